Context: an optimization exercise on an open-source flow, tuned for small area and a short achievable clock period. The choices shown serve that exercise and are no tape-out recipe. At most, simulation tests tie the RTL to the original design; equivalence was not proved. The runs stand in the order in which they began. Some may have run side by side, so a run need not build on the results above it, and the first need not be the original design. Some runs may be left out. An edit can pass the tests and still lose a function that they never use. For runs 2 and 3, only the layout was checked, not whether the RTL still works. No driver is modelled on the clock port, so clocking that relies on it looks cheaper here than on a real chip.

### flow/run.sh
#!/bin/bash
# synth_recipe.tcl (not shown) runs the flow's synth.tcl, then flattens the netlist and writes it again
# the make line also repeats each setting of config.mk as NAME=value (left out here)
make -C /OpenROAD-flow-scripts/flow DESIGN_CONFIG=/design/flow/config.mk WORK_HOME=/design/flow/orfs CLKGATE_MAP_FILE= SYNTH_SCRIPT=/design/flow/synth_recipe.tcl finish
### flow/config.mk
export PLATFORM = sky130hd
export DESIGN_NAME = merge_fifo_ctrl
export DESIGN_NICKNAME = merge_fifo_ctrl
export VERILOG_FILES = /design/flow/design.v
export SDC_FILE = /design/flow/constraint.sdc
export NUM_CORES = 4
export LEC_CHECK = 0
export CAP_MARGIN = 20
export CORE_MARGIN = 2
export CORE_UTILIZATION = 45
export SLEW_MARGIN = 20
export SYNTH_MEMORY_MAX_BITS = 8192
### flow/constraint.sdc
create_clock -name core_clock -period 10.0 [get_ports {clk_i}]
set_input_delay 2.0000 -clock core_clock [delete_from_list [all_inputs] [get_ports {clk_i}]]
set_output_delay 2.0000 -clock core_clock [all_outputs]
set_load 0.01 [all_outputs]
### flow/design.v
package merge_fifo_ctrl_pkg;
   localparam int OUT_DEPTH = 2;
   typedef enum logic {CH0 = 1'b0, CH1 = 1'b1} chan_e;
endpackage
module tdpram_v #(
   parameter int AWIDTH = 8,
   parameter int DWIDTH = 17,
   parameter int DEPTH  = 0
) (
   input  logic              clk1_i,
   input  logic              clk2_i,
   input  logic              wen1_i,
   input  logic [AWIDTH-1:0] addr1_i,
   input  logic [DWIDTH-1:0] data1_i,
   input  logic              wen2_i,
   input  logic [AWIDTH-1:0] addr2_i,
   input  logic [DWIDTH-1:0] data2_i,
   output logic [DWIDTH-1:0] q2_o
);
   localparam int NWORDS = (DEPTH == 0) ? (2 ** AWIDTH) : DEPTH;
   logic [DWIDTH-1:0] mem [NWORDS];
   always_ff @(posedge clk1_i) begin
      if (wen1_i)
         mem[addr1_i] <= data1_i;
      else if (wen2_i)
         mem[addr2_i] <= data2_i;
   end
   always_ff @(posedge clk2_i)
      q2_o <= mem[addr2_i];
endmodule
module merge_fifo_ctrl #(
   parameter int AWIDTH = 8,
   parameter int DWIDTH = 16
) (
   input  logic              clk_i,
   input  logic              rst_i,
   input  logic [DWIDTH-1:0] s0_data_i,
   input  logic              s0_valid_i,
   output logic              s0_ready_o,
   input  logic [DWIDTH-1:0] s1_data_i,
   input  logic              s1_valid_i,
   output logic              s1_ready_o,
   output logic [DWIDTH-1:0] m_data_o,
   output logic              m_chan_o,
   output logic              m_valid_o,
   input  logic              m_ready_i,
   output logic [AWIDTH+1:0] level_o,
   output logic              full_o,
   output logic              empty_o
);
   localparam int PTR_W    = AWIDTH + 1;   
   localparam int CHAN_BIT = DWIDTH;
   localparam int RW       = DWIDTH + 1;
   localparam int LW       = AWIDTH + 2;
   logic [PTR_W-1:0] wr_ptr, rd_ptr, occ;
   logic             rd_pend;
   logic [1:0]       out_cnt;
   merge_fifo_ctrl_pkg::chan_e last_grant;
   logic [RW-1:0]    out_q, skid_q, ram_q, wr_word;
   logic             gnt0, gnt1, acc0, acc1, acc, pop, issue, ram_empty;
   logic [2:0]       nxt_busy;
   assign occ       = wr_ptr - rd_ptr;
   assign full_o    = (wr_ptr[AWIDTH] != rd_ptr[AWIDTH]) &&
                      (wr_ptr[AWIDTH-1:0] == rd_ptr[AWIDTH-1:0]);
   assign ram_empty = (wr_ptr == rd_ptr);
   assign gnt0 = s0_valid_i && (!s1_valid_i || last_grant == merge_fifo_ctrl_pkg::CH1);
   assign gnt1 = s1_valid_i && (!s0_valid_i || last_grant == merge_fifo_ctrl_pkg::CH0);
   assign s0_ready_o = gnt0 && !full_o && !rst_i;
   assign s1_ready_o = gnt1 && !full_o && !rst_i;
   assign acc0       = s0_valid_i && s0_ready_o;
   assign acc1       = s1_valid_i && s1_ready_o;
   assign acc        = acc0 || acc1;
   assign wr_word    = acc1 ? {1'b1, s1_data_i} : {1'b0, s0_data_i};
   assign m_valid_o = (out_cnt != 2'd0);
   assign m_data_o  = out_q[DWIDTH-1:0];
   assign m_chan_o  = out_q[CHAN_BIT];
   assign pop       = m_valid_o && m_ready_i;
   assign nxt_busy = 3'(out_cnt) + 3'(rd_pend) - 3'(pop);
   assign issue    = !ram_empty && (nxt_busy < 3'(merge_fifo_ctrl_pkg::OUT_DEPTH));
   assign level_o = LW'(occ) + LW'(rd_pend) + LW'(out_cnt);
   assign empty_o = (level_o == '0);
   always_ff @(posedge clk_i) begin
      if (rst_i) begin
         wr_ptr     <= '0;
         rd_ptr     <= '0;
         rd_pend    <= 1'b0;
         out_cnt    <= 2'd0;
         last_grant <= merge_fifo_ctrl_pkg::CH1;
         out_q      <= '0;
         skid_q     <= '0;
      end else begin
         if (acc) begin
            wr_ptr     <= wr_ptr + PTR_W'(1);
            last_grant <= acc1 ? merge_fifo_ctrl_pkg::CH1 : merge_fifo_ctrl_pkg::CH0;
         end
         if (issue)
            rd_ptr <= rd_ptr + PTR_W'(1);
         rd_pend <= issue;
         if (pop) begin
            if (out_cnt == 2'd2) begin
               out_q <= skid_q;
               if (rd_pend)
                  skid_q <= ram_q;
               else
                  out_cnt <= 2'd1;
            end else if (rd_pend) begin
               out_q <= ram_q;
            end else begin
               out_cnt <= 2'd0;
            end
         end else if (rd_pend) begin
            if (out_cnt == 2'd0) begin
               out_q   <= ram_q;
               out_cnt <= 2'd1;
            end else begin
               skid_q  <= ram_q;
               out_cnt <= 2'd2;
            end
         end
      end
   end
   tdpram_v #(
      .AWIDTH (AWIDTH),
      .DWIDTH (RW),
      .DEPTH  (0)
   ) u_ram (
      .clk1_i  (clk_i),
      .clk2_i  (clk_i),
      .wen1_i  (acc),
      .addr1_i (wr_ptr[AWIDTH-1:0]),
      .data1_i (wr_word),
      .wen2_i  (1'b0),
      .addr2_i (rd_ptr[AWIDTH-1:0]),
      .data2_i (RW'(0)),
      .q2_o    (ram_q)
   );
endmodule
==> results of run 1 <==
-- through the flow --
stage                     cells  cell area (sq um)  hold slack (ps)  setup WS (ps)
after floorplan            8219             172000              458           1440
after global placement    13100             179000              468           3370
after detailed placement  13100             179000              476           3630
after CTS                 14000             194000              484           2840
after global routing      14000             194000              500           2680
final                     14000             194000              488           2770
-- flip-flops by register name, summed over array words and instances (netlist names) --
register,cells
u_ram.mem,4352
out_q,17
skid_q,17
u_ram.q2_o,17
rd_ptr,9
wr_ptr,9
out_cnt,2
last_grant,1
rd_pend,1
-- final cells by class --
type	instances	area [sq um]	area share, %
well taps	5016	6280	3.23
clock inverters	271	3060	1.58
repair buffers	413	3680	1.89
inverters	27	121	0.0624
multi-input cells	3271	37200	19.1
flip-flops and latches	4425	132000	68.0
clock buffers	551	11800	6.08
diodes	13	32.5	0.0167
-- cells in the mapped netlist (all sizes together), types with 12 or more instances --
| library cell | count |
|---|---|
| o21ai | 102 |
| nor2 | 389 |
| xnor2 | 15 |
| nand3 | 90 |
| xor2 | 12 |
| o211ai | 19 |
| mux4 | 866 |
| nor2b | 23 |
| mux2i | 474 |
| ha | 16 |
| dfxtp | 73 |
| a22oi | 118 |
| nor3 | 35 |
| nand2b | 12 |
| a31oi | 27 |
| o41ai | 12 |
| buf | 331 |
| a311oi | 19 |
| mux2 | 61 |
| a22o | 28 |
| o221ai | 52 |
| a2111oi | 13 |
| a21oi | 185 |
| a221oi | 120 |
| o22ai | 113 |
| inv | 24 |
| nand4 | 12 |
| edfxtp | 4352 |
| clkbuf | 160 |
| a211oi | 68 |
| nand2 | 246 |
| nor4 | 15 |
-- worst max-delay path, cell delays in order (launching register included) --
cell and delay (ps):
dfxtp_4 860, inv_8 290, ha_1 460, nor2_1 120
nor2_1 50, o31a_1 120, or3_4 360, and2_1 190
or4_1 490, a2111oi_2 560, clkdlybuf4s50_1 640
-- cell families after synthesis --
logic type | after synthesis
buffers and inverters | 523
AND/OR/NAND/NOR | 870
flip-flops | 4425
XOR/XNOR | 27
AO/OA/AOI/OAI | 953
multiplexers | 1401
adder cells (fa/ha/maj) | 20
-- layer usage --
| layer | track usage [%] | vias up | part of all wire (%) |
|---|---|---|---|
| met3 | 6.54 | 887 | 11 |
| met4 | 9.28 | 10 | 3.9 |
| met2 | 39.8 | 5728 | 45 |
| li1 | - | 35200 | - |
| met5 | 0 | - | 0.011 |
| met1 | 37.6 | 48200 | 39 |
-- worst max path at each step --
stage               slack (ps)  cells past startpoint               end
floorplan                 1440                     14  u_ram.mem[0][10]
global placement          3370                      9     u_ram.q2_o[3]
CTS                       2840                     10           empty_o
finish                    2770                     10           empty_o
detailed placement        3630                      9   u_ram.mem[3][9]
global route              2680                     10           empty_o
==> flow_summary_export.csv, run 1 <==
group,metric,value,unit
timing,fmax,138,MHz
timing,fin_crit_sh,72.3,%
route,dr.first_iter.drc_count,14500,
finish,fillCellCount,29500,
finish,area_growth,13.3,%
worst_setup_path,setup.worst_path.start,"rd_ptr[3]",
logic_synthesis,synth_area,172000,sq um
clock_network,cts_tree,"done",
logic_synthesis,synth_fp_nets,8276,
placed_design,port_buffers,68,
global_route,grt_max_degree,186,
clock_network,post_cts_buffers,0,
timing,worst_pin_slew,1360,ps
route,routed_via_density,6.43,
worst_setup_path,cp.arrival,5230,ps
worst_setup_path,end_kind,"output pin",
logic_synthesis,synth_edf_count,4352,
timing,skew,99.2,ps
floorplanning,initial_utilization,45.3,%
logic_synthesis,synth_ff_type,"edfxtp_1",
logic_synthesis,netlist_top_cells_area,"edfxtp_1, mux4_2, mux2i_1",
logic_synthesis,synth_cell_type_count,89,
min_path,min_to,"out_q[14]",
min_path,hp-start,"skid_q[14]",
logic_synthesis,synth_compound_area_share,3.93,%
worst_setup_path,regToRegSetupSlack,3650,ps
clock_network,numCtsBuffers,445,
logic_synthesis,syn_inst,8219,
logic_synthesis,synth_mux_area_share,14.6,%
worst_setup_path,startpoint_type,"flop",
finish,nNetsFinal,8640,
route,routed_wl,519000,um
floorplanning,fp.dieW,622,um
floorplanning,fp.dieArea,386000,sq um
floorplanning,core,379000,sq um
logic_synthesis,yosys.area_share.simple,2.20,%
timing,finalHoldViolCount,0,
placed_design,place.gp.congestion,0.893,
route,wl_per_cell,37.1,um
min_path,hold_class,"flop to flop",
worst_setup_path,r2r_start,"rd_ptr[1]",
timing,relSlewSlack,9.34,%
logic_synthesis,synth_comb_area_leader,"multiplexers",
clock_network,cts-root-buf,"clkbuf_16",
worst_setup_path,worstSetupPathType,"flop to output pin",
logic_synthesis,ys_async_sr_fraction,0,%
clock_network,clock-sinks,4425,
global_route,grt_first_pass_wirelength,714000,um
worst_setup_path,rr_endpoint,"u_ram.q2_o[3]",
route,drt_pass1_iterations,6,
global_route,track_usage,26.4,%
finish,fin_util,51.3,%
floorplanning,ioPinCount,69,
placed_design,dp_hpwl,304000,um
floorplanning,die-height,622,um
logic_synthesis,synth_top_cell_area_share,76.2,%
logic_synthesis,ys.warnings.count,2,
timing,fin_setup_tns,0,ps
finish,drive_above_1_share,25.1,%
clock_network,cts_max_path_buffers,4,
finish,layout_commonest_cell,"edfxtp_1",
worst_setup_path,rr_worst_depth,11,
timing,slew_violations,0,
finish,layout_common_cells,"edfxtp_1, mux4_2, mux2i_1",
global_route,grt_overflow,0,
logic_synthesis,synthAdderAreaFrac,0.163,%
clock_network,cts_resized,0,
route,ant_nets,0,
logic_synthesis,synth_xor_area_share,0.138,%
route,drc,0,
global_route,grt_pass1_vias,86700,
timing,period_needed,7230,ps
logic_synthesis,syn_avg_cell_area,20.9,sq um
worst_setup_path,worst-path-max-fanout,29,
flow_run,maxCapViolCount,0,
logic_synthesis,synth_top_area_cell,"edfxtp_1",
timing,setup_violations,0,
clock_network,cts_hold_buf,0,
run_status,status,"finished clean",
global_route,antenna_found_initial,30,
timing,rsz0062_at_grt,"false",
clock_network,path_clk_slew,60,ps
logic_synthesis,ys_seq_area_share,77.0,%
route,vias,90000,
logic_synthesis,synth_seq_cells,4425,
clock_network,htree_levels,5,
floorplanning,num_rows,226,
worst_setup_path,critical_path_required,8000,ps
clock_network,clk_latency,1030,ps
min_path,whs_path_depth,2,
Power of run 1 is not shown: the default activity estimate is doubtful for this run.
==> run 2, diff against run 1 <==
==> flow/design.v (replaced) <==
package merge_fifo_ctrl_pkg;
   localparam int OUT_DEPTH = 2;
   typedef enum logic {CH0 = 1'b0, CH1 = 1'b1} chan_e;
endpackage
module tdpram_v #(
   parameter int NROW   = 16,
   parameter int NCOL   = 16,
   parameter int DWIDTH = 17
) (
   input  logic              clk_i,
   input  logic              wen_i,
   input  logic [NROW-1:0]   wrow_i,
   input  logic [NCOL-1:0]   wcol_i,
   input  logic [DWIDTH-1:0] wdata_i,
   input  logic [NROW-1:0]   rrow_i,
   input  logic [NCOL-1:0]   rcol_i,
   output logic [DWIDTH-1:0] rdata_o
);
   localparam int NWORDS = NROW * NCOL;
   logic [DWIDTH-1:0] mem [NWORDS];
   for (genvar w = 0; w < NWORDS; w++) begin : g_word
      always_ff @(posedge clk_i) begin
         if (wen_i && wrow_i[w / NCOL] && wcol_i[w % NCOL])
            mem[w] <= wdata_i;
      end
   end
   always_comb begin
      rdata_o = '0;
      for (int w = 0; w < NWORDS; w++)
         rdata_o = rdata_o | (mem[w] & {DWIDTH{rrow_i[w / NCOL] && rcol_i[w % NCOL]}});
   end
endmodule
module merge_fifo_ctrl #(
   parameter int AWIDTH = 8,
   parameter int DWIDTH = 16
) (
   input  logic              clk_i,
   input  logic              rst_i,
   input  logic [DWIDTH-1:0] s0_data_i,
   input  logic              s0_valid_i,
   output logic              s0_ready_o,
   input  logic [DWIDTH-1:0] s1_data_i,
   input  logic              s1_valid_i,
   output logic              s1_ready_o,
   output logic [DWIDTH-1:0] m_data_o,
   output logic              m_chan_o,
   output logic              m_valid_o,
   input  logic              m_ready_i,
   output logic [AWIDTH+1:0] level_o,
   output logic              full_o,
   output logic              empty_o
);
   localparam int PTR_W    = AWIDTH + 1;   
   localparam int CHAN_BIT = DWIDTH;
   localparam int RW       = DWIDTH + 1;
   localparam int LW       = AWIDTH + 2;
   localparam int NWORDS   = 2 ** AWIDTH;
   logic [PTR_W-1:0]  occ_q;
   logic [LW-1:0]     level_q;
   logic              full_q, empty_q, ram_empty_q, valid_q;
   logic              rd_pend;
   logic [1:0]        out_cnt;
   merge_fifo_ctrl_pkg::chan_e last_grant;
   localparam int NCOL = 2 ** (AWIDTH / 2);
   localparam int NROW = NWORDS / NCOL;
   logic [NROW-1:0]   wr_row, rd_row;
   logic [NCOL-1:0]   wr_col, rd_col;
   logic              wst_valid;
   logic [RW-1:0]     wst_data;
   logic [RW-1:0]     out_q, skid_q, ram_rd;
   logic              gnt0, gnt1, acc0, acc1, acc, pop, issue;
   assign gnt0 = s0_valid_i && (!s1_valid_i || last_grant == merge_fifo_ctrl_pkg::CH1);
   assign gnt1 = s1_valid_i && (!s0_valid_i || last_grant == merge_fifo_ctrl_pkg::CH0);
   assign s0_ready_o = gnt0 && !full_q && !rst_i;
   assign s1_ready_o = gnt1 && !full_q && !rst_i;
   assign acc0       = s0_ready_o;
   assign acc1       = s1_ready_o;
   assign acc        = acc0 || acc1;
   assign full_o    = full_q;
   assign empty_o   = empty_q;
   assign level_o   = level_q;
   assign m_valid_o = valid_q;
   assign m_data_o  = out_q[DWIDTH-1:0];
   assign m_chan_o  = out_q[CHAN_BIT];
   assign pop       = valid_q && m_ready_i;
   always_comb begin
      case ({out_cnt, rd_pend})
         3'b000, 3'b001, 3'b010: issue = !ram_empty_q;
         3'b011, 3'b100:         issue = !ram_empty_q && m_ready_i;
         default:                issue = 1'b0;
      endcase
   end
   always_ff @(posedge clk_i) begin
      if (rst_i) begin
         occ_q       <= '0;
         level_q     <= '0;
         full_q      <= 1'b0;
         empty_q     <= 1'b1;
         ram_empty_q <= 1'b1;
         valid_q     <= 1'b0;
         rd_pend     <= 1'b0;
         out_cnt     <= 2'd0;
         last_grant  <= merge_fifo_ctrl_pkg::CH1;
         wr_row      <= NROW'(1);
         wr_col      <= NCOL'(1);
         rd_row      <= NROW'(1);
         rd_col      <= NCOL'(1);
      end else begin
         if (acc && !issue) begin
            occ_q       <= occ_q + PTR_W'(1);
            full_q      <= (occ_q == PTR_W'(NWORDS - 1));
            ram_empty_q <= 1'b0;
         end else if (!acc && issue) begin
            occ_q       <= occ_q - PTR_W'(1);
            full_q      <= 1'b0;
            ram_empty_q <= (occ_q == PTR_W'(1));
         end
         if (acc && !pop) begin
            level_q <= level_q + LW'(1);
            empty_q <= 1'b0;
         end else if (!acc && pop) begin
            level_q <= level_q - LW'(1);
            empty_q <= (level_q == LW'(1));
         end
         if (acc)
            last_grant <= acc1 ? merge_fifo_ctrl_pkg::CH1 : merge_fifo_ctrl_pkg::CH0;
         rd_pend <= issue;
         out_cnt <= out_cnt + 2'(rd_pend) - 2'(pop);
         valid_q <= (out_cnt + 2'(rd_pend) - 2'(pop)) != 2'd0;
         if (wst_valid) begin
            wr_col <= {wr_col[NCOL-2:0], wr_col[NCOL-1]};
            if (wr_col[NCOL-1])
               wr_row <= {wr_row[NROW-2:0], wr_row[NROW-1]};
         end
         if (rd_pend) begin
            rd_col <= {rd_col[NCOL-2:0], rd_col[NCOL-1]};
            if (rd_col[NCOL-1])
               rd_row <= {rd_row[NROW-2:0], rd_row[NROW-1]};
         end
      end
   end
   always_ff @(posedge clk_i) begin
      wst_valid <= acc;
      wst_data  <= acc1 ? {1'b1, s1_data_i} : {1'b0, s0_data_i};
   end
   always_ff @(posedge clk_i) begin
      if (pop || out_cnt == 2'd0)
         out_q <= (out_cnt == 2'd2) ? skid_q : ram_rd;
      if (pop || out_cnt != 2'd2)
         skid_q <= ram_rd;
   end
   tdpram_v #(
      .NROW   (NROW),
      .NCOL   (NCOL),
      .DWIDTH (RW)
   ) u_ram (
      .clk_i   (clk_i),
      .wen_i   (wst_valid),
      .wrow_i  (wr_row),
      .wcol_i  (wr_col),
      .wdata_i (wst_data),
      .rrow_i  (rd_row),
      .rcol_i  (rd_col),
      .rdata_o (ram_rd)
   );
endmodule
--- a/flow/config.mk
+++ b/flow/config.mk
@@ -8,5 +8,6 @@
 export CAP_MARGIN = 20
 export CORE_MARGIN = 2
-export CORE_UTILIZATION = 45
+export CORE_UTILIZATION = 60
+export SETUP_SLACK_MARGIN = 5.0
 export SLEW_MARGIN = 20
 export SYNTH_MEMORY_MAX_BITS = 8192
==> flow_summary_export.csv, run 2 <==
group,metric,value,unit
run_status,status,"finished clean",
timing,slew_violations,0,
floorplanning,core,279000,sq um
finish,multiInputGateArea,30600,sq um
logic_synthesis,ys_top_cells_by_count,"edfxtp_1, a22oi_1, nand3_1, clkbuf_1, a22o_1",
route,routed_wl,561000,um
worst_setup_path,rr_endpoint,"out_q[2]",
placed_design,place.gp.congestion,0.993,
worst_setup_path,worst-path-buf-inv,3,
global_route,grt_overflow,0,
logic_synthesis,syn_inst,9891,
timing,fin_setup_tns,0,ps
flow_run,maxCapViolCount,0,
route,drc,0,
finish,largest_register_ffs,4352,
timing,finalHoldViolCount,0,
finish,fillCellCount,18900,
logic_synthesis,netlist_top_cells_area,"edfxtp_1, a22oi_1, nand3_1",
route,wl_met1,204000,um
finish,layout_commonest_cell,"edfxtp_1",
finish,final-seq-area,134000,sq um
timing,skew,54.9,ps
timing,fmax,196,MHz
route,dr.first_iter.drc_count,19500,
logic_synthesis,ys_seq_area_share,79.8,%
timing,setup_violations,0,
clock_network,cts_hold_buf,0,
placed_design,dp_hpwl,325000,um
min_path,hp-start,"wr_row[1]",
logic_synthesis,ys.warnings.count,3,
min_path,min_to,"wr_row[1]",
floorplanning,fp.dieW,533,um
clock_network,path_clk_slew,60,ps
min_path,whs_path_depth,2,
worst_setup_path,crit_top_cell,"buf_4",
route,dr_wl_met2,248000,um
route,route.met3.wl,76700,um
worst_setup_path,worst-path-max-fanout,43,
logic_synthesis,syn_avg_cell_area,17.0,sq um
floorplanning,initial_utilization,60.2,%
worst_setup_path,r2r_start,"rd_row[5]",
global_route,grt_first_pass_wirelength,769000,um
route,wl_per_cell,39.6,um
logic_synthesis,synth_top_area_cell,"edfxtp_1",
logic_synthesis,yosysMostFrequentCell,"edfxtp_1",
finish,layout_common_cells,"edfxtp_1, a22oi_1, nand3_1",
worst_setup_path,end_kind,"flop",
worst_setup_path,worstSetupPathType,"flop to flop",
worst_setup_path,critPathSlowestCell,"a211oi_1",
worst_setup_path,regToRegSetupSlack,4900,ps
worst_setup_path,startpoint_type,"flop",
worst_setup_path,critical_path_required,10680,ps
worst_setup_path,crit_family,"simple AND/OR/NAND/NOR gates",
timing,fin_crit_sh,51.0,%
timing,period_needed,5100,ps
finish,nNetsFinal,10100,
logic_synthesis,synth_fp_nets,9939,
floorplanning,ioPinCount,69,
logic_synthesis,synth_area,168000,sq um
floorplanning,fp.dieArea,284000,sq um
clock_network,numCtsBuffers,444,
route,ant_nets,0,
global_route,grt_max_degree,258,
logic_synthesis,synth_edf_count,4386,
placed_design,port_buffers,68,
timing,worst_pin_slew,1340,ps
clock_network,htree_levels,5,
clock_network,cts_max_path_buffers,4,
clock_network,clock-sinks,4495,
logic_synthesis,ys_async_sr_fraction,0,%
clock_network,cts-root-buf,"clkbuf_16",
finish,area_growth,11.9,%
route,routed_via_density,7.40,
route,vias,105000,
worst_setup_path,cp.arrival,5780,ps
min_path,hold_class,"flop to flop",
global_route,grt_pass1_vias,98100,
clock_network,cts_tree,"done",
worst_setup_path,max_stage_delay,920,ps
worst_setup_path,crit_chain,"inv_2 -> buf_4 -> buf_4 -> o22ai_1 -> a211oi_1 -> nand4_1 -> nor4_2 -> a41oi_1",
logic_synthesis,synth_ff_type,"edfxtp_1",
logic_synthesis,synth_seq_cells,4495,
timing,relSlewSlack,10.4,%
finish,top_register,"u_ram.mem",
finish,drive_above_1_share,11.7,%
logic_synthesis,synth_top_cell_area_share,78.5,%
route,highest_layer,"met5",
floorplanning,die-height,533,um
timing,rsz0062_at_grt,"true",
clock_network,clk_latency,990,ps
route,drt_pass1_iterations,9,
global_route,antenna_found_initial,30,
logic_synthesis,synth_cell_type_count,60,
floorplanning,num_rows,194,
global_route,track_usage,38.7,%
worst_setup_path,rr_worst_depth,8,
## run 2: cell count changes after synthesis, moves of 71 or more
cell / change
a222oi_1: +238
buf_1: +137
nand4_1: +258
mux4_2: -846
a22oi_1: +944
mux2i_1: -442
o22a_1: +116
a21oi_1: +71
nor2_1: -266
nor4_1: +94
nand3_1: +833
and3_1: +236
a22o_1: +329
clkbuf_1: +339
## run 2: layer usage
metal / vias up / track usage [%]
li1: 41500 / -
met1: 53500 / 53.9
met2: 8251 / 57.1
met3: 1484 / 10.9
met4: 24 / 18.2
met5: - / 0
## run 2: what timing repair did
item,CTS,global route
setup buffers,1,0
gates cloned,1,0
pin swaps,1,3
endpoints found under the setup margin,7,11
gates resized for setup,8,7
## run 2: how the worst max path moves through the flow
stage / startpoint / slack [ps] / to / cells after the start
after floorplan: rst_i / 5020 / s1_ready_o / 5
after global placement: s1_valid_i / 3960 / s1_ready_o / 4
after detailed placement: s1_valid_i / 3980 / s1_ready_o / 4
after CTS: s1_valid_i / 4900 / s1_ready_o / 4
after global routing: s1_valid_i / 4900 / s1_ready_o / 4
final: rd_row[5] / 4900 / out_q[2] / 8
## run 2: per-stage QoR
step / setup WS, ps / cells / utilization, % / hold WS (ps) / area [sq um]
global route: 4900 / 14100 / 67.4 / 482 / 188000
CTS: 4900 / 14100 / 67.3 / 459 / 188000
finish: 4900 / 14200 / 67.4 / 469 / 188000
global placement: 3960 / 13300 / 62.2 / 443 / 173000
floorplan: 5020 / 9891 / - / 463 / 168000
detailed placement: 3980 / 13300 / 62.3 / 451 / 174000
## run 2: cells by family after synthesis
kind of cell               share of synthesized area, %
DFF                                                79.8
AOI/OAI and AO/OA                                  11.4
and+or+nand+nor                                    6.25
buffers and inverters                              2.13
muxes                                             0.298
xor gates and xnor gates                         0.0783
adders and majority gates                        0.0820
## run 2: layout make-up
class | count | share of cell area (%)
antenna | 23 | 0.0306
clock buffer | 573 | 6.33
clock inverter | 253 | 1.15
inverter | 72 | 0.145
multi-input combinational | 4523 | 16.3
sequential | 4495 | 71.4
tap | 3724 | 2.48
timing repair buffer | 494 | 2.21
## run 2: worst min-delay path: cells and delay by family, from the launching register on
kind | cells | cell delay, ps
AO/OA/AOI/OAI | 1 | 50
flip-flops | 1 | 310
AND/OR/NAND/NOR | 1 | 50
Power of run 2 is not shown: the default activity estimate is doubtful for this run.
==> run 3, diff against run 2 <==
--- a/flow/config.mk
+++ b/flow/config.mk
@@ -9,4 +9,6 @@
 export CORE_MARGIN = 2
 export CORE_UTILIZATION = 60
+export CTS_BUF_LIST = sky130_fd_sc_hd__clkbuf_8
+export CTS_CLUSTER_SIZE = 30
 export SETUP_SLACK_MARGIN = 5.0
 export SLEW_MARGIN = 20
==> flow_summary_export.csv, run 3 <==
group,metric,value,unit
worst_setup_path,critical_path_required,10980,ps
logic_synthesis,synth_ff_type,"edfxtp_1",
floorplanning,initial_utilization,60.2,%
global_route,grt_overflow,0,
logic_synthesis,ys_top_cells_by_count,"edfxtp_1, a22oi_1, nand3_1, clkbuf_1, a22o_1",
timing,setup_violations,0,
finish,nNetsFinal,10300,
floorplanning,fp.dieArea,284000,sq um
timing,hold_ws,466,ps
logic_synthesis,synth_area,168000,sq um
timing,skew,85.9,ps
floorplanning,ioPinCount,69,
clock_network,cts_tree,"done",
logic_synthesis,netlist_top_cells_area,"edfxtp_1, a22oi_1, nand3_1",
global_route,track_usage,39.0,%
route,drc,0,
placed_design,place.gp.congestion,0.993,
worst_setup_path,worstSetupPathType,"flop to flop",
global_route,grt_max_degree,258,
placed_design,dp_slack,3980,ps
logic_synthesis,synth_fp_nets,9939,
logic_synthesis,synth_edf_count,4386,
route,vias,106000,
route,drt_pass1_iterations,10,
worst_setup_path,cp.arrival,6040,ps
floorplanning,num_rows,194,
clock_network,numCtsBuffers,701,
clock_network,htree_levels,6,
clock_network,path_clk_slew,60,ps
min_path,whs_path_depth,2,
route,ant_nets,0,
floorplanning,core,279000,sq um
logic_synthesis,synth_top_cell_area_share,78.5,%
clock_network,clock-sinks,4495,
route,dr.first_iter.drc_count,19500,
logic_synthesis,syn_inst,9891,
worst_setup_path,end_kind,"flop",
worst_setup_path,crit_top_cell,"buf_4",
placed_design,dp_hpwl,325000,um
global_route,grt_pass1_vias,100000,
logic_synthesis,synth_seq_cells,4495,
clock_network,cts-root-buf,"clkbuf_8",
timing,relSlewSlack,12.2,%
timing,fin_setup_tns,0,ps
route,routed_via_density,7.26,
timing,worst_pin_slew,1320,ps
logic_synthesis,yosysMostFrequentCell,"edfxtp_1",
logic_synthesis,ys_seq_area_share,79.8,%
route,wl_per_cell,38.8,um
worst_setup_path,crit_chain,"buf_4 -> buf_4 -> buf_4 -> a22oi_1 -> a21oi_1 -> nor3_1 -> nand4_1 -> nor4_1 -> a31oi_1",
finish,drive_above_1_share,13.3,%
clock_network,clk_latency,1270,ps
finish,largest_register_ffs,4352,
finish,fin_util,66.8,%
logic_synthesis,synth_top_area_cell,"edfxtp_1",
logic_synthesis,syn_avg_cell_area,17.0,sq um
finish,top_register,"u_ram.mem",
finish,layout_commonest_cell,"edfxtp_1",
timing,worst_slack,4940,ps
placed_design,port_buffers,68,
timing,period_needed,5060,ps
timing,rsz0062_at_grt,"false",
logic_synthesis,synth_cell_type_count,60,
finish,area_growth,10.9,%
timing,fin_crit_sh,50.6,%
logic_synthesis,ys_async_sr_fraction,0,%
clock_network,cts_max_path_buffers,4,
global_route,antenna_found_initial,27,
timing,finalHoldViolCount,0,
floorplanning,die-height,533,um
global_route,grt_first_pass_wirelength,776000,um
floorplanning,fp.dieW,533,um
worst_setup_path,critPathSlowestCell,"a21oi_1",
flow_run,maxCapViolCount,0,
worst_setup_path,max_stage_delay,880,ps
worst_setup_path,rr_worst_depth,9,
run_status,status,"finished clean",
timing,fmax,198,MHz
route,routed_wl,564000,um
worst_setup_path,worst-path-max-fanout,52,
worst_setup_path,startpoint_type,"flop",
finish,layout_common_cells,"edfxtp_1, a22oi_1, nand3_1",
min_path,hold_class,"flop to flop",
logic_synthesis,ys.warnings.count,3,
timing,slew_violations,0,
-- run 3: critical path, delay by kind of cell (launching register included) --
kind            cells  cell delay [ps]
compound gates      3             1410
simple gates        3              610
buf+inv             3             1910
flops               1              800
-- run 3: repair_timing --
item | CTS | global route
gates resized for setup | 8 | 11
cloned | 1 | 0
setup buffers | 1 | 1
hold buffers | 0 | 0
pin swaps | 1 | 4
setup endpoints to repair | 7 | 11
-- run 3: per-layer routing --
metal / global-route usage, % / wire [um] / vias up
met3: 11.4 / 78300 / 1516
met1: 53.8 / 205000 / 53700
met4: 17.9 / 30100 / 18
met5: 0 / 112 / -
met2: 58.0 / 251000 / 8421
li1: - / - / 42100
-- run 3: final timing paths --
kind	slack (ps)	endpoint	from
min	470	wr_row[1]	wr_row[1]
max	4940	out_q[14]	rd_col[11]
min reg2reg	470	wr_row[1]	wr_row[1]
max reg2reg	4940	out_q[14]	rd_col[11]
-- run 3: area by class of cell --
type / instances / area [sq um]
Multi-Input combinational cell: 4523 / 30600
Sequential cell: 4495 / 134000
Tap cell: 3724 / 4660
Timing Repair Buffer: 495 / 4140
Fill cell: 19500 / 92500
Clock inverter: 510 / 2350
Inverter: 72 / 275
Antenna cell: 15 / 37.5
Clock buffer: 726 / 9990
-- run 3: cells by family (layout without fill, tap and decap cells) --
| logic type | Yosys count | count (layout) | share of synthesized area, % |
|---|---|---|---|
| buffers and inverters | 874 | 1803 | 2.13 |
| AO/OA/AOI/OAI | 2475 | 2476 | 11.4 |
| flip-flops | 4495 | 4495 | 79.8 |
| XOR/XNOR | 15 | 15 | 0.0783 |
| other | 0 | 15 | 0 |
| adder cells (fa/ha/maj) | 11 | 11 | 0.0820 |
| AND/OR/NAND/NOR | 1973 | 1973 | 6.25 |
| multiplexers | 48 | 48 | 0.298 |
-- run 3: per-stage QoR --
stage / instance area [sq um] / instances
after floorplan: 168000 / 9891
after global placement: 173000 / 13300
after detailed placement: 174000 / 13300
after CTS: 186000 / 14500
after global routing: 186000 / 14500
final: 186000 / 14600
Power of run 3 is not shown: the default activity estimate is doubtful for this run.
==> run 4, diff against run 3 <==
--- a/flow/design.v
+++ b/flow/design.v
@@ -25,8 +25,14 @@
       end
    end
+   logic [DWIDTH-1:0] row_q [NROW];
    always_comb begin
+      for (int r = 0; r < NROW; r++) begin
+         row_q[r] = '0;
+         for (int c = 0; c < NCOL; c++)
+            row_q[r] = row_q[r] | (mem[r * NCOL + c] & {DWIDTH{rcol_i[c]}});
+      end
       rdata_o = '0;
-      for (int w = 0; w < NWORDS; w++)
-         rdata_o = rdata_o | (mem[w] & {DWIDTH{rrow_i[w / NCOL] && rcol_i[w % NCOL]}});
+      for (int r = 0; r < NROW; r++)
+         rdata_o = rdata_o | (row_q[r] & {DWIDTH{rrow_i[r]}});
    end
 endmodule
--- a/flow/config.mk
+++ b/flow/config.mk
@@ -8,7 +8,8 @@
 export CAP_MARGIN = 20
 export CORE_MARGIN = 2
-export CORE_UTILIZATION = 60
-export CTS_BUF_LIST = sky130_fd_sc_hd__clkbuf_8
-export CTS_CLUSTER_SIZE = 30
+export CORE_UTILIZATION = 65
+export CTS_BUF_LIST = sky130_fd_sc_hd__clkbuf_16
+export CTS_CLUSTER_DIAMETER = 100
+export CTS_CLUSTER_SIZE = 25
 export SETUP_SLACK_MARGIN = 5.0
 export SLEW_MARGIN = 20
==> flow_summary_export.csv, run 4 <==
group,metric,value,unit
route,drc,0,
logic_synthesis,ys.warnings.count,4,
clock_network,cts_tree,"done",
logic_synthesis,synth_area,162000,sq um
timing,relSlewSlack,19.0,%
global_route,antenna_found_initial,27,
logic_synthesis,synth_top_area_cell,"edfxtp_1",
clock_network,cts-root-buf,"clkbuf_16",
floorplanning,fp.dieArea,254000,sq um
finish,fillCellCount,15600,
logic_synthesis,syn_avg_cell_area,19.4,sq um
route,ant_nets,0,
run_status,status,"finished clean",
global_route,grt_max_degree,189,
timing,worst_pin_slew,1220,ps
clock_network,htree_levels,4,
logic_synthesis,yosys.area_share.simple,2.72,%
floorplanning,num_rows,183,
logic_synthesis,netlist_top_cells_area,"edfxtp_1, a221oi_1, a22o_1",
logic_synthesis,yosysMostFrequentCell,"edfxtp_1",
placed_design,dp_hpwl,252000,um
timing,finalHoldViolCount,0,
finish,layout_commonest_cell,"edfxtp_1",
clock_network,path_clk_slew,90,ps
finish,fin_util,69.2,%
placed_design,port_buffers,68,
clock_network,cts_max_path_buffers,3,
floorplanning,core,248000,sq um
global_route,grt_overflow,0,
logic_synthesis,synth_edf_count,4386,
logic_synthesis,synth_fp_nets,8404,
timing,hold_ws,461,ps
flow_run,maxCapViolCount,0,
route,wl_per_cell,38.4,um
finish,layout_common_cells,"edfxtp_1, a22o_1, a221oi_1",
worst_setup_path,startpoint_type,"input pin",
timing,fmax,203,MHz
worst_setup_path,critical_path_required,8000,ps
min_path,hold_class,"flop to flop",
logic_synthesis,synth_compound_area_share,12.7,%
route,routed_wl,447000,um
finish,finalInstanceArea,172000,sq um
timing,rsz0062_at_grt,"false",
logic_synthesis,syn_inst,8356,
global_route,grt_pass1_vias,81700,
timing,setup_violations,0,
timing,fin_setup_tns,0,ps
worst_setup_path,worstSetupPathType,"input pin to output pin",
timing,period_needed,4920,ps
logic_synthesis,ys_top_cells_by_count,"edfxtp_1, a221oi_1, a22o_1, clkbuf_1, nand4_1",
finish,top_register,"u_ram.mem",
logic_synthesis,synth_ff_type,"edfxtp_1",
logic_synthesis,ys_seq_area_share,82.5,%
finish,area_growth,5.88,%
finish,nNetsFinal,8230,
route,drt_pass1_iterations,6,
floorplanning,ioPinCount,69,
timing,fin_crit_sh,49.2,%
global_route,track_usage,34.7,%
floorplanning,fp.dieW,504,um
route,dr.first_iter.drc_count,14200,
global_route,grt_first_pass_wirelength,624000,um
route,routed_via_density,7.55,
finish,drive_above_1_share,5.70,%
worst_setup_path,cp.arrival,2920,ps
placed_design,place.gp.congestion,0.852,
logic_synthesis,synth_seq_cells,4495,
logic_synthesis,synth_comb_area_leader,"compound AO/OA/AOI/OAI gates",
floorplanning,initial_utilization,65.3,%
worst_setup_path,end_kind,"output pin",
logic_synthesis,synth_mux_area_share,0.302,%
timing,slew_violations,0,
finish,largest_register_ffs,4352,
route,vias,87900,
clock_network,clk_latency,920,ps
timing,skew,47.4,ps
logic_synthesis,synthAdderAreaFrac,0.0848,%
clock_network,cts_hold_buf,0,
logic_synthesis,ys_async_sr_fraction,0,%
clock_network,numCtsBuffers,197,
logic_synthesis,synth_top_cell_area_share,81.1,%
worst_setup_path,worst-path-max-fanout,46,
placed_design,placed_cell_area,166000,sq um
floorplanning,die-height,504,um
logic_synthesis,synth_cell_type_count,43,
clock_network,clock-sinks,4495,
logic_synthesis,synth_xor_area_share,0.0701,%
==> run 4: final timing paths <==
path         startpoint          to  slack (ps)  cells after the start
max reg2reg   rd_col[9]   out_q[14]        5470                      9
min          rd_row[12]  rd_row[12]         460                      2
max               rst_i  s1_ready_o        5080                      6
min reg2reg  rd_row[12]  rd_row[12]         460                      2
==> run 4: stage by stage <==
stage | setup WS (ps) | instances
floorplan | 5020 | 8356
global placement | 4380 | 11300
detailed placement | 4430 | 11300
CTS | 5050 | 11600
global route | 5030 | 11600
finish | 5080 | 11600
==> run 4: metal layers <==
metal / up-vias / global-route usage [%] / routed length, um
met5: - / 0 / 123
met4: 20 / 11.9 / 16800
met1: 46300 / 51.8 / 174000
met2: 5342 / 52.9 / 209000
met3: 665 / 5.81 / 47600
li1: 35600 / - / -
==> run 4: timing repair <==
action,4_1_cts,5_1_grt
gates cloned,1,0
setup buffers,2,0
resized for setup,16,1
endpoints found under the setup margin,2,1
pin swaps,1,0
==> run 4: cells by family (layout without fill, tap and decap cells) <==
kind of cell | after synthesis | count (layout)
adders and majority gates | 11 | 11
and+or+nand+nor | 755 | 755
other | 0 | 37
buffers and inverters | 629 | 547
muxes | 47 | 47
AOI/OAI and AO/OA | 2406 | 2406
DFF | 4495 | 4495
xor gates and xnor gates | 13 | 13
==> run 4: layout make-up <==
type / count / area, sq um / area share (%)
multi-input combinational: 3232 / 25800 / 15.0
timing repair buffer: 228 / 2230 / 1.30
antenna: 37 / 92.6 / 0.0539
tap: 3330 / 4170 / 2.42
clock buffer: 202 / 5050 / 2.94
sequential: 4495 / 134000 / 78.0
inverter: 28 / 105 / 0.0612
clock inverter: 89 / 358 / 0.208
==> run 4: worst max-delay path, cell delays in order <==
cell	delay [ps]
buf_6	190
nor2_4	130
nand2_2	80
a21oi_4	150
buf_12	140
clkdlybuf4s15_2	220
Power of run 4 is not shown: the default activity estimate is doubtful for this run.
==> run 5, diff against run 4 <==
--- a/flow/design.v
+++ b/flow/design.v
@@ -10,6 +10,4 @@
    input  logic              clk_i,
    input  logic              wen_i,
-   input  logic [NROW-1:0]   wrow_i,
-   input  logic [NCOL-1:0]   wcol_i,
    input  logic [DWIDTH-1:0] wdata_i,
    input  logic [NROW-1:0]   rrow_i,
@@ -19,8 +17,9 @@
    localparam int NWORDS = NROW * NCOL;
    logic [DWIDTH-1:0] mem [NWORDS];
-   for (genvar w = 0; w < NWORDS; w++) begin : g_word
-      always_ff @(posedge clk_i) begin
-         if (wen_i && wrow_i[w / NCOL] && wcol_i[w % NCOL])
-            mem[w] <= wdata_i;
+   always_ff @(posedge clk_i) begin
+      if (wen_i) begin
+         mem[0] <= wdata_i;
+         for (int w = 1; w < NWORDS; w++)
+            mem[w] <= mem[w - 1];
       end
    end
@@ -62,4 +61,7 @@
    localparam int LW       = AWIDTH + 2;
    localparam int NWORDS   = 2 ** AWIDTH;
+   localparam int CW       = AWIDTH / 2;
+   localparam int NCOL     = 2 ** CW;
+   localparam int NROW     = NWORDS / NCOL;
    logic [PTR_W-1:0]  occ_q;
    logic [LW-1:0]     level_q;
@@ -68,10 +70,9 @@
    logic [1:0]        out_cnt;
    merge_fifo_ctrl_pkg::chan_e last_grant;
-   localparam int NCOL = 2 ** (AWIDTH / 2);
-   localparam int NROW = NWORDS / NCOL;
-   logic [NROW-1:0]   wr_row, rd_row;
-   logic [NCOL-1:0]   wr_col, rd_col;
    logic              wst_valid;
    logic [RW-1:0]     wst_data;
+   logic [AWIDTH-1:0] rd_pos;
+   logic [NROW-1:0]   rd_row;
+   logic [NCOL-1:0]   rd_col;
    logic [RW-1:0]     out_q, skid_q, ram_rd;
    logic              gnt0, gnt1, acc0, acc1, acc, pop, issue;
@@ -108,8 +109,4 @@
          out_cnt     <= 2'd0;
          last_grant  <= merge_fifo_ctrl_pkg::CH1;
-         wr_row      <= NROW'(1);
-         wr_col      <= NCOL'(1);
-         rd_row      <= NROW'(1);
-         rd_col      <= NCOL'(1);
       end else begin
          if (acc && !issue) begin
@@ -134,15 +131,10 @@
          out_cnt <= out_cnt + 2'(rd_pend) - 2'(pop);
          valid_q <= (out_cnt + 2'(rd_pend) - 2'(pop)) != 2'd0;
-         if (wst_valid) begin
-            wr_col <= {wr_col[NCOL-2:0], wr_col[NCOL-1]};
-            if (wr_col[NCOL-1])
-               wr_row <= {wr_row[NROW-2:0], wr_row[NROW-1]};
-         end
-         if (rd_pend) begin
-            rd_col <= {rd_col[NCOL-2:0], rd_col[NCOL-1]};
-            if (rd_col[NCOL-1])
-               rd_row <= {rd_row[NROW-2:0], rd_row[NROW-1]};
-         end
       end
+   end
+   assign rd_pos = AWIDTH'(occ_q - PTR_W'(1));
+   always_ff @(posedge clk_i) begin
+      rd_col <= NCOL'(1) << rd_pos[CW-1:0];
+      rd_row <= NROW'(1) << rd_pos[AWIDTH-1:CW];
    end
    always_ff @(posedge clk_i) begin
@@ -163,6 +155,4 @@
       .clk_i   (clk_i),
       .wen_i   (wst_valid),
-      .wrow_i  (wr_row),
-      .wcol_i  (wr_col),
       .wdata_i (wst_data),
       .rrow_i  (rd_row),
==> flow/flow/run.sh (new file) <==
#!/bin/bash
export BUFFER_PORTS_ARGS="-buffer_cell sky130_fd_sc_hd__buf_2"
export SETUP_SLACK_MARGIN=5.5
export CTS_ARGS="-sink_clustering_enable -repair_clock_nets -buf_list sky130_fd_sc_hd__clkbuf_16 -sink_clustering_size 25 -sink_clustering_max_diameter 100 -dont_use_dummy_load"
bash standard.sh > standard.log 2>&1
==> flow/standard.sh (new file) <==
#!/bin/bash
# synth_recipe.tcl (not shown) runs the flow's synth.tcl, then flattens the netlist and writes it again
# the make line also repeats each setting of config.mk as NAME=value (left out here)
make -C /OpenROAD-flow-scripts/flow DESIGN_CONFIG=/design/flow/config.mk WORK_HOME=/design/flow/orfs CLKGATE_MAP_FILE= SYNTH_SCRIPT=/design/flow/synth_recipe.tcl "${@:-finish}"
--- a/flow/config.mk
+++ b/flow/config.mk
@@ -12,5 +12,4 @@
 export CTS_CLUSTER_DIAMETER = 100
 export CTS_CLUSTER_SIZE = 25
-export SETUP_SLACK_MARGIN = 5.0
 export SLEW_MARGIN = 20
 export SYNTH_MEMORY_MAX_BITS = 8192
removed: flow/run.sh
==> flow_summary_export.csv, run 5 <==
group,metric,value,unit
run_status,status,"finished clean",
global_route,antenna_found_initial,14,
clock_network,htree_levels,4,
global_route,grt_first_pass_wirelength,555000,um
worst_setup_path,cp.arrival,2610,ps
logic_synthesis,ys_seq_area_share,83.7,%
placed_design,dp_slack,4860,ps
worst_setup_path,critPathSlowestCell,"a21oi_4",
global_route,track_usage,30.4,%
logic_synthesis,ys.warnings.count,4,
worst_setup_path,startpoint_type,"input pin",
timing,hold_ws,415,ps
timing,worst_slack,5390,ps
clock_network,cts-root-buf,"clkbuf_16",
logic_synthesis,synth_compound_area_share,12.9,%
floorplanning,initial_utilization,65.4,%
route,routed_via_density,7.67,
route,route.met3.wl,44600,um
floorplanning,die-height,499,um
finish,fin_cells,11000,
finish,drive_above_1_share,5.86,%
logic_synthesis,synth_ff_type,"edfxtp_1",
logic_synthesis,synth_comb_area_leader,"compound AO/OA/AOI/OAI gates",
logic_synthesis,synth_top_cell_area_share,82.8,%
floorplanning,fp.dieArea,249000,sq um
route,ant_nets,0,
placed_design,place.gp.congestion,0.823,
logic_synthesis,synth_area,159000,sq um
logic_synthesis,synth_fp_nets,7966,
route,routed_wl,386000,um
worst_setup_path,worstSetupPathType,"input pin to output pin",
global_route,grt_overflow,0,
logic_synthesis,ys_async_sr_fraction,0,%
logic_synthesis,synth_mux_area_share,0.126,%
floorplanning,core,243000,sq um
timing,slew_violations,0,
timing,relSlewSlack,25.0,%
floorplanning,ioPinCount,69,
logic_synthesis,synth_edf_count,4386,
clock_network,clock-sinks,4463,
logic_synthesis,synth_xor_area_share,0.132,%
clock_network,cts_max_path_buffers,3,
clock_network,cts_tree,"done",
logic_synthesis,ys_top_cells_by_count,"edfxtp_1, a221oi_1, a22o_1, clkbuf_1, nand4_1",
timing,fmax,217,MHz
route,wl_per_cell,35.2,um
worst_setup_path,max_stage_delay,140,ps
finish,layout_commonest_cell,"edfxtp_1",
min_path,hold_class,"flop to flop",
logic_synthesis,synth_cell_type_count,45,
worst_setup_path,end_kind,"output pin",
route,dr.first_iter.drc_count,13900,
logic_synthesis,synth_top_area_cell,"edfxtp_1",
placed_design,port_buffers,68,
route,vias,84400,
route,dr_wl_met2,170000,um
floorplanning,fp.dieW,499,um
timing,fin_crit_sh,46.1,%
clock_network,numCtsBuffers,196,
clock_network,cts_hold_buf,0,
route,wl_met1,165000,um
finish,layout_common_cells,"edfxtp_1, a221oi_1, a22o_1",
worst_setup_path,worst-path-max-fanout,2,
logic_synthesis,yosys.area_share.simple,1.75,%
route,drt_pass1_iterations,6,
logic_synthesis,syn_avg_cell_area,20.1,sq um
logic_synthesis,netlist_top_cells_area,"edfxtp_1, a221oi_1, a22o_1",
timing,setup_violations,0,
timing,finalHoldViolCount,0,
finish,area_growth,5.67,%
logic_synthesis,syn_inst,7914,
placed_design,dp_hpwl,194000,um
global_route,grt_pass1_vias,80300,
timing,skew,40.8,ps
worst_setup_path,critical_path_required,8000,ps
floorplanning,num_rows,181,
clock_network,path_clk_slew,90,ps
route,drc,0,
timing,worst_pin_slew,1130,ps
flow_run,maxCapViolCount,0,
route,highest_layer,"met4",
logic_synthesis,yosysMostFrequentCell,"edfxtp_1",
worst_setup_path,crit_chain,"buf_16 -> nor2_4 -> nand2_2 -> a21oi_4 -> buf_8 -> buf_6",
placed_design,dp.cells,10800,
timing,rsz0062_at_grt,"true",
timing,fin_setup_tns,0,ps
finish,top_register,"u_ram.mem",
clock_network,clk_latency,870,ps
finish,nNetsFinal,7841,
finish,largest_register_ffs,4352,
logic_synthesis,synth_seq_cells,4463,
logic_synthesis,synthAdderAreaFrac,0.118,%
timing,period_needed,4610,ps
global_route,grt_max_degree,199,
[run 5: cell types whose count changed after synthesis, sizes merged, moves of 7 or more]
cell | before | now
a21oi | 53 | 22
and3 | 247 | 18
buf | 253 | 53
clkbuf | 348 | 478
dfxtp | 109 | 77
inv | 28 | 11
mux2i | 31 | 2
nand2 | 92 | 38
xor2 | 6 | 13
[run 5: worst paths after layout]
path                                          to         start  slack [ps]  depth (start not counted)
worst max register to register         out_q[10]     rd_col[8]        5940                          8
worst max-delay path                  s1_ready_o         rst_i        5390                          6
worst min-delay path            u_ram.mem[0][12]  wst_data[12]         420                          0
worst min register to register  u_ram.mem[0][12]  wst_data[12]         420                          0
[run 5: cell families (layout without fill, tap and decap cells)]
family	Yosys count	after routing
adders and majority gates	15	15
AOI/OAI and AO/OA	2376	2376
xor gates and xnor gates	24	24
and+or+nand+nor	476	476
buffers and inverters	542	415
other	0	3
muxes	18	18
DFF	4463	4463
[run 5: through the flow]
stage	cell area, sq um	util, %
global placement	163000	67.0
floorplan	159000	-
finish	168000	69.1
detailed placement	163000	67.0
global route	168000	69.1
CTS	168000	69.1
[run 5: cell type report]
class	instances	area, sq um
inverters	11	41.3
repair buffers	208	2040
diodes	3	7.51
clock buffers	196	4900
flip-flops and latches	4463	133000
fillers	15100	75300
multi-input cells	2909	23900
well taps	3202	4010
[run 5: worst max-delay path: cells and delay by family]
family                 cells  cell delay [ps]
AO/OA/AOI/OAI              1              140
buffers and inverters      3              310
AND/OR/NAND/NOR            2              150
[run 5: layer usage]
metal | up-vias | GRT usage (%)
met5 | - | 0
met4 | 0 | 5.72
met3 | 451 | 6.13
met2 | 5273 | 43.0
met1 | 44600 | 50.0
li1 | 34000 | -
[run 5: what timing repair did]
action / 4_1_cts / 5_1_grt
setup buffers: 4 / 0
hold endpoints to repair: 0 / 0
gates resized for setup: 13 / 0
setup endpoints to repair: 2 / 2
pin swaps: 2 / 1
gates cloned: 2 / 0
Power of run 5 is not shown: the default activity estimate is doubtful for this run.
==> run 6, diff against run 5 <==
--- a/flow/design.v
+++ b/flow/design.v
@@ -11,6 +11,6 @@
    input  logic              wen_i,
    input  logic [DWIDTH-1:0] wdata_i,
-   input  logic [NROW-1:0]   rrow_i,
-   input  logic [NCOL-1:0]   rcol_i,
+   input  logic [NROW-1:0]   rrow_n_i,
+   input  logic [NCOL-1:0]   rcol_n_i,
    output logic [DWIDTH-1:0] rdata_o
 );
@@ -27,11 +27,11 @@
    always_comb begin
       for (int r = 0; r < NROW; r++) begin
-         row_q[r] = '0;
+         row_q[r] = '1;
          for (int c = 0; c < NCOL; c++)
-            row_q[r] = row_q[r] | (mem[r * NCOL + c] & {DWIDTH{rcol_i[c]}});
+            row_q[r] = row_q[r] & (mem[r * NCOL + c] | {DWIDTH{rcol_n_i[c]}});
       end
-      rdata_o = '0;
+      rdata_o = '1;
       for (int r = 0; r < NROW; r++)
-         rdata_o = rdata_o | (row_q[r] & {DWIDTH{rrow_i[r]}});
+         rdata_o = rdata_o & (row_q[r] | {DWIDTH{rrow_n_i[r]}});
    end
 endmodule
@@ -61,5 +61,5 @@
    localparam int LW       = AWIDTH + 2;
    localparam int NWORDS   = 2 ** AWIDTH;
-   localparam int CW       = AWIDTH / 2;
+   localparam int CW       = 5;
    localparam int NCOL     = 2 ** CW;
    localparam int NROW     = NWORDS / NCOL;
@@ -73,6 +73,6 @@
    logic [RW-1:0]     wst_data;
    logic [AWIDTH-1:0] rd_pos;
-   logic [NROW-1:0]   rd_row;
-   logic [NCOL-1:0]   rd_col;
+   logic [NROW-1:0]   rd_row_n;
+   logic [NCOL-1:0]   rd_col_n;
    logic [RW-1:0]     out_q, skid_q, ram_rd;
    logic              gnt0, gnt1, acc0, acc1, acc, pop, issue;
@@ -135,6 +135,6 @@
    assign rd_pos = AWIDTH'(occ_q - PTR_W'(1));
    always_ff @(posedge clk_i) begin
-      rd_col <= NCOL'(1) << rd_pos[CW-1:0];
-      rd_row <= NROW'(1) << rd_pos[AWIDTH-1:CW];
+      rd_col_n <= ~(NCOL'(1) << rd_pos[CW-1:0]);
+      rd_row_n <= ~(NROW'(1) << rd_pos[AWIDTH-1:CW]);
    end
    always_ff @(posedge clk_i) begin
@@ -156,6 +156,6 @@
       .wen_i   (wst_valid),
       .wdata_i (wst_data),
-      .rrow_i  (rd_row),
-      .rcol_i  (rd_col),
+      .rrow_n_i (rd_row_n),
+      .rcol_n_i (rd_col_n),
       .rdata_o (ram_rd)
    );
==> flow_summary_export.csv, run 6 <==
group,metric,value,unit
run_status,status,"finished clean",
global_route,grt_first_pass_wirelength,607000,um
global_route,grt_pass1_vias,83200,
clock_network,cts_max_path_buffers,3,
flow_run,maxCapViolCount,0,
floorplanning,fp.dieArea,245000,sq um
timing,fmax,217,MHz
clock_network,cts_tree,"done",
global_route,grt_max_degree,203,
route,vias,89300,
logic_synthesis,synth_ff_type,"edfxtp_1",
clock_network,cts_hold_buf,0,
global_route,track_usage,35.0,%
clock_network,clk_latency,880,ps
logic_synthesis,synth_area,157000,sq um
route,dr.first_iter.drc_count,15900,
clock_network,clock-sinks,4471,
clock_network,htree_levels,4,
timing,fin_setup_tns,0,ps
logic_synthesis,synth_fp_nets,8305,
logic_synthesis,synth_edf_count,4386,
global_route,grt_overflow,0,
clock_network,path_clk_slew,90,ps
timing,slew_violations,0,
route,routed_wl,439000,um
timing,rsz0062_at_grt,"true",
worst_setup_path,worstSetupPathType,"input pin to output pin",
floorplanning,core,240000,sq um
placed_design,dp_hpwl,224000,um
logic_synthesis,ys.warnings.count,4,
finish,nNetsFinal,8206,
floorplanning,fp.dieW,495,um
finish,layout_commonest_cell,"edfxtp_1",
logic_synthesis,synth_cell_type_count,46,
worst_setup_path,worst-path-max-fanout,2,
timing,setup_violations,0,
worst_setup_path,critical_path_required,8000,ps
logic_synthesis,synth_top_cell_area_share,83.9,%
placed_design,port_buffers,68,
timing,fin_crit_sh,46.1,%
logic_synthesis,synth_seq_cells,4471,
logic_synthesis,ys_seq_area_share,85.0,%
logic_synthesis,syn_avg_cell_area,19.0,sq um
finish,finalInstanceArea,166000,sq um
finish,largest_register_ffs,4352,
min_path,hold_class,"flop to flop",
timing,relSlewSlack,20.1,%
logic_synthesis,yosysMostFrequentCell,"edfxtp_1",
finish,fin_cells,11300,
placed_design,place.gp.congestion,0.851,
route,drt_pass1_iterations,8,
route,ant_nets,0,
clock_network,cts-root-buf,"clkbuf_16",
worst_setup_path,end_kind,"output pin",
worst_setup_path,cp.arrival,2610,ps
logic_synthesis,ys_async_sr_fraction,0,%
worst_setup_path,startpoint_type,"input pin",
finish,multiInputGateArea,21100,sq um
finish,drive_above_1_share,6.53,%
finish,top_regs,"u_ram.mem: 4352 flops, rd_col_n: 32 flops",
finish,final-seq-area,134000,sq um
logic_synthesis,ys_top_cells_by_count,"edfxtp_1, o22ai_1, nor4_1, or4_1, buf_2",
floorplanning,die-height,495,um
route,wl_per_cell,38.7,um
clock_network,numCtsBuffers,196,
timing,period_needed,4610,ps
floorplanning,num_rows,180,
floorplanning,initial_utilization,65.3,%
finish,top_register,"u_ram.mem",
route,routed_via_density,7.87,
timing,finalHoldViolCount,0,
placed_design,placed_cell_area,161000,sq um
route,drc,0,
global_route,antenna_found_initial,6,
timing,worst_pin_slew,1200,ps
placed_design,dp.cells,11100,
logic_synthesis,synth_top_area_cell,"edfxtp_1",
logic_synthesis,netlist_top_cells_area,"edfxtp_1, o22ai_1, nor4_1",
finish,fillCellCount,15200,
floorplanning,ioPinCount,69,
finish,layout_common_cells,"edfxtp_1, o22ai_1, nor4_1",
logic_synthesis,syn_inst,8253,
timing,skew,53.2,ps
finish,area_growth,5.55,%
[run 6: area by class of cell]
class	instances	share of cell area, %
multi-input combinational	3254	12.8
sequential	4471	80.6
timing repair buffer	218	1.23
antenna	4	0.00604
tap	3185	2.41
inverter	13	0.0295
clock buffer	196	2.96
[run 6: metal layers]
layer	GRT usage [%]	part of all wire, %	vias to the layer above
met5	0.176	0.014	-
li1	-	-	34700
met3	8.14	14	904
met2	51.3	45	7487
met1	53.5	38	46100
met4	9.93	3.3	2
[run 6: cell families (layout without fill, tap and decap cells)]
group | count (synthesis) | count (layout) | synth area share (%)
AO/OA/AOI/OAI | 2374 | 2374 | 9.80
XOR/XNOR | 18 | 18 | 0.100
adder cells (fa/ha/maj) | 15 | 15 | 0.120
buffers and inverters | 528 | 427 | 1.57
flip-flops | 4471 | 4471 | 85.0
multiplexers | 21 | 21 | 0.147
other | 0 | 4 | 0
AND/OR/NAND/NOR | 826 | 826 | 3.26
[run 6: worst max-delay path: stages]
cell     delay, ps
buf_16         110
nor2_4          90
nand2_2         70
a21oi_4        200
buf_6          150
[run 6: stage by stage]
stage	util [%]	hold WS, ps	setup WS [ps]
2_1_floorplan	-	386	-20710
3_3_place_gp	66.8	389	4850
3_5_place_dp	66.8	389	4980
4_1_cts	68.9	407	5350
5_1_grt	68.9	429	5360
6_report	68.9	407	5390
[run 6: what timing repair did]
item,CTS,global route
setup buffers,1,2
gates cloned,1,0
resized for setup,10,0
pin swaps,2,2
setup endpoints to repair,2,4
[run 6: path summary, 6_finish.rpt]
check	depth (start not counted)	endpoint	start	slack, ps
worst max register to register	7	out_q[10]	rd_col_n[22]	5480
worst max-delay path	5	s1_ready_o	rst_i	5390
worst min-delay path	0	u_ram.mem[0][14]	wst_data[14]	410
worst min register to register	0	u_ram.mem[0][14]	wst_data[14]	410
Power of run 6 is not shown: the default activity estimate is doubtful for this run.
==> run 7, diff against run 6 <==
--- a/flow/design.v
+++ b/flow/design.v
@@ -76,12 +76,11 @@
    logic [NCOL-1:0]   rd_col_n;
    logic [RW-1:0]     out_q, skid_q, ram_rd;
-   logic              gnt0, gnt1, acc0, acc1, acc, pop, issue;
+   logic              gnt0, gnt1, acc, sel1, pop, issue;
    assign gnt0 = s0_valid_i && (!s1_valid_i || last_grant == merge_fifo_ctrl_pkg::CH1);
    assign gnt1 = s1_valid_i && (!s0_valid_i || last_grant == merge_fifo_ctrl_pkg::CH0);
    assign s0_ready_o = gnt0 && !full_q && !rst_i;
    assign s1_ready_o = gnt1 && !full_q && !rst_i;
-   assign acc0       = s0_ready_o;
-   assign acc1       = s1_ready_o;
-   assign acc        = acc0 || acc1;
+   assign acc        = (s0_valid_i || s1_valid_i) && !full_q && !rst_i;
+   assign sel1       = (last_grant == merge_fifo_ctrl_pkg::CH0) ? s1_valid_i : !s0_valid_i;
    assign full_o    = full_q;
    assign empty_o   = empty_q;
@@ -127,5 +126,5 @@
          end
          if (acc)
-            last_grant <= acc1 ? merge_fifo_ctrl_pkg::CH1 : merge_fifo_ctrl_pkg::CH0;
+            last_grant <= sel1 ? merge_fifo_ctrl_pkg::CH1 : merge_fifo_ctrl_pkg::CH0;
          rd_pend <= issue;
          out_cnt <= out_cnt + 2'(rd_pend) - 2'(pop);
@@ -140,5 +139,5 @@
    always_ff @(posedge clk_i) begin
       wst_valid <= acc;
-      wst_data  <= acc1 ? {1'b1, s1_data_i} : {1'b0, s0_data_i};
+      wst_data  <= sel1 ? {1'b1, s1_data_i} : {1'b0, s0_data_i};
    end
    always_ff @(posedge clk_i) begin
==> flow_summary_export.csv, run 7 <==
group,metric,value,unit
route,drt_pass1_iterations,6,
route,vias,88800,
clock_network,cts_max_path_buffers,3,
worst_setup_path,regToRegSetupSlack,5520,ps
logic_synthesis,syn_avg_cell_area,18.9,sq um
clock_network,clock-sinks,4471,
placed_design,dp_hpwl,213000,um
global_route,antenna_found_initial,9,
clock_network,numCtsBuffers,196,
global_route,grt_overflow,0,
floorplanning,die-height,495,um
logic_synthesis,synthAdderAreaFrac,0.120,%
logic_synthesis,ys_top_cells_by_count,"edfxtp_1, o22ai_1, nor4_1, buf_2, or4_1",
worst_setup_path,end_kind,"output pin",
logic_synthesis,synth_seq_cells,4471,
global_route,grt_busiest_layer,"met1",
logic_synthesis,syn_inst,8283,
global_route,met2_usage,51.2,%
logic_synthesis,synth_top_area_cell,"edfxtp_1",
placed_design,port_buffers,68,
timing,fin_crit_sh,44.9,%
timing,setup_violations,0,
floorplanning,initial_utilization,65.3,%
global_route,grt_pass1_vias,82400,
floorplanning,num_rows,180,
logic_synthesis,yosys.area_share.simple,3.38,%
finish,area_growth,5.52,%
logic_synthesis,ys.warnings.count,4,
floorplanning,fp.dieW,495,um
finish,nNetsFinal,8217,
clock_network,cts-root-buf,"clkbuf_16",
global_route,grt_max_degree,214,
min_path,hold_class,"flop to flop",
finish,layout_common_cells,"edfxtp_1, o22ai_1, nor4_1",
run_status,status,"finished clean",
logic_synthesis,synth_cell_type_count,52,
floorplanning,ioPinCount,69,
logic_synthesis,synth_edf_count,4386,
logic_synthesis,synth_compound_area_share,9.79,%
route,ant_nets,0,
timing,slew_violations,0,
logic_synthesis,synth_ff_type,"edfxtp_1",
clock_network,cts_tree,"done",
route,drc,0,
flow_run,maxCapViolCount,0,
timing,worst_pin_slew,1260,ps
route,routed_wl,435000,um
placed_design,place.gp.congestion,0.838,
global_route,grt_use_met3,7.70,%
logic_synthesis,synth_top_cell_area_share,83.9,%
route,dr.first_iter.drc_count,16000,
clock_network,path_clk_slew,100,ps
logic_synthesis,ys_seq_area_share,85.0,%
timing,fmax,222,MHz
route,wl_per_cell,38.3,um
logic_synthesis,netlist_top_cells_area,"edfxtp_1, o22ai_1, nor4_1",
timing,period_needed,4490,ps
logic_synthesis,synth_fp_nets,8335,
worst_setup_path,startpoint_type,"input pin",
finish,top_register,"u_ram.mem",
logic_synthesis,synth_mux_area_share,0.0391,%
finish,top_regs,"u_ram.mem: 4352 flops, rd_col_n: 32 flops",
logic_synthesis,ys_async_sr_fraction,0,%
worst_setup_path,critical_path_required,8000,ps
logic_synthesis,synth_xor_area_share,0.112,%
worst_setup_path,worstSetupPathType,"input pin to output pin",
timing,rsz0062_at_grt,"true",
clock_network,clk_latency,880,ps
clock_network,htree_levels,4,
timing,relSlewSlack,16.3,%
finish,largest_register_ffs,4352,
logic_synthesis,synth_area,157000,sq um
global_route,track_usage,34.7,%
logic_synthesis,synth_comb_area_leader,"compound AO/OA/AOI/OAI gates",
timing,skew,39.3,ps
timing,fin_setup_tns,0,ps
global_route,use_met1,53.0,%
logic_synthesis,yosysMostFrequentCell,"edfxtp_1",
global_route,grt_first_pass_wirelength,603000,um
timing,finalHoldViolCount,0,
finish,drive_above_1_share,6.11,%
worst_setup_path,worst-path-max-fanout,3,
finish,layout_commonest_cell,"edfxtp_1",
worst_setup_path,cp.arrival,2490,ps
floorplanning,core,240000,sq um
finish,fillCellCount,15300,
route,routed_via_density,7.82,
floorplanning,fp.dieArea,245000,sq um
run 7: cell types whose count changed after synthesis, moves of 4 or more:
cell and change:
buf_2 +14, nand2_1 +43, a21oi_1 -5, and3_1 +4, mux2_2 -16, buf_1 +11
clkbuf_1 -20, or3_1 +4
run 7: through the flow:
| step | hold WS (ps) | setup slack [ps] | instances | area (sq um) | utilization, % |
|---|---|---|---|---|---|
| finish | 398 | 5510 | 11400 | 166000 | 68.9 |
| global route | 401 | 5480 | 11300 | 166000 | 68.9 |
| CTS | 402 | 5480 | 11300 | 165000 | 68.9 |
| detailed placement | 389 | 5080 | 11100 | 160000 | 66.8 |
| global placement | 389 | 5070 | 11100 | 160000 | 66.8 |
| floorplan | 386 | -20710 | 8283 | 157000 | - |
run 7: layer usage:
metal,vias up,part of all wire [%]
li1,34800,-
met1,45900,38
met2,7289,45
met3,858,14
met4,4,3.3
met5,-,0.0069
run 7: final cells by class:
type	instances	area (sq um)	share of cell area (%)
Sequential cell	4471	134000	80.6
Multi-Input combinational cell	3285	21100	12.8
Clock buffer	196	4900	2.96
Tap cell	3185	3990	2.41
Timing Repair Buffer	200	1940	1.17
Inverter	11	41.3	0.0249
Antenna cell	11	27.5	0.0166
run 7: path summary, 6_finish.rpt:
path,start,to,depth (start not counted)
worst max-delay path,rst_i,s0_ready_o,4
worst min-delay path,wst_data[13],u_ram.mem[0][13],0
worst max register to register,rd_col_n[20],out_q[5],7
worst min register to register,wst_data[13],u_ram.mem[0][13],0
run 7: logic make-up after synthesis:
family / count (synthesis)
compound gates: 2371
xor+xnor: 20
fa+ha+maj: 15
buf+inv: 527
flops: 4471
mux: 6
simple gates: 873
run 7: worst max-delay path: stages:
cell,delay (ps)
buf_16,110
nor2_4,90
and3_4,190
buf_6,100
run 7: timing repair:
action	in CTS	in global routing
gates resized for setup	15	7
endpoints found under the setup margin	9	10
hold buffers	0	0
endpoints found under the hold margin	0	0
pin swaps	3	2
setup buffers	3	1
gates cloned	1	0
Power of run 7 is not shown: the default activity estimate is doubtful for this run.
==> run 8, diff against run 7 <==
--- a/flow/design.v
+++ b/flow/design.v
@@ -76,11 +76,12 @@
    logic [NCOL-1:0]   rd_col_n;
    logic [RW-1:0]     out_q, skid_q, ram_rd;
-   logic              gnt0, gnt1, acc, sel1, pop, issue;
+   logic              gnt0, gnt1, acc0, acc1, acc, pop, issue;
    assign gnt0 = s0_valid_i && (!s1_valid_i || last_grant == merge_fifo_ctrl_pkg::CH1);
    assign gnt1 = s1_valid_i && (!s0_valid_i || last_grant == merge_fifo_ctrl_pkg::CH0);
    assign s0_ready_o = gnt0 && !full_q && !rst_i;
    assign s1_ready_o = gnt1 && !full_q && !rst_i;
-   assign acc        = (s0_valid_i || s1_valid_i) && !full_q && !rst_i;
-   assign sel1       = (last_grant == merge_fifo_ctrl_pkg::CH0) ? s1_valid_i : !s0_valid_i;
+   assign acc0       = s0_ready_o;
+   assign acc1       = s1_ready_o;
+   assign acc        = acc0 || acc1;
    assign full_o    = full_q;
    assign empty_o   = empty_q;
@@ -126,5 +127,5 @@
          end
          if (acc)
-            last_grant <= sel1 ? merge_fifo_ctrl_pkg::CH1 : merge_fifo_ctrl_pkg::CH0;
+            last_grant <= acc1 ? merge_fifo_ctrl_pkg::CH1 : merge_fifo_ctrl_pkg::CH0;
          rd_pend <= issue;
          out_cnt <= out_cnt + 2'(rd_pend) - 2'(pop);
@@ -139,5 +140,5 @@
    always_ff @(posedge clk_i) begin
       wst_valid <= acc;
-      wst_data  <= sel1 ? {1'b1, s1_data_i} : {1'b0, s0_data_i};
+      wst_data  <= acc1 ? {1'b1, s1_data_i} : {1'b0, s0_data_i};
    end
    always_ff @(posedge clk_i) begin
==> flow/flow/run.sh (replaced) <==
#!/bin/bash
export BUFFER_PORTS_ARGS="-buffer_cell sky130_fd_sc_hd__buf_2"
export SETUP_SLACK_MARGIN=5.5
export CTS_ARGS="-sink_clustering_enable -repair_clock_nets -buf_list sky130_fd_sc_hd__clkbuf_16 -sink_clustering_size 25 -sink_clustering_max_diameter 100 -dont_use_dummy_load"
bash standard.sh MATCH_CELL_FOOTPRINT=0 finish > standard.log 2>&1
==> flow_summary_export.csv, run 8 <==
group,metric,value,unit
run_status,status,"finished clean",
logic_synthesis,syn_inst,8253,
worst_setup_path,end_kind,"output pin",
global_route,track_usage,35.0,%
route,routed_wl,439000,um
finish,top_register,"u_ram.mem",
floorplanning,initial_utilization,65.3,%
worst_setup_path,cp.arrival,2610,ps
finish,nNetsFinal,8206,
logic_synthesis,synth_ff_type,"edfxtp_1",
timing,fin_crit_sh,46.1,%
finish,layout_commonest_cell,"edfxtp_1",
logic_synthesis,syn_avg_cell_area,19.0,sq um
route,drt_pass1_iterations,6,
logic_synthesis,netlist_top_cells_area,"edfxtp_1, o22ai_1, nor4_1",
clock_network,htree_levels,4,
clock_network,clk_latency,890,ps
global_route,grt_max_degree,203,
finish,multiInputGateArea,21100,sq um
worst_setup_path,rr_worst_depth,7,
worst_setup_path,rr_endpoint,"out_q[10]",
placed_design,placed_cell_area,161000,sq um
clock_network,cts_hold_buf,0,
min_path,whs_path_depth,0,
logic_synthesis,ys_async_sr_fraction,0,%
worst_setup_path,r2r_start,"rd_col_n[22]",
finish,top_regs,"u_ram.mem: 4352 flops, rd_col_n: 32 flops",
placed_design,dp_hpwl,224000,um
finish,fillCellCount,15200,
route,vias,89200,
worst_setup_path,critical_path_required,8000,ps
global_route,grt_overflow,0,
floorplanning,fp.dieW,495,um
global_route,grt_pass1_vias,83200,
worst_setup_path,worst-path-max-fanout,2,
placed_design,port_buffers,68,
worst_setup_path,startpoint_type,"input pin",
clock_network,clock-sinks,4471,
min_path,hold_class,"flop to flop",
logic_synthesis,synth_fp_nets,8305,
global_route,grt_first_pass_wirelength,607000,um
clock_network,cts_tree,"done",
timing,rsz0062_at_grt,"true",
clock_network,numCtsBuffers,196,
worst_setup_path,crit_chain,"buf_16 -> nor2_4 -> nand2_2 -> a21oi_4 -> buf_6",
global_route,antenna_found_initial,6,
min_path,hp-start,"wst_data[14]",
logic_synthesis,synth_top_area_cell,"edfxtp_1",
timing,worst_pin_slew,1210,ps
timing,fmax,217,MHz
timing,fin_setup_tns,0,ps
finish,fin_util,68.9,%
route,dr.first_iter.drc_count,15900,
timing,setup_violations,0,
clock_network,cts_max_path_buffers,3,
worst_setup_path,worstSetupPathType,"input pin to output pin",
logic_synthesis,ys_seq_area_share,85.0,%
min_path,min_to,"u_ram.mem[0][14]",
logic_synthesis,synth_area,157000,sq um
finish,finalInstanceArea,166000,sq um
worst_setup_path,critPathSlowestCell,"a21oi_4",
floorplanning,num_rows,180,
logic_synthesis,synth_seq_cells,4471,
route,ant_nets,0,
finish,area_growth,5.54,%
timing,skew,53.7,ps
finish,largest_register_ffs,4352,
floorplanning,ioPinCount,69,
logic_synthesis,ys_top_cells_by_count,"edfxtp_1, o22ai_1, nor4_1, or4_1, buf_2",
logic_synthesis,yosysMostFrequentCell,"edfxtp_1",
floorplanning,die-height,495,um
route,routed_via_density,7.87,
route,drc,0,
placed_design,place.gp.congestion,0.851,
timing,hold_ws,408,ps
route,wl_per_cell,38.7,um
worst_setup_path,regToRegSetupSlack,5470,ps
finish,layout_common_cells,"edfxtp_1, o22ai_1, nor4_1",
flow_run,maxCapViolCount,0,
timing,relSlewSlack,19.4,%
logic_synthesis,synth_cell_type_count,46,
timing,finalHoldViolCount,0,
finish,final-seq-area,134000,sq um
logic_synthesis,synth_top_cell_area_share,83.9,%
clock_network,cts-root-buf,"clkbuf_16",
worst_setup_path,max_stage_delay,200,ps
floorplanning,core,240000,sq um
finish,drive_above_1_share,6.53,%
logic_synthesis,synth_edf_count,4386,
clock_network,path_clk_slew,90,ps
timing,slew_violations,0,
logic_synthesis,ys.warnings.count,4,
floorplanning,fp.dieArea,245000,sq um
timing,period_needed,4610,ps
[run 8: how the worst max path moves through the flow]
stage / to / slack [ps] / startpoint / cells past startpoint
after floorplan: u_ram.mem[0][0] / -20710 / wst_valid / 0
after global routing: s1_ready_o / 5360 / rst_i / 5
after global placement: level_q[7] / 4850 / rst_i / 13
after CTS: s1_ready_o / 5350 / rst_i / 5
final: s1_ready_o / 5390 / rst_i / 5
after detailed placement: level_q[7] / 4980 / rst_i / 13
[run 8: timing repair]
action | CTS | global route
endpoints found under the setup margin | 2 | 4
pin swaps | 2 | 2
gates resized for setup | 11 | 0
setup buffers | 1 | 2
gates cloned | 1 | 0
[run 8: per-layer routing]
metal  track usage, %  vias to the layer above  part of all wire, %
met4             9.93                        2                  3.2
li1                 -                    34700                    -
met3             8.14                      880                   14
met5            0.176                        -                0.014
met1             53.5                    46100                   38
met2             51.3                     7546                   45
[run 8: worst max-delay path: cells and delay by family]
kind | cells | cell delay, ps
AOI/OAI and AO/OA | 1 | 200
buffers and inverters | 2 | 260
and+or+nand+nor | 2 | 160
[run 8: cells by family (layout without fill, tap and decap cells)]
logic type | count (synthesis) | after routing | synth area share, %
buf+inv | 528 | 427 | 1.57
other cells | 0 | 4 | 0
flops | 4471 | 4471 | 85.0
simple gates | 826 | 826 | 3.26
compound gates | 2374 | 2374 | 9.80
xor+xnor | 18 | 18 | 0.100
mux | 21 | 21 | 0.147
fa+ha+maj | 15 | 15 | 0.120
[run 8: cell type report]
| cell class | instances | share of cell area [%] |
|---|---|---|
| flip-flops and latches | 4471 | 80.6 |
| multi-input cells | 3254 | 12.8 |
| clock buffers | 196 | 2.96 |
| well taps | 3185 | 2.41 |
| repair buffers | 218 | 1.23 |
| inverters | 13 | 0.0295 |
| diodes | 4 | 0.00604 |
[run 8: stage by stage]
stage,setup WS (ps),cells
floorplan,-20710,8253
CTS,5350,11300
finish,5390,11300
global route,5360,11300
global placement,4850,11100
detailed placement,4980,11100
Power of run 8 is not shown: the default activity estimate is doubtful for this run.
==> run 9, diff against run 8 <==
--- a/flow/design.v
+++ b/flow/design.v
@@ -76,12 +76,11 @@
    logic [NCOL-1:0]   rd_col_n;
    logic [RW-1:0]     out_q, skid_q, ram_rd;
-   logic              gnt0, gnt1, acc0, acc1, acc, pop, issue;
+   logic              gnt0, gnt1, acc, sel1, pop, issue;
    assign gnt0 = s0_valid_i && (!s1_valid_i || last_grant == merge_fifo_ctrl_pkg::CH1);
    assign gnt1 = s1_valid_i && (!s0_valid_i || last_grant == merge_fifo_ctrl_pkg::CH0);
    assign s0_ready_o = gnt0 && !full_q && !rst_i;
    assign s1_ready_o = gnt1 && !full_q && !rst_i;
-   assign acc0       = s0_ready_o;
-   assign acc1       = s1_ready_o;
-   assign acc        = acc0 || acc1;
+   assign acc        = (s0_valid_i || s1_valid_i) && !full_q && !rst_i;
+   assign sel1       = (last_grant == merge_fifo_ctrl_pkg::CH0) ? s1_valid_i : !s0_valid_i;
    assign full_o    = full_q;
    assign empty_o   = empty_q;
@@ -127,5 +126,5 @@
          end
          if (acc)
-            last_grant <= acc1 ? merge_fifo_ctrl_pkg::CH1 : merge_fifo_ctrl_pkg::CH0;
+            last_grant <= sel1 ? merge_fifo_ctrl_pkg::CH1 : merge_fifo_ctrl_pkg::CH0;
          rd_pend <= issue;
          out_cnt <= out_cnt + 2'(rd_pend) - 2'(pop);
@@ -140,5 +139,5 @@
    always_ff @(posedge clk_i) begin
       wst_valid <= acc;
-      wst_data  <= acc1 ? {1'b1, s1_data_i} : {1'b0, s0_data_i};
+      wst_data  <= sel1 ? {1'b1, s1_data_i} : {1'b0, s0_data_i};
    end
    always_ff @(posedge clk_i) begin
==> flow/flow/run.sh (replaced) <==
#!/bin/bash
export BUFFER_PORTS_ARGS="-buffer_cell sky130_fd_sc_hd__buf_2"
export SETUP_SLACK_MARGIN=5.8
export CTS_ARGS="-sink_clustering_enable -repair_clock_nets -buf_list sky130_fd_sc_hd__clkbuf_16 -sink_clustering_size 28 -sink_clustering_max_diameter 120 -dont_use_dummy_load"
bash standard.sh > standard.log 2>&1
==> flow_summary_export.csv, run 9 <==
group,metric,value,unit
finish,final-seq-area,134000,sq um
route,dr.first_iter.drc_count,15800,
global_route,grt_pass1_vias,82500,
logic_synthesis,synth_fp_nets,8335,
clock_network,cts_tree,"done",
logic_synthesis,synth_cell_type_count,52,
route,routed_via_density,7.86,
placed_design,dp_slack,5080,ps
logic_synthesis,ys.warnings.count,4,
timing,fmax,222,MHz
timing,hold_ws,426,ps
worst_setup_path,startpoint_type,"input pin",
logic_synthesis,syn_inst,8283,
finish,largest_register_ffs,4352,
clock_network,clock-sinks,4471,
logic_synthesis,synth_top_area_cell,"edfxtp_1",
logic_synthesis,ys_top_cells_by_count,"edfxtp_1, o22ai_1, nor4_1, buf_2, or4_1",
clock_network,htree_levels,4,
timing,worst_slack,5510,ps
floorplanning,num_rows,180,
finish,top_regs,"u_ram.mem: 4352 flops, rd_col_n: 32 flops",
placed_design,dp_hpwl,213000,um
clock_network,clk_latency,900,ps
timing,fin_setup_tns,0,ps
worst_setup_path,critical_path_required,8000,ps
route,drc,0,
logic_synthesis,synth_ff_type,"edfxtp_1",
logic_synthesis,synth_seq_cells,4471,
route,drt_pass1_iterations,8,
worst_setup_path,end_kind,"output pin",
flow_run,maxCapViolCount,0,
logic_synthesis,ys_seq_area_share,85.0,%
worst_setup_path,crit_chain,"buf_16 -> nor2_4 -> and3_4 -> buf_6",
worst_setup_path,worst-path-max-fanout,3,
floorplanning,core,240000,sq um
route,vias,89100,
worst_setup_path,max_stage_delay,190,ps
timing,relSlewSlack,11.7,%
finish,multiInputGateArea,21200,sq um
clock_network,numCtsBuffers,177,
run_status,status,"finished clean",
logic_synthesis,yosysMostFrequentCell,"edfxtp_1",
global_route,track_usage,34.8,%
timing,rsz0062_at_grt,"true",
worst_setup_path,cp.arrival,2490,ps
finish,top_register,"u_ram.mem",
timing,worst_pin_slew,1320,ps
finish,nNetsFinal,8203,
route,wl_per_cell,38.6,um
floorplanning,die-height,495,um
timing,slew_violations,0,
worst_setup_path,critPathSlowestCell,"and3_4",
logic_synthesis,netlist_top_cells_area,"edfxtp_1, o22ai_1, nor4_1",
route,routed_wl,438000,um
finish,layout_common_cells,"edfxtp_1, o22ai_1, nor4_1",
finish,drive_above_1_share,5.96,%
route,ant_nets,0,
logic_synthesis,synth_area,157000,sq um
global_route,grt_first_pass_wirelength,604000,um
timing,setup_violations,0,
clock_network,cts_max_path_buffers,3,
worst_setup_path,worst-path-buf-inv,2,
floorplanning,fp.dieArea,245000,sq um
global_route,grt_max_degree,214,
worst_setup_path,crit_family,"simple AND/OR/NAND/NOR gates",
timing,fin_crit_sh,44.9,%
floorplanning,initial_utilization,65.3,%
global_route,antenna_found_initial,12,
timing,finalHoldViolCount,0,
finish,fillCellCount,15300,
placed_design,place.gp.congestion,0.838,
min_path,hold_class,"flop to flop",
floorplanning,ioPinCount,69,
logic_synthesis,ys_async_sr_fraction,0,%
clock_network,cts-root-buf,"clkbuf_16",
floorplanning,fp.dieW,495,um
logic_synthesis,synth_top_cell_area_share,83.9,%
worst_setup_path,worstSetupPathType,"input pin to output pin",
placed_design,port_buffers,68,
finish,area_growth,5.36,%
global_route,grt_overflow,0,
clock_network,path_clk_slew,100,ps
timing,period_needed,4490,ps
logic_synthesis,synth_edf_count,4386,
timing,skew,44.0,ps
logic_synthesis,syn_avg_cell_area,18.9,sq um
clock_network,cts_hold_buf,0,
finish,layout_commonest_cell,"edfxtp_1",
## run 9: changes by cell type after synthesis, moves of 3 or more
cell and change:
clkbuf_1 -20, buf_8 -3, a21oi_1 -5, and3_1 +4
nand2_1 +43, or3_1 +4, inv_1 -3, buf_1 +11
mux2_2 -16, buf_2 +14
## run 9: timing repair
action	in CTS	in global routing
setup endpoints to repair	36	18
pin swaps	2	2
cloned	1	1
setup buffers	7	2
resized for setup	28	16
## run 9: cell families (layout without fill, tap and decap cells)
logic type	count (synthesis)	after routing	synth area share (%)
other cells	0	14	0
fa+ha+maj	15	15	0.120
flops	4471	4471	85.0
xor+xnor	20	20	0.112
buf+inv	527	393	1.55
mux	6	6	0.0391
compound gates	2371	2371	9.79
simple gates	873	873	3.38
## run 9: path summary, 6_finish.rpt
path | end | slack (ps) | start | cells after the start
worst min register to register | u_ram.mem[167][9] | 430 | u_ram.mem[166][9] | 0
worst min-delay path | u_ram.mem[167][9] | 430 | u_ram.mem[166][9] | 0
worst max register to register | out_q[2] | 5820 | rd_col_n[15] | 7
worst max-delay path | s1_ready_o | 5510 | rst_i | 4
## run 9: metal layers
layer | vias up | part of all wire [%] | GRT usage, %
li1 | 34800 | - | -
met1 | 45900 | 38 | 53.0
met2 | 7608 | 45 | 51.5
met3 | 824 | 14 | 7.85
met4 | 8 | 3.2 | 10.3
met5 | - | 0.014 | 0
## run 9: area by class of cell
type	instances	area share (%)
Timing Repair Buffer	205	1.30
Clock buffer	177	2.68
Multi-Input combinational cell	3285	12.8
Inverter	11	0.0250
Sequential cell	4471	80.8
Tap cell	3185	2.41
Antenna cell	14	0.0212
## run 9: metrics by stage
step	utilization [%]	cells	cell area [sq um]
after floorplan	-	8283	157000
after detailed placement	66.8	11100	160000
after CTS	68.7	11300	165000
after global routing	68.8	11300	165000
after global placement	66.8	11100	160000
final	68.8	11300	165000
Power of run 9 is not shown: the default activity estimate is doubtful for this run.
==> run 10, diff against run 9 <==
==> flow/flow/run.sh (replaced) <==
#!/bin/bash
export BUFFER_PORTS_ARGS="-buffer_cell sky130_fd_sc_hd__buf_2"
export SETUP_SLACK_MARGIN=5.8
export CTS_ARGS="-sink_clustering_enable -repair_clock_nets -buf_list sky130_fd_sc_hd__clkbuf_16 -sink_clustering_size 30 -sink_clustering_max_diameter 100 -dont_use_dummy_load"
bash standard.sh > standard.log 2>&1
==> flow_summary_export.csv, run 10 <==
group,metric,value,unit
finish,nNetsFinal,8191,
logic_synthesis,synth_edf_count,4386,
timing,slew_violations,0,
logic_synthesis,ys_top_cells_by_count,"edfxtp_1, o22ai_1, nor4_1, buf_2, or4_1",
floorplanning,initial_utilization,65.3,%
flow_run,maxCapViolCount,0,
logic_synthesis,synth_ff_type,"edfxtp_1",
clock_network,cts_tree,"done",
logic_synthesis,ys_async_sr_fraction,0,%
placed_design,place.gp.congestion,0.838,
route,dr.first_iter.drc_count,15400,
route,drt_pass1_iterations,6,
clock_network,clk_latency,850,ps
timing,finalHoldViolCount,0,
logic_synthesis,synth_fp_nets,8335,
timing,setup_violations,0,
timing,fin_crit_sh,44.9,%
timing,fin_setup_tns,0,ps
finish,drive_above_1_share,5.81,%
run_status,status,"finished clean",
timing,period_needed,4490,ps
route,routed_via_density,7.82,
global_route,grt_pass1_vias,82300,
clock_network,cts_hold_buf,0,
worst_setup_path,cp.arrival,2490,ps
worst_setup_path,regToRegSetupSlack,5810,ps
logic_synthesis,syn_avg_cell_area,18.9,sq um
finish,layout_common_cells,"edfxtp_1, o22ai_1, nor4_1",
finish,fin_util,68.7,%
finish,area_growth,5.13,%
global_route,track_usage,34.7,%
logic_synthesis,ys_seq_area_share,85.0,%
logic_synthesis,syn_inst,8283,
global_route,antenna_found_initial,11,
route,vias,88600,
global_route,grt_max_degree,214,
timing,rsz0062_at_grt,"true",
floorplanning,ioPinCount,69,
route,routed_wl,436000,um
placed_design,port_buffers,68,
global_route,grt_overflow,0,
logic_synthesis,synth_area,157000,sq um
worst_setup_path,critical_path_required,8000,ps
clock_network,cts_max_path_buffers,3,
timing,relSlewSlack,14.9,%
logic_synthesis,yosysMostFrequentCell,"edfxtp_1",
finish,top_regs,"u_ram.mem: 4352 flops, rd_col_n: 32 flops",
placed_design,dp_hpwl,213000,um
worst_setup_path,startpoint_type,"input pin",
clock_network,numCtsBuffers,167,
logic_synthesis,netlist_top_cells_area,"edfxtp_1, o22ai_1, nor4_1",
floorplanning,core,240000,sq um
finish,layout_commonest_cell,"edfxtp_1",
min_path,hold_class,"flop to flop",
clock_network,path_clk_slew,100,ps
finish,largest_register_ffs,4352,
floorplanning,fp.dieW,495,um
logic_synthesis,synth_cell_type_count,52,
clock_network,htree_levels,4,
logic_synthesis,synth_top_area_cell,"edfxtp_1",
worst_setup_path,worst-path-max-fanout,3,
finish,top_register,"u_ram.mem",
logic_synthesis,ys.warnings.count,4,
logic_synthesis,synth_top_cell_area_share,83.9,%
floorplanning,num_rows,180,
route,ant_nets,0,
floorplanning,die-height,495,um
logic_synthesis,synth_seq_cells,4471,
worst_setup_path,end_kind,"output pin",
floorplanning,fp.dieArea,245000,sq um
timing,fmax,222,MHz
clock_network,cts-root-buf,"clkbuf_16",
route,wl_per_cell,38.5,um
clock_network,clock-sinks,4471,
global_route,grt_first_pass_wirelength,602000,um
route,drc,0,
timing,worst_pin_slew,1280,ps
timing,skew,67.3,ps
worst_setup_path,worstSetupPathType,"input pin to output pin",
==> run 10: cell counts after synthesis <==
No cell type changed its count.
==> run 10: cell families (layout without fill, tap and decap cells) <==
family | after synthesis | after routing | share of synthesized area (%)
flip-flops | 4471 | 4471 | 85.0
AO/OA/AOI/OAI | 2371 | 2371 | 9.79
AND/OR/NAND/NOR | 873 | 873 | 3.38
buffers and inverters | 527 | 381 | 1.55
XOR/XNOR | 20 | 20 | 0.112
adder cells (fa/ha/maj) | 15 | 15 | 0.120
multiplexers | 6 | 6 | 0.0391
other | 0 | 9 | 0
==> run 10: layout make-up <==
type | count | area (sq um)
multi-input cells | 3285 | 21100
inverters | 11 | 41.3
well taps | 3185 | 3990
clock buffers | 167 | 4180
diodes | 9 | 22.5
flip-flops and latches | 4471 | 134000
repair buffers | 203 | 2070
fillers | 15300 | 75300
==> run 10: metal layers <==
| metal | GRT usage, % | vias to the layer above | wire [um] |
|---|---|---|---|
| met5 | 0 | - | 54 |
| met4 | 9.75 | 8 | 14200 |
| met1 | 53.0 | 45900 | 166000 |
| li1 | - | 34700 | - |
| met2 | 51.6 | 7165 | 197000 |
| met3 | 7.58 | 813 | 58300 |
==> run 10: worst max-delay path, cell delays in order <==
cell and delay (ps):
buf_16 110, nor2_4 90, and3_4 190, buf_6 100
==> run 10: path summary, 6_finish.rpt <==
path,cells after the start,from,endpoint
worst max-delay path,4,rst_i,s0_ready_o
worst min-delay path,0,u_ram.mem[39][11],u_ram.mem[40][11]
worst max register to register,6,rd_col_n[16],out_q[15]
worst min register to register,0,u_ram.mem[39][11],u_ram.mem[40][11]
==> run 10: repair_timing <==
item,CTS,global route
gates cloned,1,0
setup buffers,5,3
resized for setup,26,12
pin swaps,2,2
setup endpoints to repair,35,16
==> run 10: through the flow <==
step	worst slack [ps]	std cells	hold WS [ps]	instance area [sq um]
floorplan	-20710	8283	386	157000
global route	5480	11300	384	165000
global placement	5070	11100	389	160000
finish	5510	11300	388	165000
detailed placement	5080	11100	389	160000
CTS	5490	11300	379	165000
Power of run 10 is not shown: the default activity estimate is doubtful for this run.
==> run 11, diff against run 10 <==
--- a/flow/design.v
+++ b/flow/design.v
@@ -67,4 +67,6 @@
    logic [LW-1:0]     level_q;
    logic              full_q, empty_q, ram_empty_q, valid_q;
+   logic              pri0_q, pri1_q, full_d;
+   merge_fifo_ctrl_pkg::chan_e last_grant_d;
    logic              rd_pend;
    logic [1:0]        out_cnt;
@@ -79,6 +81,6 @@
    assign gnt0 = s0_valid_i && (!s1_valid_i || last_grant == merge_fifo_ctrl_pkg::CH1);
    assign gnt1 = s1_valid_i && (!s0_valid_i || last_grant == merge_fifo_ctrl_pkg::CH0);
-   assign s0_ready_o = gnt0 && !full_q && !rst_i;
-   assign s1_ready_o = gnt1 && !full_q && !rst_i;
+   assign s0_ready_o = !rst_i && s0_valid_i && (pri0_q || (!s1_valid_i && !full_q));
+   assign s1_ready_o = !rst_i && s1_valid_i && (pri1_q || (!s0_valid_i && !full_q));
    assign acc        = (s0_valid_i || s1_valid_i) && !full_q && !rst_i;
    assign sel1       = (last_grant == merge_fifo_ctrl_pkg::CH0) ? s1_valid_i : !s0_valid_i;
@@ -96,4 +98,23 @@
          default:                issue = 1'b0;
       endcase
+   end
+   always_comb begin
+      full_d = full_q;
+      if (acc && !issue)
+         full_d = (occ_q == PTR_W'(NWORDS - 1));
+      else if (!acc && issue)
+         full_d = 1'b0;
+      last_grant_d = last_grant;
+      if (acc)
+         last_grant_d = sel1 ? merge_fifo_ctrl_pkg::CH1 : merge_fifo_ctrl_pkg::CH0;
+   end
+   always_ff @(posedge clk_i) begin
+      if (rst_i) begin
+         pri0_q <= 1'b1;
+         pri1_q <= 1'b0;
+      end else begin
+         pri0_q <= !full_d && last_grant_d == merge_fifo_ctrl_pkg::CH1;
+         pri1_q <= !full_d && last_grant_d == merge_fifo_ctrl_pkg::CH0;
+      end
    end
    always_ff @(posedge clk_i) begin
==> flow/flow/run.sh (replaced) <==
#!/bin/bash
export BUFFER_PORTS_ARGS="-buffer_cell sky130_fd_sc_hd__buf_2"
export SETUP_SLACK_MARGIN=5.8
export CTS_ARGS="-sink_clustering_enable -repair_clock_nets -buf_list sky130_fd_sc_hd__clkbuf_16 -sink_clustering_size 28 -sink_clustering_max_diameter 120 -dont_use_dummy_load"
bash standard.sh > standard.log 2>&1
==> flow_summary_export.csv, run 11 <==
group,metric,value,unit
run_status,status,"finished clean",
route,drt_pass1_iterations,8,
clock_network,cts_hold_buf,0,
route,drc,0,
logic_synthesis,syn_inst,8262,
worst_setup_path,critical_path_required,8000,ps
finish,nNetsFinal,8193,
finish,layout_commonest_cell,"edfxtp_1",
floorplanning,ioPinCount,69,
logic_synthesis,ys.warnings.count,4,
finish,area_growth,5.41,%
logic_synthesis,yosysMostFrequentCell,"edfxtp_1",
clock_network,cts_max_path_buffers,3,
worst_setup_path,cp.arrival,2510,ps
finish,top_register,"u_ram.mem",
floorplanning,num_rows,180,
global_route,grt_overflow,0,
timing,period_needed,4510,ps
floorplanning,core,240000,sq um
logic_synthesis,synth_top_cell_area_share,83.9,%
logic_synthesis,synth_cell_type_count,49,
placed_design,place.gp.congestion,0.839,
clock_network,path_clk_slew,100,ps
route,routed_wl,440000,um
floorplanning,die-height,495,um
timing,fin_setup_tns,0,ps
clock_network,cts_tree,"done",
flow_run,maxCapViolCount,0,
timing,setup_violations,0,
logic_synthesis,netlist_top_cells_area,"edfxtp_1, o22ai_1, nor4_1",
placed_design,dp_hpwl,219000,um
logic_synthesis,synth_ff_type,"edfxtp_1",
timing,worst_pin_slew,1270,ps
route,vias,89100,
logic_synthesis,synth_compound_area_share,9.78,%
timing,fmax,222,MHz
finish,largest_register_ffs,4352,
logic_synthesis,synth_fp_nets,8315,
worst_setup_path,worst-path-max-fanout,4,
route,highest_layer,"met5",
global_route,grt_first_pass_wirelength,603000,um
worst_setup_path,regToRegSetupSlack,5840,ps
finish,layout_common_cells,"edfxtp_1, o22ai_1, nor4_1",
global_route,track_usage,34.7,%
clock_network,numCtsBuffers,177,
finish,drive_above_1_share,6.22,%
clock_network,clk_latency,900,ps
route,dr.first_iter.drc_count,16300,
placed_design,port_buffers,68,
logic_synthesis,synth_comb_area_leader,"compound AO/OA/AOI/OAI gates",
route,routed_via_density,7.87,
logic_synthesis,yosys.area_share.simple,3.27,%
finish,fillCellCount,15200,
timing,fin_crit_sh,45.1,%
logic_synthesis,synth_seq_cells,4473,
route,dr_wl_met2,196000,um
floorplanning,initial_utilization,65.3,%
route,wl_per_cell,38.8,um
logic_synthesis,synth_mux_area_share,0.154,%
logic_synthesis,synth_edf_count,4386,
global_route,grt_max_degree,218,
logic_synthesis,synth_xor_area_share,0.117,%
worst_setup_path,end_kind,"output pin",
logic_synthesis,ys_top_cells_by_count,"edfxtp_1, o22ai_1, nor4_1, buf_2, or4_1",
clock_network,clock-sinks,4473,
floorplanning,fp.dieArea,245000,sq um
logic_synthesis,ys_seq_area_share,85.0,%
route,ant_nets,0,
timing,skew,46.5,ps
logic_synthesis,synth_top_area_cell,"edfxtp_1",
route,wl_met1,168000,um
logic_synthesis,synth_area,157000,sq um
timing,rsz0062_at_grt,"true",
min_path,hold_class,"flop to flop",
global_route,antenna_found_initial,17,
timing,finalHoldViolCount,0,
timing,slew_violations,0,
logic_synthesis,syn_avg_cell_area,19.0,sq um
clock_network,htree_levels,4,
worst_setup_path,startpoint_type,"input pin",
floorplanning,fp.dieW,495,um
timing,relSlewSlack,15.2,%
logic_synthesis,synthAdderAreaFrac,0.128,%
finish,top_regs,"u_ram.mem: 4352 flops, rd_col_n: 32 flops",
logic_synthesis,ys_async_sr_fraction,0,%
route,route.met3.wl,61900,um
worst_setup_path,worstSetupPathType,"input pin to output pin",
global_route,grt_pass1_vias,82500,
clock_network,cts-root-buf,"clkbuf_16",
run 11: cell count changes in the layout (fill, tap and decap cells not counted), sizes merged, moves of 2 or more:
cell / previous run / this run
nor2: 122 / 129
mux2: 1 / 17
nor3b: 0 / 2
dfxtp: 85 / 87
a21oi: 83 / 81
clkbuf: 167 / 179
o21ai: 9 / 11
and3: 5 / 3
inv: 10 / 15
nor4: 341 / 343
nand2: 114 / 67
xor2: 10 / 13
xnor2: 10 / 8
buf: 202 / 211
run 11: per-layer routing:
layer / up-vias / track usage, %
met3: 757 / 7.26
met2: 7468 / 50.6
met4: 6 / 9.90
met1: 46200 / 54.1
li1: 34700 / -
met5: - / 0
run 11: cells by family after synthesis:
| family | Yosys count |
|---|---|
| flip-flops | 4473 |
| multiplexers | 22 |
| buffers and inverters | 529 |
| AO/OA/AOI/OAI | 2369 |
| adder cells (fa/ha/maj) | 16 |
| XOR/XNOR | 21 |
| AND/OR/NAND/NOR | 832 |
run 11: final cells by class:
class                           count  area [sq um]  share of cell area (%)
Inverter                           15          56.3                  0.0340
Antenna cell                        9          22.5                  0.0136
Clock buffer                      177          4430                    2.68
Timing Repair Buffer              213          2230                    1.35
Multi-Input combinational cell   3260         21200                    12.8
Tap cell                         3185          3990                    2.41
Sequential cell                  4473        134000                    80.7
run 11: final timing paths:
check,depth (start not counted),to,from
min reg2reg,0,u_ram.mem[0][7],wst_data[7]
max reg2reg,7,out_q[12],rd_col_n[6]
max,5,s1_ready_o,s0_valid_i
min,0,u_ram.mem[0][7],wst_data[7]
run 11: through the flow:
| stage | instance area [sq um] | std cells | hold slack (ps) | util (%) | setup slack (ps) |
|---|---|---|---|---|---|
| floorplan | 157000 | 8262 | 386 | - | -20710 |
| global placement | 161000 | 11100 | 390 | 66.8 | 5290 |
| detailed placement | 161000 | 11100 | 391 | 66.8 | 5280 |
| CTS | 165000 | 11300 | 415 | 68.7 | 5460 |
| global route | 165000 | 11300 | 421 | 68.9 | 5470 |
| finish | 165000 | 11300 | 415 | 68.9 | 5490 |
run 11: timing repair:
item / 4_1_cts / 5_1_grt
pin swaps: 6 / 3
setup buffers: 6 / 5
resized for setup: 26 / 19
cloned: 0 / 2
endpoints found under the setup margin: 32 / 21
run 11: worst max-delay path: stages:
cell,delay [ps]
buf_8,100
nor2_4,70
nor2_2,50
nor3b_2,140
buf_2,150
Power of run 11 is not shown: the default activity estimate is doubtful for this run.
==> run 12, diff against run 11 <==
--- a/flow/design.v
+++ b/flow/design.v
@@ -67,6 +67,4 @@
    logic [LW-1:0]     level_q;
    logic              full_q, empty_q, ram_empty_q, valid_q;
-   logic              pri0_q, pri1_q, full_d;
-   merge_fifo_ctrl_pkg::chan_e last_grant_d;
    logic              rd_pend;
    logic [1:0]        out_cnt;
@@ -81,6 +79,6 @@
    assign gnt0 = s0_valid_i && (!s1_valid_i || last_grant == merge_fifo_ctrl_pkg::CH1);
    assign gnt1 = s1_valid_i && (!s0_valid_i || last_grant == merge_fifo_ctrl_pkg::CH0);
-   assign s0_ready_o = !rst_i && s0_valid_i && (pri0_q || (!s1_valid_i && !full_q));
-   assign s1_ready_o = !rst_i && s1_valid_i && (pri1_q || (!s0_valid_i && !full_q));
+   assign s0_ready_o = gnt0 && !full_q && !rst_i;
+   assign s1_ready_o = gnt1 && !full_q && !rst_i;
    assign acc        = (s0_valid_i || s1_valid_i) && !full_q && !rst_i;
    assign sel1       = (last_grant == merge_fifo_ctrl_pkg::CH0) ? s1_valid_i : !s0_valid_i;
@@ -98,23 +96,4 @@
          default:                issue = 1'b0;
       endcase
-   end
-   always_comb begin
-      full_d = full_q;
-      if (acc && !issue)
-         full_d = (occ_q == PTR_W'(NWORDS - 1));
-      else if (!acc && issue)
-         full_d = 1'b0;
-      last_grant_d = last_grant;
-      if (acc)
-         last_grant_d = sel1 ? merge_fifo_ctrl_pkg::CH1 : merge_fifo_ctrl_pkg::CH0;
-   end
-   always_ff @(posedge clk_i) begin
-      if (rst_i) begin
-         pri0_q <= 1'b1;
-         pri1_q <= 1'b0;
-      end else begin
-         pri0_q <= !full_d && last_grant_d == merge_fifo_ctrl_pkg::CH1;
-         pri1_q <= !full_d && last_grant_d == merge_fifo_ctrl_pkg::CH0;
-      end
    end
    always_ff @(posedge clk_i) begin
==> flow/flow/run.sh (replaced) <==
#!/bin/bash
export BUFFER_PORTS_ARGS="-buffer_cell sky130_fd_sc_hd__buf_2"
export SETUP_SLACK_MARGIN=5.8
export CTS_ARGS="-sink_clustering_enable -repair_clock_nets -buf_list sky130_fd_sc_hd__clkbuf_16 -sink_clustering_size 30 -sink_clustering_max_diameter 100 -dont_use_dummy_load"
export PRE_FLOORPLAN_TCL="$(pwd)/flow/ready_gates.tcl"
bash standard.sh > standard.log 2>&1
==> flow/flow/ready_gates.tcl (new file) <==
# Sourced right after the standard synthesis netlist is loaded (PRE_FLOORPLAN_TCL).
# Re-implements the two ready outputs, the only paths from inputs straight to outputs, so that
# rst_i and the other channel's valid reach the output through a single gate:
#   s0_ready_o = !((s1_valid_i & last_grant==CH0) | rst_i | !(s0_valid_i & !full))
#   s1_ready_o = !((s0_valid_i & last_grant==CH1) | rst_i | !(s1_valid_i & !full))
# which is gnt & !full & !rst as in the RTL (CH1 is last_grant = 1). Registers are untouched.
set block [ord::get_db_block]
set db [ord::get_db]

proc rg_master {name} {
  set m [$::db findMaster $name]
  if {$m eq "NULL"} { error "ready_gates: no master $name" }
  return $m
}
proc rg_port_net {name} {
  set bt [$::block findBTerm $name]
  if {$bt eq "NULL"} { error "ready_gates: no port $name" }
  return [$bt getNet]
}
proc rg_q_net {inst_pattern} {
  foreach inst [$::block getInsts] {
    if {[string match $inst_pattern [$inst getName]]} {
      set q [$inst findITerm Q]
      if {$q ne "NULL"} { return [$q getNet] }
    }
  }
  error "ready_gates: no register $inst_pattern"
}
set rg_n 0
proc rg_inst {master conns} {
  incr ::rg_n
  set inst [odb::dbInst_create $::block [rg_master $master] "ready_gates_$::rg_n"]
  foreach {pin net} $conns {
    set it [$inst findITerm $pin]
    if {$it eq "NULL"} { error "ready_gates: no pin $pin on $master" }
    $it connect $net
  }
  return $inst
}
proc rg_new_net {} {
  incr ::rg_n
  return [odb::dbNet_create $::block "ready_gates_net_$::rg_n"]
}
# Remove the cell that drives net (an output port net) and, recursively, any combinational cell
# left without loads.
proc rg_driver {net} {
  foreach it [$net getITerms] {
    if {[$it isOutputSignal]} { return $it }
  }
  return "NULL"
}
proc rg_loads {net} {
  set n 0
  foreach it [$net getITerms] { if {[$it isInputSignal]} { incr n } }
  incr n [llength [$net getBTerms]]
  return $n
}
proc rg_remove_cone {inst} {
  set ins {}
  foreach it [$inst getITerms] {
    set n [$it getNet]
    if {$n eq "NULL"} { continue }
    if {[$it isInputSignal]} { lappend ins $n }
  }
  odb::dbInst_destroy $inst
  foreach n $ins {
    set name [$n getName]
    if {[rg_loads $n] > 0} { continue }
    set d [rg_driver $n]
    if {$d eq "NULL"} { continue }
    set di [$d getInst]
    set mname [[$di getMaster] getName]
    if {[string match "*df*" $mname] || [string match "*conb*" $mname]} { continue }
    if {[llength [$n getBTerms]] > 0} { continue }
    rg_remove_cone $di
  }
}

set rst  [rg_port_net rst_i]
set v0   [rg_port_net s0_valid_i]
set v1   [rg_port_net s1_valid_i]
set r0   [rg_port_net s0_ready_o]
set r1   [rg_port_net s1_ready_o]
set full [rg_q_net {full_q*}]
set lg   [rg_q_net {last_grant*}]

set old0 [[rg_driver $r0] getInst]
set old1 [[rg_driver $r1] getInst]
[rg_driver $r0] disconnect
[rg_driver $r1] disconnect
rg_remove_cone $old0
rg_remove_cone $old1

set nfull [rg_new_net]
rg_inst sky130_fd_sc_hd__inv_2 [list A $full Y $nfull]
set nlg [rg_new_net]
rg_inst sky130_fd_sc_hd__inv_1 [list A $lg Y $nlg]
set n0 [rg_new_net]
rg_inst sky130_fd_sc_hd__nand2_2 [list A $v0 B $nfull Y $n0]
set n1 [rg_new_net]
rg_inst sky130_fd_sc_hd__nand2_2 [list A $v1 B $nfull Y $n1]
rg_inst sky130_fd_sc_hd__a211oi_2 [list A1 $v1 A2 $nlg B1 $rst C1 $n0 Y $r0]
rg_inst sky130_fd_sc_hd__a211oi_2 [list A1 $v0 A2 $lg  B1 $rst C1 $n1 Y $r1]
puts "ready_gates: rebuilt s0_ready_o and s1_ready_o"
==> flow_summary_export.csv, run 12 <==
group,metric,value,unit
logic_synthesis,ys.warnings.count,4,
run_status,firstError,"Error: floorplan.tcl, 5 can't read \"::block\": no such variable",
run_status,haltStage,"floorplan",
run_status,status,"aborted with a tool error",
==> run 13, diff against run 12 <==
--- a/flow/flow/ready_gates.tcl
+++ b/flow/flow/ready_gates.tcl
@@ -5,6 +5,6 @@
 #   s1_ready_o = !((s0_valid_i & last_grant==CH1) | rst_i | !(s1_valid_i & !full))
 # which is gnt & !full & !rst as in the RTL (CH1 is last_grant = 1). Registers are untouched.
-set block [ord::get_db_block]
-set db [ord::get_db]
+set ::block [ord::get_db_block]
+set ::db [ord::get_db]
 
 proc rg_master {name} {
@@ -27,5 +27,5 @@
   error "ready_gates: no register $inst_pattern"
 }
-set rg_n 0
+set ::rg_n 0
 proc rg_inst {master conns} {
   incr ::rg_n
==> flow_summary_export.csv, run 13 <==
group,metric,value,unit
run_status,status,"finished clean",
finish,top_register,"u_ram.mem",
timing,fmax,223,MHz
timing,fin_crit_sh,44.9,%
timing,relSlewSlack,14.6,%
logic_synthesis,synth_fp_nets,8338,
route,wl_per_cell,39.0,um
logic_synthesis,syn_avg_cell_area,18.9,sq um
timing,skew,69.6,ps
finish,fillCellCount,15200,
clock_network,cts_tree,"done",
placed_design,dp_hpwl,226000,um
finish,layout_commonest_cell,"edfxtp_1",
global_route,grt_pass1_vias,83200,
floorplanning,fp.dieArea,245000,sq um
route,ant_nets,0,
worst_setup_path,crit_chain,"buf_16 -> a211oi_4 -> buf_2",
worst_setup_path,worst-path-buf-inv,2,
logic_synthesis,syn_inst,8286,
route,dr.first_iter.drc_count,16700,
route,routed_wl,443000,um
logic_synthesis,synth_area,157000,sq um
clock_network,path_clk_slew,110,ps
finish,nNetsFinal,8218,
finish,layout_common_cells,"edfxtp_1, o22ai_1, nor4_1",
finish,multiInputGateArea,21200,sq um
timing,rsz0062_at_grt,"true",
worst_setup_path,max_stage_delay,210,ps
route,drc,0,
timing,slew_violations,0,
clock_network,clk_latency,880,ps
placed_design,port_buffers,68,
global_route,grt_max_degree,208,
worst_setup_path,cp.arrival,2490,ps
global_route,antenna_found_initial,11,
floorplanning,initial_utilization,65.3,%
finish,top_regs,"u_ram.mem: 4352 flops, rd_col_n: 32 flops",
floorplanning,core,240000,sq um
worst_setup_path,regToRegSetupSlack,5750,ps
clock_network,htree_levels,4,
finish,area_growth,5.22,%
placed_design,place.gp.congestion,0.847,
global_route,track_usage,35.2,%
logic_synthesis,ys.warnings.count,4,
worst_setup_path,worstSetupPathType,"input pin to output pin",
finish,drive_above_1_share,6.09,%
timing,worst_pin_slew,1280,ps
timing,setup_violations,0,
timing,fin_setup_tns,0,ps
floorplanning,ioPinCount,69,
route,vias,89500,
route,routed_via_density,7.88,
floorplanning,num_rows,180,
worst_setup_path,critical_path_required,8000,ps
worst_setup_path,startpoint_type,"input pin",
worst_setup_path,worst-path-max-fanout,4,
min_path,hold_class,"flop to flop",
floorplanning,die-height,495,um
finish,largest_register_ffs,4352,
worst_setup_path,crit_family,"buffers and inverters",
clock_network,clock-sinks,4471,
route,drt_pass1_iterations,9,
finish,final-seq-area,134000,sq um
worst_setup_path,critPathSlowestCell,"a211oi_4",
timing,period_needed,4490,ps
global_route,grt_first_pass_wirelength,608000,um
clock_network,cts-root-buf,"clkbuf_16",
clock_network,numCtsBuffers,167,
floorplanning,fp.dieW,495,um
worst_setup_path,end_kind,"output pin",
flow_run,maxCapViolCount,0,
clock_network,cts_max_path_buffers,3,
global_route,grt_overflow,0,
timing,finalHoldViolCount,0,
-- run 13: path summary, 6_finish.rpt --
path / startpoint / to / cells after the start
worst min register to register: u_ram.mem[22][10] / u_ram.mem[23][10] / 0
worst min-delay path: u_ram.mem[22][10] / u_ram.mem[23][10] / 0
worst max-delay path: rst_i / s1_ready_o / 3
worst max register to register: rd_col_n[7] / out_q[12] / 8
-- run 13: worst register-to-register path, delay by kind of cell (launching register included) --
| family | cells | cell delay (ps) |
|---|---|---|
| buffers and inverters | 2 | 1280 |
| and+or+nand+nor | 3 | 1270 |
| DFF | 1 | 910 |
| AOI/OAI and AO/OA | 3 | 620 |
-- run 13: routing by layer --
metal	up-vias	track usage [%]	share of wire (%)	wire length (um)
li1	34800	-	-	-
met4	2	11.0	3.3	14700
met3	833	7.21	14	61800
met2	7631	51.7	45	199000
met1	46300	54.0	38	168000
met5	-	0	0.0036	16
-- run 13: area by class of cell --
type,instances,area share [%]
Antenna cell,17,0.0258
Clock buffer,167,2.53
Inverter,13,0.0295
Multi-Input combinational cell,3286,12.8
Sequential cell,4471,80.9
Tap cell,3185,2.41
Timing Repair Buffer,227,1.33
-- run 13: metrics by stage --
step / utilization (%) / hold slack (ps) / instance area (sq um) / setup WS [ps] / std cells
after floorplan: - / 386 / 157000 / -20710 / 8286
after global routing: 68.7 / 383 / 165000 / 5480 / 11400
after CTS: 68.6 / 382 / 165000 / 5510 / 11300
final: 68.7 / 376 / 165000 / 5510 / 11400
after detailed placement: 66.8 / 389 / 161000 / 5270 / 11200
after global placement: 66.8 / 388 / 161000 / 5260 / 11200
-- run 13: what timing repair did --
item / CTS / global route
hold buffers: 0 / 0
setup endpoints to repair: 32 / 12
gates resized for setup: 32 / 12
pin swaps: 2 / 1
setup buffers: 2 / 5
gates cloned: 0 / 1
Power of run 13 is not shown: the default activity estimate is doubtful for this run.

separate check: timing with driven ports:
No port has a modelled driver above. Below, the same layouts with a new extraction and two added sets of constraints.
Step 1: set_driving_cell puts a clkbuf_16 on clk_i and a buf_2 on each other input, an assumption about the parent block.
Step 2 times the ports against the registers' clock, not the clock port: input delays grow and output delays shrink by t, the midpoint of the rising clock arrivals with the driver on.
Slacks: ideal ports / drivers / drivers and shift; pairs: ideal ports / drivers.
run	shift t [ns]	setup slack, ns	latest minus earliest clock arrival (ns)	cell pins on the clock port's net
run 1	1.097	2.774 / 2.663 / 3.647	0.101 / 0.101	1
run 2	1.071	4.896 / 4.896 / 4.896	0.056 / 0.057	1
run 3	1.333	4.939 / 4.939 / 4.939	0.091 / 0.090	1
run 4	1.003	5.081 / 5.045 / 5.045	0.051 / 0.051	1
run 5	0.940	5.388 / 5.313 / 5.313	0.044 / 0.043	1
run 6	0.953	5.387 / 5.293 / 5.185	0.055 / 0.054	1
run 7	0.954	5.505 / 5.430 / 5.430	0.045 / 0.045	1
run 8	0.954	5.387 / 5.279 / 5.171	0.057 / 0.057	1
run 9	0.986	5.505 / 5.424 / 5.424	0.047 / 0.047	1
run 10	0.918	5.505 / 5.429 / 5.429	0.081 / 0.081	1
run 11	0.966	5.493 / 5.451 / 5.451	0.059 / 0.059	1
run 13	0.949	5.513 / 5.403 / 5.403	0.088 / 0.089	1
After both steps setup and hold are still met in every run listed. For run 8, which loses most, drivers alone change the setup slack by -0.108 ns; drivers and shift together by -0.216 ns.
